Background: an optimization exercise with open tools, aiming at small area. Do not read the settings as production practice. Only simulation tests tie the RTL to the original design; equivalence was not proved. Runs are listed by start time; runs that overlapped did not see each other's results, and the first one shown may already differ from the original design. The series may have gaps, and a smaller design here may also do less where the tests do not look. No driver is modelled on the clock port, so clocking that relies on it looks cheaper here than on a real chip. Power figures rest on the tool's default switching activity, not on a simulated workload.

## flow/run.sh

```bash
#!/bin/bash
# synth_recipe.tcl (not shown) runs the flow's synth.tcl, then flattens the netlist and writes it again
# the make line also repeats each setting of config.mk as NAME=value (left out here)
make -C /OpenROAD-flow-scripts/flow DESIGN_CONFIG=/design/flow/config.mk WORK_HOME=/design/flow/orfs CLKGATE_MAP_FILE= SYNTH_SCRIPT=/design/flow/synth_recipe.tcl finish
```

## flow/config.mk

```make
export PLATFORM = sky130hd
export DESIGN_NAME = decode_stage
export DESIGN_NICKNAME = decode_stage
export VERILOG_FILES = /design/flow/design.v
export SDC_FILE = /design/flow/constraint.sdc
export NUM_CORES = 4
export LEC_CHECK = 0
export CAP_MARGIN = 20
export CORE_MARGIN = 2
export CORE_UTILIZATION = 40
export SETUP_SLACK_MARGIN = 0.3
export SLEW_MARGIN = 20
```

## flow/constraint.sdc

```tcl
create_clock -name core_clock -period 8.0 [get_ports {clk}]
set_input_delay 1.6000 -clock core_clock [delete_from_list [all_inputs] [get_ports {clk}]]
set_output_delay 1.6000 -clock core_clock [all_outputs]
set_load 0.01 [all_outputs]
```

## flow/design.v

```verilog
package decode_pkg;
	localparam int XLEN       = 32;
	localparam int REG_ADDR_W = 5;
	localparam int NUM_REGS   = 32;
	typedef logic [XLEN-1:0]       word_t;
	typedef logic [REG_ADDR_W-1:0] reg_addr_t;
	localparam reg_addr_t LINK_REG = 5'd31;
	localparam logic [5:0] OP_SPECIAL = 6'b000000;
	localparam logic [5:0] OP_REGIMM  = 6'b000001;
	localparam logic [5:0] OP_J       = 6'b000010;
	localparam logic [5:0] OP_JAL     = 6'b000011;
	localparam logic [5:0] OP_BEQ     = 6'b000100;
	localparam logic [5:0] OP_BNE     = 6'b000101;
	localparam logic [5:0] OP_BLEZ    = 6'b000110;
	localparam logic [5:0] OP_BGTZ    = 6'b000111;
	localparam logic [5:0] OP_ADDI    = 6'b001000;
	localparam logic [5:0] OP_ADDIU   = 6'b001001;
	localparam logic [5:0] OP_SLTI    = 6'b001010;
	localparam logic [5:0] OP_SLTIU   = 6'b001011;
	localparam logic [5:0] OP_ANDI    = 6'b001100;
	localparam logic [5:0] OP_ORI     = 6'b001101;
	localparam logic [5:0] OP_XORI    = 6'b001110;
	localparam logic [5:0] OP_LUI     = 6'b001111;
	localparam logic [5:0] OP_LB      = 6'b100000;
	localparam logic [5:0] OP_LH      = 6'b100001;
	localparam logic [5:0] OP_LWL     = 6'b100010;
	localparam logic [5:0] OP_LW      = 6'b100011;
	localparam logic [5:0] OP_LBU     = 6'b100100;
	localparam logic [5:0] OP_LHU     = 6'b100101;
	localparam logic [5:0] OP_LWR     = 6'b100110;
	localparam logic [5:0] OP_SB      = 6'b101000;
	localparam logic [5:0] OP_SH      = 6'b101001;
	localparam logic [5:0] OP_SWL     = 6'b101010;
	localparam logic [5:0] OP_SW      = 6'b101011;
	localparam logic [5:0] OP_SWR     = 6'b101110;
	localparam logic [5:0] FN_SLL  = 6'b000000;
	localparam logic [5:0] FN_SRL  = 6'b000010;
	localparam logic [5:0] FN_SRA  = 6'b000011;
	localparam logic [5:0] FN_SLLV = 6'b000100;
	localparam logic [5:0] FN_SRLV = 6'b000110;
	localparam logic [5:0] FN_SRAV = 6'b000111;
	localparam logic [5:0] FN_JR   = 6'b001000;
	localparam logic [5:0] FN_JALR = 6'b001001;
	localparam logic [5:0] FN_ADD  = 6'b100000;
	localparam logic [5:0] FN_ADDU = 6'b100001;
	localparam logic [5:0] FN_SUB  = 6'b100010;
	localparam logic [5:0] FN_SUBU = 6'b100011;
	localparam logic [5:0] FN_AND  = 6'b100100;
	localparam logic [5:0] FN_OR   = 6'b100101;
	localparam logic [5:0] FN_XOR  = 6'b100110;
	localparam logic [5:0] FN_NOR  = 6'b100111;
	localparam logic [5:0] FN_SLT  = 6'b101010;
	localparam logic [5:0] FN_SLTU = 6'b101011;
	localparam logic [4:0] RT_BLTZ   = 5'b00000;
	localparam logic [4:0] RT_BGEZ   = 5'b00001;
	localparam logic [4:0] RT_BLTZAL = 5'b10000;
	localparam logic [4:0] RT_BGEZAL = 5'b10001;
	typedef enum logic [3:0] {
		BR_NONE,
		BR_BEQ,
		BR_BNE,
		BR_BGEZ,
		BR_BGTZ,
		BR_BLEZ,
		BR_BLTZ,
		BR_J,
		BR_JR
	} branch_kind_e;
endpackage
`timescale 1ns/1ns
module inst_decoder
(
	input  decode_pkg::word_t        inst_i,
	output logic         uses_rs_o,
	output logic         uses_rt_o,
	output logic         dest_we_o,
	output logic         legal_o,
	output decode_pkg::reg_addr_t    dest_addr_o,
	output decode_pkg::branch_kind_e branch_kind_o,
	output logic         is_branch_rel_o
);
	logic [5:0]   opcode;
	logic [5:0]   funct;
	logic [4:0]   shamt;
	decode_pkg::reg_addr_t    rs;
	decode_pkg::reg_addr_t    rt;
	decode_pkg::reg_addr_t    rd;
	logic         legal;
	logic         use_rs;
	logic         use_rt;
	logic         wr_rt;
	logic         wr_rd;
	logic         wr_link;
	logic         rel;
	decode_pkg::branch_kind_e kind;
	assign opcode = inst_i[31:26];
	assign rs     = inst_i[25:21];
	assign rt     = inst_i[20:16];
	assign rd     = inst_i[15:11];
	assign shamt  = inst_i[10:6];
	assign funct  = inst_i[5:0];
	always_comb
	begin
		legal   = 1'b0;
		use_rs  = 1'b0;
		use_rt  = 1'b0;
		wr_rt   = 1'b0;
		wr_rd   = 1'b0;
		wr_link = 1'b0;
		rel     = 1'b0;
		kind    = decode_pkg::BR_NONE;
		case (opcode)
			decode_pkg::OP_SPECIAL:
			begin
				case (funct)
					decode_pkg::FN_SLL, decode_pkg::FN_SRL, decode_pkg::FN_SRA:
					begin
						legal  = (rs == '0);
						use_rt = 1'b1;
						wr_rd  = 1'b1;
					end
					decode_pkg::FN_SLLV, decode_pkg::FN_SRLV, decode_pkg::FN_SRAV, decode_pkg::FN_ADD, decode_pkg::FN_ADDU, decode_pkg::FN_SUB, decode_pkg::FN_SUBU,
					decode_pkg::FN_AND, decode_pkg::FN_OR, decode_pkg::FN_XOR, decode_pkg::FN_NOR, decode_pkg::FN_SLT, decode_pkg::FN_SLTU:
					begin
						legal  = (shamt == '0);
						use_rs = 1'b1;
						use_rt = 1'b1;
						wr_rd  = 1'b1;
					end
					decode_pkg::FN_JR:
					begin
						legal  = (inst_i[20:6] == '0);
						use_rs = 1'b1;
						kind   = decode_pkg::BR_JR;
					end
					decode_pkg::FN_JALR:
					begin
						legal   = (rt == '0) && (shamt == '0);
						use_rs  = 1'b1;
						wr_link = 1'b1;
						kind    = decode_pkg::BR_JR;
					end
					default: legal = 1'b0;
				endcase
			end
			decode_pkg::OP_REGIMM:
			begin
				legal  = 1'b1;
				use_rs = 1'b1;
				rel    = 1'b1;
				case (rt)
					decode_pkg::RT_BLTZ: kind = decode_pkg::BR_BLTZ;
					decode_pkg::RT_BGEZ: kind = decode_pkg::BR_BGEZ;
					decode_pkg::RT_BLTZAL:
					begin
						kind    = decode_pkg::BR_BLTZ;
						wr_link = 1'b1;
					end
					decode_pkg::RT_BGEZAL:
					begin
						kind    = decode_pkg::BR_BGEZ;
						wr_link = 1'b1;
					end
					default: legal = 1'b0;
				endcase
			end
			decode_pkg::OP_J:
			begin
				legal = 1'b1;
				kind  = decode_pkg::BR_J;
			end
			decode_pkg::OP_JAL:
			begin
				legal   = 1'b1;
				wr_link = 1'b1;
				kind    = decode_pkg::BR_J;
			end
			decode_pkg::OP_BEQ, decode_pkg::OP_BNE:
			begin
				legal  = 1'b1;
				use_rs = 1'b1;
				use_rt = 1'b1;
				rel    = 1'b1;
				kind   = (opcode == decode_pkg::OP_BEQ) ? decode_pkg::BR_BEQ : decode_pkg::BR_BNE;
			end
			decode_pkg::OP_BLEZ, decode_pkg::OP_BGTZ:
			begin
				legal  = (rt == '0);
				use_rs = 1'b1;
				rel    = 1'b1;
				kind   = (opcode == decode_pkg::OP_BLEZ) ? decode_pkg::BR_BLEZ : decode_pkg::BR_BGTZ;
			end
			decode_pkg::OP_ADDI, decode_pkg::OP_ADDIU, decode_pkg::OP_SLTI, decode_pkg::OP_SLTIU, decode_pkg::OP_ANDI, decode_pkg::OP_ORI, decode_pkg::OP_XORI,
			decode_pkg::OP_LB, decode_pkg::OP_LBU, decode_pkg::OP_LH, decode_pkg::OP_LHU, decode_pkg::OP_LW:
			begin
				legal  = 1'b1;
				use_rs = 1'b1;
				wr_rt  = 1'b1;
			end
			decode_pkg::OP_LUI:
			begin
				legal = (rs == '0);
				wr_rt = 1'b1;
			end
			decode_pkg::OP_LWL, decode_pkg::OP_LWR:
			begin
				legal  = 1'b1;
				use_rs = 1'b1;
				use_rt = 1'b1;
				wr_rt  = 1'b1;
			end
			decode_pkg::OP_SB, decode_pkg::OP_SH, decode_pkg::OP_SW, decode_pkg::OP_SWL, decode_pkg::OP_SWR:
			begin
				legal  = 1'b1;
				use_rs = 1'b1;
				use_rt = 1'b1;
			end
			default: legal = 1'b0;
		endcase
	end
	assign legal_o         = legal;
	assign uses_rs_o       = legal & use_rs;
	assign uses_rt_o       = legal & use_rt;
	assign is_branch_rel_o = legal & rel;
	assign branch_kind_o   = legal ? kind : decode_pkg::BR_NONE;
	assign dest_we_o       = legal & (|inst_i) & (wr_rt | wr_rd | wr_link);
	assign dest_addr_o = !dest_we_o ? '0 :
		wr_link ? decode_pkg::LINK_REG :
		wr_rt ? rt : rd;
endmodule
`timescale 1ns/1ns
module reg_file
(
	input  logic      clk,
	input  logic      reset_n,
	input  decode_pkg::reg_addr_t raddr0_i,
	input  decode_pkg::reg_addr_t raddr1_i,
	input  decode_pkg::reg_addr_t waddr_i,
	input  logic      we_i,
	input  decode_pkg::word_t     wdata_i,
	output decode_pkg::word_t     rdata0_o,
	output decode_pkg::word_t     rdata1_o
);
	decode_pkg::word_t regs [decode_pkg::NUM_REGS];
	always_ff @(posedge clk)
	begin
		if (reset_n && we_i && (waddr_i != '0))
			regs[waddr_i] <= wdata_i;
	end
	assign rdata0_o = (raddr0_i == '0) ? '0 : regs[raddr0_i];
	assign rdata1_o = (raddr1_i == '0) ? '0 : regs[raddr1_i];
endmodule
`timescale 1ns/1ns
module branch_unit
(
	input  decode_pkg::word_t        inst_i,
	input  decode_pkg::word_t        pc_i,
	input  decode_pkg::word_t        rs_data_i,
	input  decode_pkg::word_t        rt_data_i,
	input  decode_pkg::branch_kind_e branch_kind_i,
	input  logic         is_branch_rel_i,
	input  logic         stall_i,
	output logic         branch_valid_o,
	output decode_pkg::word_t        branch_target_o
);
	decode_pkg::word_t seq_pc;
	decode_pkg::word_t rel_offset;
	logic  rs_zero;
	logic  rs_neg;
	logic  taken;
	assign seq_pc     = pc_i + decode_pkg::XLEN'(4);
	assign rel_offset = {{(decode_pkg::XLEN-18){inst_i[15]}}, inst_i[15:0], 2'b00};
	assign rs_zero    = (rs_data_i == '0);
	assign rs_neg     = rs_data_i[decode_pkg::XLEN-1];
	always_comb
	begin
		case (branch_kind_i)
			decode_pkg::BR_BEQ:      taken = (rs_data_i == rt_data_i);
			decode_pkg::BR_BNE:      taken = (rs_data_i != rt_data_i);
			decode_pkg::BR_BGEZ:     taken = ~rs_neg;
			decode_pkg::BR_BGTZ:     taken = ~rs_neg & ~rs_zero;
			decode_pkg::BR_BLEZ:     taken = rs_neg | rs_zero;
			decode_pkg::BR_BLTZ:     taken = rs_neg;
			decode_pkg::BR_J, decode_pkg::BR_JR: taken = 1'b1;
			default:     taken = 1'b0;
		endcase
	end
	assign branch_valid_o = taken & ~stall_i;
	always_comb
	begin
		if (branch_kind_i == decode_pkg::BR_NONE)
			branch_target_o = '0;
		else if (is_branch_rel_i)
			branch_target_o = seq_pc + rel_offset;
		else if (branch_kind_i == decode_pkg::BR_J)
			branch_target_o = {pc_i[decode_pkg::XLEN-1:decode_pkg::XLEN-4], inst_i[25:0], 2'b00};
		else
			branch_target_o = rs_data_i;
	end
endmodule
`timescale 1ns/1ns
module decode_issue
(
	input  logic      clk,
	input  logic      reset_n,
	input  logic      exception_i,
	input  decode_pkg::word_t     inst_i,
	input  decode_pkg::word_t     pc_i,
	input  decode_pkg::word_t     rs_data_i,
	input  decode_pkg::word_t     rt_data_i,
	input  logic      uses_rs_i,
	input  logic      uses_rt_i,
	input  logic      dest_we_i,
	input  logic      legal_i,
	input  decode_pkg::reg_addr_t dest_addr_i,
	input  decode_pkg::reg_addr_t conflict_addr0_i,
	input  decode_pkg::reg_addr_t conflict_addr1_i,
	output logic      stall_o,
	output decode_pkg::word_t     inst_o,
	output decode_pkg::word_t     pc_o,
	output decode_pkg::word_t     op0_o,
	output decode_pkg::word_t     op1_o,
	output decode_pkg::reg_addr_t reg_waddr_o,
	output logic      reg_we_o,
	output logic      illegal_inst_o
);
	decode_pkg::reg_addr_t rs_addr;
	decode_pkg::reg_addr_t rt_addr;
	logic      rs_hazard;
	logic      rt_hazard;
	logic      clear;
	function automatic logic hits(decode_pkg::reg_addr_t src, decode_pkg::reg_addr_t a0, decode_pkg::reg_addr_t a1,
		decode_pkg::reg_addr_t a2);
		hits = (src != '0) && ((src == a0) || (src == a1) || (src == a2));
	endfunction
	assign rs_addr = inst_i[25:21];
	assign rt_addr = inst_i[20:16];
	assign rs_hazard = uses_rs_i &&
		hits(rs_addr, reg_waddr_o, conflict_addr0_i, conflict_addr1_i);
	assign rt_hazard = uses_rt_i &&
		hits(rt_addr, reg_waddr_o, conflict_addr0_i, conflict_addr1_i);
	assign stall_o = rs_hazard | rt_hazard;
	assign clear = !reset_n || exception_i;
	always_ff @(posedge clk)
	begin
		if (clear || stall_o)
		begin
			inst_o         <= '0;
			pc_o           <= '0;
			op0_o          <= '0;
			op1_o          <= '0;
			reg_waddr_o    <= '0;
			reg_we_o       <= 1'b0;
			illegal_inst_o <= 1'b0;
		end
		else
		begin
			inst_o         <= inst_i;
			pc_o           <= pc_i;
			op0_o          <= rs_data_i;
			op1_o          <= rt_data_i;
			reg_waddr_o    <= dest_addr_i;
			reg_we_o       <= dest_we_i;
			illegal_inst_o <= ~legal_i;
		end
	end
endmodule
`timescale 1ns/1ns
module decode_stage
(
	input  logic      clk,
	input  logic      reset_n,
	input  decode_pkg::word_t     inst_i,
	input  decode_pkg::word_t     pc_i,
	input  logic      reg_we_i,
	input  decode_pkg::reg_addr_t reg_waddr_i,
	input  decode_pkg::word_t     reg_wdata_i,
	input  decode_pkg::reg_addr_t conflict_addr0_i,
	input  decode_pkg::reg_addr_t conflict_addr1_i,
	input  logic      exception_i,
	output decode_pkg::word_t     inst_o,
	output decode_pkg::word_t     pc_o,
	output decode_pkg::word_t     op0_o,
	output decode_pkg::word_t     op1_o,
	output decode_pkg::reg_addr_t reg_waddr_o,
	output logic      reg_we_o,
	output logic      illegal_inst_o,
	output logic      stall_o,
	output logic      branch_valid_o,
	output decode_pkg::word_t     branch_target_o
);
	logic         uses_rs;
	logic         uses_rt;
	logic         dest_we;
	logic         legal;
	decode_pkg::reg_addr_t    dest_addr;
	decode_pkg::branch_kind_e branch_kind;
	logic         is_branch_rel;
	decode_pkg::word_t        rs_data;
	decode_pkg::word_t        rt_data;
	logic         stall;
	assign stall_o = stall;
	inst_decoder u_decoder (
		.inst_i          (inst_i),
		.uses_rs_o       (uses_rs),
		.uses_rt_o       (uses_rt),
		.dest_we_o       (dest_we),
		.legal_o         (legal),
		.dest_addr_o     (dest_addr),
		.branch_kind_o   (branch_kind),
		.is_branch_rel_o (is_branch_rel)
	);
	reg_file u_reg_file (
		.clk      (clk),
		.reset_n  (reset_n),
		.raddr0_i (inst_i[25:21]),
		.raddr1_i (inst_i[20:16]),
		.waddr_i  (reg_waddr_i),
		.we_i     (reg_we_i),
		.wdata_i  (reg_wdata_i),
		.rdata0_o (rs_data),
		.rdata1_o (rt_data)
	);
	branch_unit u_branch (
		.inst_i          (inst_i),
		.pc_i            (pc_i),
		.rs_data_i       (rs_data),
		.rt_data_i       (rt_data),
		.branch_kind_i   (branch_kind),
		.is_branch_rel_i (is_branch_rel),
		.stall_i         (stall),
		.branch_valid_o  (branch_valid_o),
		.branch_target_o (branch_target_o)
	);
	decode_issue u_issue (
		.clk              (clk),
		.reset_n          (reset_n),
		.exception_i      (exception_i),
		.inst_i           (inst_i),
		.pc_i             (pc_i),
		.rs_data_i        (rs_data),
		.rt_data_i        (rt_data),
		.uses_rs_i        (uses_rs),
		.uses_rt_i        (uses_rt),
		.dest_we_i        (dest_we),
		.legal_i          (legal),
		.dest_addr_i      (dest_addr),
		.conflict_addr0_i (conflict_addr0_i),
		.conflict_addr1_i (conflict_addr1_i),
		.stall_o          (stall),
		.inst_o           (inst_o),
		.pc_o             (pc_o),
		.op0_o            (op0_o),
		.op1_o            (op1_o),
		.reg_waddr_o      (reg_waddr_o),
		.reg_we_o         (reg_we_o),
		.illegal_inst_o   (illegal_inst_o)
	);
endmodule
```

==> out/metrics.yaml, run 1 <==
ir_worst_vdd_uv: 185
swShare_pct: 24.1
fillers: 11500
numCtsBuffers: 119
drv_cap: 0
rsz0062_at_grt: "no"
m1WireLength_mm: 74.4
syn_avg_cell_area_um2: 16.5
gr-usage-all-layers_pct: 27.8
grt_max_degree: 68
first_pass_iters: 6
cts_buffer_depth: 3
portBuffers: 283
pin_count: 284
fin_crit_ns: 7.62
grt_pass1_vias: 35100
fin_setup_tns_ns: 0
syn_inst: 3315
fin_nets: 3929
routed_wl_mm: 197
holdWs_ns: 0.890
cts_root_buf: "clkbuf_16"
vias: 36100
pre_cts_ws_ns: 0.246
fmax_ghz: 0.131
synth-main-ff-cell: "edfxtp_1"
rrSetupSlack_ns: 4.89
cp_max_fo: 8
viasPerCell: 6.39
overflow: 0
initial_core_util_pct: 40.4
ys_ff_latch: 1159
postCtsSetupBuffers: 0
r2r_start: "u_issue.reg_waddr_o[3]$_SDFF_PP0_"
cts_tree: "done"
pwr-share-seq_pct: 47.1
drv_slew: 0
required_ns: 6.40
grt_first_pass_wirelength_mm: 273
drc_errors: 0
die_h_um: 374
postRouteAntennaNets: 0
postLayoutSetupSlackWorst_ns: 0.381
drt_iter0_drc: 5010
die_area_um2: 140000
min_to: "u_issue.op1_o[8]$_SDFF_PP0_"
gp_congestion: 0.935
arrival_ns: 6.02
critPathKind: "in -> out"
layout_worst_path_cycle_share_pct: 95.2
critPathLaunchType: "input port"
leakage_nw: 22.1
yosysSeqAreaShare_pct: 61.1
route.met3.wl_mm: 19.9
worstSkewPairLatency_ns: 0.74
clock_skew_ns: 0.0246
core-area_um2: 136000
r2r_cells: 9
placed_area_um2: 61200
wire_per_inst_um: 34.9
antenna_found_initial: 15
r2r_end: "u_issue.op1_o[13]$_SDFF_PP0_"
wl_met2_mm: 91.8
combPwrFrac_pct: 11.6
tightest_slew_ns: 1.11
design_area_um2: 65200
power-per-cell-area_nw_per_um2: 218
ys_warn_count: 4
async_flop_share_pct: 0
h-tree-depth: 3
min_from: "u_reg_file.regs[22][8]$_DFFE_PP_"
drive_gt1_share_pct: 24.7
top_layer: "met5"
place_hpwl_mm: 126
synth_edf_count: 1024
status: "finished clean"
p_int_mw: 10.8
finalSetupViolations: 0
final_hold_viol_count: 0
synth_cell_types: 82
synth_area_um2: 54800
pwr-share-clk_pct: 41.3
path_clk_slew_ns: 0.06
p_switching_mw: 3.42
relSlewSlack_pct: 25.6
area_growth_syn_to_layout_pct: 19.1
cp-end-kind: "output port"
cts_sinks: 1159
rows: 135
hold_depth: 5
die_w_um: 374
hold_class: "reg -> reg"
-- layout make-up --
class / count / area, um2 / area share, %
Sequential cell: 1159 / 33500 / 51.3
Multi-Input combinational cell: 1934 / 20400 / 31.3
Timing Repair Buffer: 521 / 4990 / 7.64
Clock buffer: 148 / 3210 / 4.92
Tap cell: 1781 / 2230 / 3.42
Clock inverter: 78 / 883 / 1.35
Inverter: 21 / 81.3 / 0.125
Antenna cell: 6 / 15.0 / 0.0230
-- per-layer routing --
metal	vias to the layer above	track usage (%)
li1	14400	-
met1	18800	36.3
met2	2383	44.1
met3	474	5.11
met4	14	14.7
met5	-	0
-- layout by cell type, fill, tap and decap left out, types with 12 or more instances in the layout --
cell	synthesis	routed
clkinv_2	0	19
a211oi_1	17	17
nor3_1	26	25
dfxtp_1	135	135
o21ai_0	37	36
nand2_1	125	125
ha_1	57	57
a21oi_1	96	95
xor2_1	34	34
nor2_4	0	32
nand3_1	63	63
a221oi_1	26	26
clkbuf_16	0	122
conb_1	1	32
a21o_1	16	16
clkdlybuf4s50_1	0	262
nor2b_1	18	14
buf_4	31	206
xnor2_1	48	48
and3_1	18	18
buf_2	47	15
buf_12	2	31
edfxtp_1	1024	1024
nor2_1	184	150
clkbuf_1	109	20
clkinv_1	0	26
a31oi_1	12	12
bufinv_16	0	19
inv_1	19	18
a22oi_1	125	125
and4_1	12	12
a22o_1	17	17
mux2i_1	244	244
o211ai_1	19	19
mux4_2	423	423
and2_1	76	76
mux2_2	14	14
nand2b_1	16	15
o22ai_1	29	29
nand4_1	22	22
-- timing repair --
item                       in CTS  in global routing
gates resized for setup         1                  8
pin swaps                       0                  0
hold buffers                    0                  0
hold endpoints to repair        0                  0
setup endpoints to repair       1                  3
-- critical path, stage by stage --
cell             delay [ns]
clkdlybuf4s50_1        0.87
buf_4                  0.29
nand2_1                0.42
o22ai_1                0.32
nor2_1                 0.10
xnor2_1                0.25
nand4_1                0.45
nor3_1                 0.42
nand4_1                0.21
mux2i_1                0.19
a211oi_2               0.25
clkdlybuf4s50_1        0.63
-- Yosys cell counts (all sizes together), types with 19 or more instances --
| cell type | number | area [um2] |
|---|---|---|
| inv | 21 | 78.8 |
| nor2 | 184 | 691 |
| dfxtp | 135 | 2700 |
| xor2 | 34 | 298 |
| clkbuf | 110 | 417 |
| nor3 | 29 | 160 |
| a221oi | 26 | 228 |
| a21oi | 96 | 480 |
| buf | 122 | 838 |
| nand2 | 125 | 469 |
| ha | 57 | 713 |
| and2 | 76 | 475 |
| nand3 | 63 | 315 |
| edfxtp | 1024 | 30700 |
| o22ai | 29 | 181 |
| o211ai | 19 | 143 |
| xnor2 | 48 | 420 |
| a211oi | 21 | 185 |
| mux2 | 24 | 278 |
| a22oi | 126 | 951 |
| nand4 | 22 | 138 |
| mux2i | 244 | 2440 |
| o21ai | 44 | 220 |
| mux4 | 423 | 9530 |
-- cell families after synthesis --
family	count (synthesis)	synth area share, %
AO/OA/AOI/OAI	460	5.89
XOR/XNOR	82	1.31
adder cells (fa/ha/maj)	58	1.34
buffers and inverters	253	2.44
flip-flops	1159	61.1
multiplexers	691	22.4
other	1	0.00685
AND/OR/NAND/NOR	611	5.57
-- flip-flops by register name (all words and copies together) (netlist names) --
signal	cells
u_issue.op1_o	32
u_issue.reg_we_o	1
u_issue.illegal_inst_o	1
u_issue.op0_o	32
u_issue.inst_o	32
u_issue.pc_o	32
u_reg_file.regs	1024
u_issue.reg_waddr_o	5
-- power by group through the flow --
stage / sequential [mW] / clock (mW) / combinational (mW)
floorplan: 6.83 / 0 / 0.864
global placement: 6.82 / 0 / 1.62
detailed placement: 6.82 / 0 / 1.62
CTS: 6.69 / 5.90 / 1.63
global route: 6.70 / 6.12 / 1.72
finish: 6.69 / 5.86 / 1.65
-- how the worst max path moves through the flow --
stage,cells after the start,endpoint,from,slack [ns]
2_1_floorplan,16,branch_target_o[25],inst_i[0],1.73
3_3_place_gp,19,branch_target_o[25],inst_i[0],0.12
3_5_place_dp,19,branch_target_o[25],inst_i[0],0.25
4_1_cts,13,branch_valid_o,inst_i[24],0.34
5_1_grt,14,branch_valid_o,inst_i[22],0.31
6_report,12,branch_valid_o,inst_i[20],0.38
-- through the flow --
step / total power, mW / utilization (%) / std cells
2_1_floorplan: 7.69 / - / 3346
3_3_place_gp: 8.44 / 45.0 / 5409
3_5_place_dp: 8.45 / 45.1 / 5416
4_1_cts: 14.2 / 48.1 / 5642
5_1_grt: 14.5 / 48.1 / 5646
6_report: 14.2 / 48.1 / 5648
==> run 2: changes to the inputs <==
--- a/flow/design.v
+++ b/flow/design.v
@@ -241,14 +241,48 @@
 	output decode_pkg::word_t     rdata0_o,
 	output decode_pkg::word_t     rdata1_o
 );
-	decode_pkg::word_t regs [decode_pkg::NUM_REGS];
-	always_ff @(posedge clk)
-	begin
-		if (reset_n && we_i && (waddr_i != '0))
-			regs[waddr_i] <= wdata_i;
-	end
-	assign rdata0_o = (raddr0_i == '0) ? '0 : regs[raddr0_i];
-	assign rdata1_o = (raddr1_i == '0) ? '0 : regs[raddr1_i];
+	localparam int NG = (decode_pkg::NUM_REGS + 1) / 3;    
+	decode_pkg::word_t regs [1:3*NG];
+	logic [3*NG:1] rsel0;
+	logic [3*NG:1] rsel1;
+	genvar i, b;
+	generate
+		for (i = 1; i <= 3*NG; i++)
+		begin : g_sel
+			if (i < decode_pkg::NUM_REGS)
+			begin : g_reg
+				always_ff @(posedge clk)
+				begin
+					if (reset_n && we_i && (waddr_i == i))
+						regs[i] <= wdata_i;
+				end
+				assign rsel0[i] = (raddr0_i == i);
+				assign rsel1[i] = (raddr1_i == i);
+			end
+			else
+			begin : g_none
+				assign regs[i]  = '0;
+				assign rsel0[i] = 1'b0;
+				assign rsel1[i] = 1'b0;
+			end
+		end
+	endgenerate
+	generate
+		for (b = 0; b < decode_pkg::XLEN; b++)
+		begin : g_bit
+			logic [NG-1:0] t0;
+			logic [NG-1:0] t1;
+			for (i = 0; i < NG; i++)
+			begin : g_grp
+				assign t0[i] = ~((rsel0[3*i+1] & regs[3*i+1][b]) | (rsel0[3*i+2] & regs[3*i+2][b])
+					| (rsel0[3*i+3] & regs[3*i+3][b]));
+				assign t1[i] = ~((rsel1[3*i+1] & regs[3*i+1][b]) | (rsel1[3*i+2] & regs[3*i+2][b])
+					| (rsel1[3*i+3] & regs[3*i+3][b]));
+			end
+			assign rdata0_o[b] = ~(&t0[3:0]) | ~(&t0[7:4]) | ~(&t0[NG-1:8]);
+			assign rdata1_o[b] = ~(&t1[3:0]) | ~(&t1[7:4]) | ~(&t1[NG-1:8]);
+		end
+	endgenerate
 endmodule
 `timescale 1ns/1ns
 module branch_unit
@@ -263,13 +297,42 @@
 	output logic         branch_valid_o,
 	output decode_pkg::word_t        branch_target_o
 );
-	decode_pkg::word_t seq_pc;
-	decode_pkg::word_t rel_offset;
+	localparam int AW = decode_pkg::XLEN - 2;    
+	logic [AW-1:0] a;
+	logic [AW-1:0] b;
+	logic [AW-1:0] p;
+	logic [AW-1:0] g;
+	logic [AW-1:0] c;       
+	logic [AW-1:0] rel_sum;
 	logic  rs_zero;
 	logic  rs_neg;
 	logic  taken;
-	assign seq_pc     = pc_i + decode_pkg::XLEN'(4);
-	assign rel_offset = {{(decode_pkg::XLEN-18){inst_i[15]}}, inst_i[15:0], 2'b00};
+	assign a = pc_i[decode_pkg::XLEN-1:2];
+	assign b = {{(AW-16){inst_i[15]}}, inst_i[15:0]};
+	assign p = a ^ b;
+	assign g = a & b;
+	always_comb
+	begin
+		logic [AW-1:0] gg;
+		logic [AW-1:0] pp;
+		gg = g;
+		pp = p;
+		gg[0] = g[0] | p[0];
+		for (int i = 1; (1 << i) <= AW; i++)
+			for (int j = (1 << i) - 1; j < AW; j += (1 << i))
+			begin
+				gg[j] = gg[j] | (pp[j] & gg[j - (1 << (i-1))]);
+				pp[j] = pp[j] & pp[j - (1 << (i-1))];
+			end
+		for (int i = 5; i > 0; i--)    
+			for (int j = (1 << i) + (1 << (i-1)) - 1; j < AW; j += (1 << i))
+			begin
+				gg[j] = gg[j] | (pp[j] & gg[j - (1 << (i-1))]);
+				pp[j] = pp[j] & pp[j - (1 << (i-1))];
+			end
+		c = {gg[AW-2:0], 1'b1};
+	end
+	assign rel_sum = p ^ c;
 	assign rs_zero    = (rs_data_i == '0);
 	assign rs_neg     = rs_data_i[decode_pkg::XLEN-1];
 	always_comb
@@ -291,7 +354,7 @@
 		if (branch_kind_i == decode_pkg::BR_NONE)
 			branch_target_o = '0;
 		else if (is_branch_rel_i)
-			branch_target_o = seq_pc + rel_offset;
+			branch_target_o = {rel_sum, pc_i[1:0]};
 		else if (branch_kind_i == decode_pkg::BR_J)
 			branch_target_o = {pc_i[decode_pkg::XLEN-1:decode_pkg::XLEN-4], inst_i[25:0], 2'b00};
 		else
==> flow/flow/run.sh (new file) <==
#!/bin/bash
# Own layout flow: the standard ORFS flow (standard.sh), with
#  - the standard synthesis, except that ABC maps the logic with another script
#    (flow/area.abc); registers, their names and cell types are those of the standard synthesis;
#  - ports buffered with the smallest buffer instead of clkdlybuf4s50_1;
#  - the resizer kept to small and mid-size buffers (flow/dont_use.tcl).
# Every step writes its full output to a log of its own in the work folder.
set -euo pipefail
W=$(pwd)
export MY_ABC_SCRIPT=$W/flow/area.abc
export BUFFER_PORTS_ARGS="-buffer_cell sky130_fd_sc_hd__buf_1"
export PRE_RESIZE_TCL=$W/flow/dont_use.tcl
export PRE_CTS_TCL=$W/flow/dont_use.tcl
export PRE_GLOBAL_ROUTE_TCL=$W/flow/dont_use.tcl
export PRE_GLOBAL_PLACE_TCL=$W/flow/dont_use.tcl
V=(SYNTH_SCRIPT=$W/flow/area_synth.tcl)
bash standard.sh "${V[@]}" synth     > $W/log_synth.txt 2>&1
bash standard.sh "${V[@]}" floorplan > $W/log_floorplan.txt 2>&1
bash standard.sh "${V[@]}" place     > $W/log_place.txt 2>&1
bash standard.sh "${V[@]}" cts       > $W/log_cts.txt 2>&1
bash standard.sh "${V[@]}" route     > $W/log_route.txt 2>&1
bash standard.sh "${V[@]}" finish    > $W/log_finish.txt 2>&1
==> flow/flow/area.abc (new file) <==
strash
&get -n
&st
&dch
&nf -p -C 32
&put
==> flow/flow/area_synth.tcl (new file) <==
# synth_recipe.tcl (the standard synthesis) with only the ABC mapping script replaced by an area-oriented one
proc synth {args} { yosys synth -nofsm -noshare {*}$args }
proc abc {args} {
  set i [lsearch -exact $args -script]
  if {$i >= 0} { set args [lreplace $args [expr {$i+1}] [expr {$i+1}] $::env(MY_ABC_SCRIPT)] }
  yosys abc {*}$args
}
source $::env(SCRIPTS_DIR)/synth.tcl
# left out here: clear keep_hierarchy, flatten, clean up, hide names made inside functions, write 1_2_yosys.v
==> flow/flow/dont_use.tcl (new file) <==
set_dont_use {sky130_fd_sc_hd__buf_8 sky130_fd_sc_hd__buf_12 sky130_fd_sc_hd__buf_16 sky130_fd_sc_hd__clkdlybuf4s* sky130_fd_sc_hd__dlygate* sky130_fd_sc_hd__dlymetal*}
==> flow/standard.sh (new file) <==
#!/bin/bash
# synth_recipe.tcl (not shown) runs the flow's synth.tcl, then flattens the netlist and writes it again
# the make line also repeats each setting of config.mk as NAME=value (left out here)
make -C /OpenROAD-flow-scripts/flow DESIGN_CONFIG=/design/flow/config.mk WORK_HOME=/design/flow/orfs CLKGATE_MAP_FILE= SYNTH_SCRIPT=/design/flow/synth_recipe.tcl "${@:-finish}"
--- a/flow/config.mk
+++ b/flow/config.mk
@@ -5,8 +5,12 @@
 export SDC_FILE = /design/flow/constraint.sdc
 export NUM_CORES = 4
 export LEC_CHECK = 0
-export CAP_MARGIN = 20
+export CAP_MARGIN = 10
 export CORE_MARGIN = 2
 export CORE_UTILIZATION = 40
+export CTS_BUF_LIST = sky130_fd_sc_hd__clkbuf_8 sky130_fd_sc_hd__clkbuf_16
+export CTS_CLUSTER_DIAMETER = 50
+export CTS_CLUSTER_SIZE = 20
+export GPL_TIMING_DRIVEN = 0
 export SETUP_SLACK_MARGIN = 0.3
-export SLEW_MARGIN = 20
+export SLEW_MARGIN = 10
removed: flow/run.sh
==> out/metrics.yaml, run 2 <==
fin_crit_ns: 7.90  # was 7.62 ns
route.met3.wl_mm: 29.4  # was 19.9 mm
ctsHoldBuffers: 0  # unchanged
ir_worst_vdd_uv: 191  # was 185 uV
overflow: 0  # unchanged
syn_avg_cell_area_um2: 16.3  # was 16.5 um2
p_switching_mw: 3.31  # was 3.42 mW
fin_nets: 3529  # was 3929
synth_area_leader_cell: "edfxtp_1"  # unchanged
combPwrFrac_pct: 7.8  # was 11.6%
pwr-share-clk_pct: 42.6  # was 41.3%
required_ns: 6.40  # about the same
critPathBufInv: 3  # unchanged
die_w_um: 341  # was 374 um
wl_met2_mm: 75.3  # was 91.8 mm
synth_area_um2: 45400  # was 54800 um2
area_growth_syn_to_layout_pct: 20.7  # was 19.1%
synth_common_cells: "edfxtp_1 (992), a222oi_1 (640), nand4_1 (145)"  # was edfxtp_1 (1024), mux4_2 (423), mux2i_1 (244)
regMostFlops: "u_reg_file.regs"  # unchanged
die_area_um2: 116000  # was 140000 um2
top_layer: "met5"  # unchanged
postRouteAntennaNets: 0  # unchanged
cp_cell_sequence: "buf_2 -> nor4b_1 -> and2_2 -> buf_6 -> a222oi_1 -> nand4_1 -> or3_1 -> xor2_1 -> nor4_1 -> nand4_1 -> o21ba_1 -> o41a_1 -> buf_1"  # was clkdlybuf4s50_1 -> buf_4 -> nand2_1 -> o22ai_1 -> nor2_1 -> xnor2_1 -> nand4_1 -> nor3_1 -> nand4_1 -> mux2i_1 -> a211oi_2 -> clkdlybuf4s50_1
clock_skew_ns: 0.0371  # was 0.0246 ns
cts_sinks: 1127  # was 1159
core-area_um2: 112000  # was 136000 um2
rsz0062_at_grt: "yes"  # was no
rows: 123  # was 135
critical_path.top_delay_family: "simple AND/OR/NAND/NOR gates"  # was buffers and inverters
synth_cell_types: 56  # was 82
drive_gt1_share_pct: 15.7  # was 24.7%
yosys-top-cells-area: "edfxtp_1 (66%), a222oi_1 (14%), dfxtp_1 (6.0%)"  # was edfxtp_1 (56%), mux4_2 (17%), dfxtp_1 (4.9%)
vias: 35100  # was 36100
initial_core_util_pct: 40.3  # was 40.4%
fin_setup_tns_ns: 0  # unchanged
largest_register_ffs: 992  # was 1024
gp_congestion: 0.880  # was 0.935
layout_worst_path_cycle_share_pct: 98.7  # was 95.2%
m1WireLength_mm: 62.7  # was 74.4 mm
arrival_ns: 6.30  # was 6.02 ns
pre_cts_ws_ns: -1.21  # was 0.246 ns
routed_wl_mm: 178  # was 197 mm
antenna_found_initial: 12  # was 15
grt_max_degree: 42  # was 68
yosysSeqAreaShare_pct: 71.6  # was 61.1%
drv_slew: 0  # unchanged
crit_top_cell: "nand4_1"
leakage_nw: 17.6  # was 22.1 nW
fmax_ghz: 0.127  # was 0.131 GHz
yosys.area.top_type_share_pct: 65.6  # was 56.2%
place_hpwl_mm: 122  # was 126 mm
critPathLaunchType: "input port"  # unchanged
drt_iter0_drc: 9455  # was 5010
holdWs_ns: 0.773  # was 0.890 ns
cp_max_fo: 19  # was 8
tightest_slew_ns: 1.24  # was 1.11 ns
drv_cap: 0  # unchanged
portBuffers: 283  # unchanged
relSlewSlack_pct: 17.2  # was 25.6%
first_pass_iters: 13  # was 6
cp-end-kind: "output port"  # unchanged
critPathKind: "in -> out"  # unchanged
power_mw: 13.1  # was 14.2 mW
grt_first_pass_wirelength_mm: 243  # was 273 mm
design_area_um2: 54800  # was 65200 um2
p_int_mw: 9.78  # was 10.8 mW
ys_ff_latch: 1127  # was 1159
pin_count: 284  # unchanged
finalSetupViolations: 0  # unchanged
syn_inst: 2791  # was 3315
gr-usage-all-layers_pct: 29.4  # was 27.8%
viasPerCell: 7.07  # was 6.39
drc_errors: 0  # unchanged
hold_class: "reg -> reg"  # unchanged
power-per-cell-area_nw_per_um2: 239  # was 218 nW/um2
numCtsBuffers: 107  # was 119
postLayoutSetupSlackWorst_ns: 0.100  # was 0.381 ns
worstSkewPairLatency_ns: 0.72  # was 0.74 ns
swShare_pct: 25.3  # was 24.1%
die_h_um: 341  # was 374 um
final_hold_viol_count: 0  # unchanged
grt_pass1_vias: 33100  # was 35100
ys_warn_count: 7  # was 4
placed_area_um2: 50600  # was 61200 um2
cts_tree: "done"  # unchanged
synth-main-ff-cell: "edfxtp_1"  # unchanged
final_util_pct: 48.7  # was 48.1%
path_clk_slew_ns: 0.06  # about the same
layout_common_cells: "edfxtp_1 (992), a222oi_1 (640), buf_1 (242), nand4_1 (145), dfxtp_1 (135)"  # was edfxtp_1 (1024), mux4_2 (423), clkdlybuf4s50_1 (262), mux2i_1 (244), buf_4 (206)
crit_path_top_delay_cell: "and2_2"  # was clkdlybuf4s50_1
place_inst: 4756  # was 5416
max_stage_delay_ns: 0.63  # was 0.87 ns
stdcell_count: 4970  # was 5648
synth_edf_count: 992  # was 1024
final_common_cell: "edfxtp_1"  # unchanged
wire_per_inst_um: 35.7  # was 34.9 um
yosysMostFrequentCell: "edfxtp_1"  # unchanged
status: "finished clean"  # unchanged
pwr-share-seq_pct: 49.5  # was 47.1%
async_flop_share_pct: 0  # unchanged
[run 2: cell types whose count changed after synthesis, moves of 109 or more]
| cell | previous run | this run |
|---|---|---|
| nor2b_1 | 18 | 140 |
| mux2i_1 | 244 | 5 |
| nand4_1 | 22 | 145 |
| a22oi_1 | 125 | 1 |
| mux4_2 | 423 | 0 |
| clkbuf_1 | 109 | 0 |
| a222oi_1 | 0 | 640 |
[run 2: area by class of cell]
cell class,instances,area [um2]
Fill cell,9592,57700
Sequential cell,1127,32500
Multi-Input combinational cell,1644,13500
Timing Repair Buffer,472,2950
Clock buffer,114,2840
Tap cell,1500,1880
Clock inverter,90,1070
Inverter,20,75.1
Antenna cell,3,7.51
[run 2: logic make-up after synthesis]
| kind of cell | Yosys count | share of synthesized area [%] |
|---|---|---|
| compound gates | 748 | 15.8 |
| xor+xnor | 77 | 1.49 |
| fa+ha+maj | 42 | 1.41 |
| buf+inv | 20 | 0.165 |
| flops | 1127 | 71.6 |
| mux | 5 | 0.110 |
| simple gates | 772 | 9.41 |
[run 2: worst paths after layout]
kind                            slack, ns                           endpoint  depth (start not counted)                              start
worst min-delay path                 0.77       u_issue.op1_o[24]$_SDFF_PP0_                          4  u_reg_file.regs[31][24]$_DFFE_PP_
worst max register to register       3.80  u_issue.reg_waddr_o[4]$_SDFF_PP0_                         13  u_issue.reg_waddr_o[0]$_SDFF_PP0_
worst max-delay path                 0.10                     branch_valid_o                         13                         inst_i[23]
worst min register to register       0.77       u_issue.op1_o[24]$_SDFF_PP0_                          4  u_reg_file.regs[31][24]$_DFFE_PP_
[run 2: power groups by stage]
stage / Sequential, mW / Combinational, mW / Clock [mW]
after detailed placement: 6.62 / 0.951 / 0
after global routing: 6.49 / 1.06 / 5.84
after global placement: 6.62 / 0.914 / 0
after floorplan: 6.63 / 0.395 / 0
after CTS: 6.48 / 0.976 / 5.61
final: 6.48 / 1.02 / 5.58
[run 2: repair_timing]
action,in CTS,in global routing
setup buffers,0,6
resized for setup,35,8
setup endpoints to repair,9,13
hold endpoints to repair,0,0
pin swaps,0,4
[run 2: worst min-delay path, stage by stage (launching register included)]
cell and delay [ns]:
edfxtp_1 0.34, nand2_1 0.05, nand3_1 0.05, or3_1 0.15, nor2b_1 0.13
[run 2: layer usage]
layer / GRT usage (%) / vias up
li1: - / 14100
met1: 38.2 / 17200
met2: 42.7 / 3313
met3: 11.2 / 471
met4: 15.1 / 12
met5: 0 / -
==> run 3: changes to the inputs <==
--- a/flow/config.mk
+++ b/flow/config.mk
@@ -8,9 +8,9 @@
 export CAP_MARGIN = 10
 export CORE_MARGIN = 2
 export CORE_UTILIZATION = 40
-export CTS_BUF_LIST = sky130_fd_sc_hd__clkbuf_8 sky130_fd_sc_hd__clkbuf_16
+export CTS_BUF_LIST = sky130_fd_sc_hd__clkbuf_4 sky130_fd_sc_hd__clkbuf_8
 export CTS_CLUSTER_DIAMETER = 50
-export CTS_CLUSTER_SIZE = 20
+export CTS_CLUSTER_SIZE = 14
 export GPL_TIMING_DRIVEN = 0
 export SETUP_SLACK_MARGIN = 0.3
 export SLEW_MARGIN = 10
==> out/metrics.yaml, run 3 <==
status: "finished clean"  # unchanged
critPathLaunchType: "input port"  # unchanged
pwr-share-seq_pct: 56.6  # was 49.5%
regMostFlops: "u_reg_file.regs"  # unchanged
core-area_um2: 112000  # unchanged
min_to: "u_issue.op1_o[24]$_SDFF_PP0_"  # unchanged
final_hold_viol_count: 0  # unchanged
syn_avg_cell_area_um2: 16.3  # unchanged
hold_class: "reg -> reg"  # unchanged
grt_pass1_vias: 33000  # was 33100
place_hpwl_mm: 122  # unchanged
drv_slew: 0  # unchanged
rows: 123  # unchanged
initial_core_util_pct: 40.3  # unchanged
synth-main-ff-cell: "edfxtp_1"  # unchanged
final_common_cell: "edfxtp_1"  # unchanged
layout_common_cells: "edfxtp_1 (992), a222oi_1 (640), buf_1 (244), nand4_1 (145), dfxtp_1 (135)"  # was edfxtp_1 (992), a222oi_1 (640), buf_1 (242), nand4_1 (145), dfxtp_1 (135)
ys_warn_count: 7  # unchanged
postRouteAntennaNets: 0  # unchanged
synth_area_leader_cell: "edfxtp_1"  # unchanged
grt_max_degree: 42  # unchanged
yosys.area.top_type_share_pct: 65.6  # unchanged
cts_tree: "done"  # unchanged
rsz0062_at_grt: "yes"  # unchanged
p_int_mw: 8.58  # was 9.78 mW
combPwrFrac_pct: 8.9  # was 7.8%
fillers: 9758  # was 9592
fin_nets: 3532  # was 3529
antenna_found_initial: 9  # was 12
yosysMostFrequentCell: "edfxtp_1"  # unchanged
yosysSeqAreaShare_pct: 71.6  # unchanged
tightest_slew_ns: 1.20  # was 1.24 ns
grt_first_pass_wirelength_mm: 243  # about the same
largest_register_ffs: 992  # unchanged
drc_errors: 0  # unchanged
wire_per_inst_um: 35.8  # was 35.7 um
vias: 35000  # was 35100
r2r_start: "u_issue.reg_waddr_o[0]$_SDFF_PP0_"  # unchanged
pre_cts_ws_ns: -1.21  # unchanged
leakage_nw: 16.9  # was 17.6 nW
die_h_um: 341  # unchanged
area_growth_syn_to_layout_pct: 17.4  # was 20.7%
relSlewSlack_pct: 20.0  # was 17.2%
drt_iter0_drc: 9738  # was 9455
power-per-cell-area_nw_per_um2: 215  # was 239 nW/um2
numCtsBuffers: 110  # was 107
synth_common_cells: "edfxtp_1 (992), a222oi_1 (640), nand4_1 (145)"  # unchanged
synth_area_um2: 45400  # unchanged
ys_ff_latch: 1127  # unchanged
r2r_end: "u_issue.reg_waddr_o[4]$_SDFF_PP0_"  # unchanged
hold_depth: 4  # unchanged
overflow: 0  # unchanged
pwr-share-clk_pct: 34.5  # was 42.6%
path_clk_slew_ns: 0.09  # was 0.06 ns
yosys-top-cells-area: "edfxtp_1 (66%), a222oi_1 (14%), dfxtp_1 (6.0%)"  # unchanged
clock_skew_ns: 0.0367  # was 0.0371 ns
postLayoutSetupSlackWorst_ns: 0.118  # was 0.100 ns
pin_count: 284  # unchanged
worstSkewPairLatency_ns: 0.79  # was 0.72 ns
fmax_ghz: 0.127  # about the same
swShare_pct: 25.1  # was 25.3%
syn_inst: 2791  # unchanged
routed_wl_mm: 177  # was 178 mm
ir_worst_vdd_uv: 146  # was 191 uV
arrival_ns: 6.28  # was 6.30 ns
synth_edf_count: 992  # unchanged
cp-end-kind: "output port"  # unchanged
rrSetupSlack_ns: 3.74  # was 3.80 ns
cp_max_fo: 19  # unchanged
die_w_um: 341  # unchanged
fin_setup_tns_ns: 0  # unchanged
r2r_cells: 13  # unchanged
critPathKind: "in -> out"  # unchanged
async_flop_share_pct: 0  # unchanged
drive_gt1_share_pct: 15.1  # was 15.7%
gp_congestion: 0.880  # unchanged
portBuffers: 283  # unchanged
synth_cell_types: 56  # unchanged
first_pass_iters: 14  # was 13
drv_cap: 0  # unchanged
viasPerCell: 7.07  # about the same
finalSetupViolations: 0  # unchanged
fin_crit_ns: 7.88  # was 7.90 ns
p_switching_mw: 2.88  # was 3.31 mW
layout_worst_path_cycle_share_pct: 98.5  # was 98.7%
min_from: "u_reg_file.regs[31][24]$_DFFE_PP_"  # unchanged
required_ns: 6.40  # about the same
die_area_um2: 116000  # unchanged
cts_sinks: 1127  # unchanged
gr-usage-all-layers_pct: 29.3  # was 29.4%
==> run 3: final cells by class <==
| class | count | area [um2] | area share (%) |
|---|---|---|---|
| well taps | 1500 | 1880 | 3.52 |
| multi-input cells | 1644 | 13500 | 25.3 |
| inverters | 20 | 75.1 | 0.141 |
| repair buffers | 472 | 2930 | 5.50 |
| flip-flops and latches | 1127 | 32500 | 61.0 |
| diodes | 5 | 12.5 | 0.0235 |
| clock inverters | 59 | 701 | 1.32 |
| clock buffers | 129 | 1700 | 3.19 |
==> run 3: worst max path at each step <==
stage	cells past startpoint	slack, ns	startpoint	to
global placement	11	-8.44	inst_i[20]	branch_valid_o
CTS	13	0.29	inst_i[23]	branch_valid_o
detailed placement	13	-1.21	inst_i[21]	branch_valid_o
global route	13	0.16	inst_i[23]	branch_valid_o
finish	13	0.12	inst_i[23]	branch_valid_o
floorplan	10	0.60	inst_i[16]	branch_valid_o
==> run 3: through the flow <==
| stage | instances | cell area [um2] | hold slack (ns) | power (mW) | util (%) |
|---|---|---|---|---|---|
| 2_1_floorplan | 2791 | 45400 | 0.641 | 7.02 | - |
| 3_3_place_gp | 4574 | 48300 | 0.720 | 7.53 | 43.0 |
| 3_5_place_dp | 4756 | 50600 | 0.734 | 7.57 | 45.0 |
| 4_1_cts | 4944 | 53200 | 0.769 | 11.4 | 47.3 |
| 5_1_grt | 4953 | 53300 | 0.821 | 11.7 | 47.4 |
| 6_report | 4956 | 53300 | 0.789 | 11.5 | 47.4 |
==> run 3: what timing repair did <==
action | CTS | global route
endpoints found under the setup margin | 9 | 13
pin swaps | 0 | 3
gates resized for setup | 36 | 8
setup buffers | 0 | 7
hold buffers | 0 | 0
==> run 3: power groups by stage <==
| stage | clock [mW] | sequential [mW] | combinational, mW |
|---|---|---|---|
| 2_1_floorplan | 0 | 6.63 | 0.395 |
| 3_3_place_gp | 0 | 6.62 | 0.914 |
| 3_5_place_dp | 0 | 6.62 | 0.951 |
| 4_1_cts | 3.97 | 6.48 | 0.977 |
| 5_1_grt | 4.19 | 6.49 | 1.05 |
| 6_report | 3.95 | 6.48 | 1.02 |
==> run 3: cell families (layout without fill, tap and decap cells) <==
group / count (synthesis) / after routing / synth area share, %
buf+inv: 20 / 680 / 0.165
flops: 1127 / 1127 / 71.6
fa+ha+maj: 42 / 42 / 1.41
mux: 5 / 5 / 0.110
xor+xnor: 77 / 77 / 1.49
other cells: 0 / 5 / 0
simple gates: 772 / 772 / 9.41
compound gates: 748 / 748 / 15.8
==> run 3: critical path, stage by stage <==
cell      delay, ns
buf_2          0.40
nor3_2         0.18
and3b_2        0.43
buf_6          0.29
a222oi_1       0.37
nand4_1        0.38
or3_1          0.75
nor4_1         0.50
nand4_1        0.18
o2111a_1       0.28
a311o_1        0.27
o41a_1         0.47
buf_1          0.15
==> run 3: metal layers <==
layer,track usage (%),vias to the layer above,share of wire [%]
li1,-,14000,-
met1,38.1,17200,35
met2,42.7,3325,42
met3,10.8,496,17
met4,15.5,8,5.8
met5,0,-,0.029
==> run 4: changes to the inputs <==
==> flow/flow/area.abc (replaced) <==
strash
&get -n
&st
&dch
&nf -R 1000 -p -C 32
&put
--- a/flow/config.mk
+++ b/flow/config.mk
@@ -9,8 +9,8 @@
 export CORE_MARGIN = 2
 export CORE_UTILIZATION = 40
 export CTS_BUF_LIST = sky130_fd_sc_hd__clkbuf_4 sky130_fd_sc_hd__clkbuf_8
-export CTS_CLUSTER_DIAMETER = 50
-export CTS_CLUSTER_SIZE = 14
+export CTS_CLUSTER_DIAMETER = 60
+export CTS_CLUSTER_SIZE = 16
 export GPL_TIMING_DRIVEN = 0
 export SETUP_SLACK_MARGIN = 0.3
 export SLEW_MARGIN = 10
==> out/metrics.yaml, run 4 <==
status: "finished clean"  # unchanged
place_hpwl_mm: 122  # about the same
grt_max_degree: 70  # was 42
pre_cts_ws_ns: -1.71  # was -1.21 ns
rrSetupSlack_ns: 4.98  # was 3.74 ns
ys_ff_latch: 1127  # unchanged
routed_wl_mm: 178  # was 177 mm
ctsHoldBuffers: 0  # unchanged
initial_core_util_pct: 40.2  # was 40.3%
clock_skew_ns: 0.0390  # was 0.0367 ns
drc_errors: 0  # unchanged
largest_register_ffs: 992  # unchanged
synth_area_um2: 45200  # was 45400 um2
layout_worst_path_cycle_share_pct: 98.2  # was 98.5%
leakage_nw: 17.0  # was 16.9 nW
hold_depth: 3  # was 4
wire_per_inst_um: 35.0  # was 35.8 um
tightest_slew_ns: 1.07  # was 1.20 ns
yosysSeqAreaShare_pct: 72.0  # was 71.6%
synthXorXnorAreaFrac_pct: 1.49  # about the same
path_clk_slew_ns: 0.10  # was 0.09 ns
required_ns: 6.40  # about the same
viasPerCell: 7.06  # was 7.07
grt_pass1_vias: 33800  # was 33000
synth_compound_area_share_pct: 15.6  # was 15.8%
fillers: 9516  # was 9758
area_growth_syn_to_layout_pct: 19.7  # was 17.4%
ir_worst_vdd_uv: 110  # was 146 uV
fin_crit_ns: 7.85  # was 7.88 ns
fin_setup_tns_ns: 0  # unchanged
pin_count: 284  # unchanged
fin_nets: 3663  # was 3532
postRouteAntennaNets: 0  # unchanged
yosysMostFrequentCell: "edfxtp_1"  # unchanged
layout_common_cells: "edfxtp_1 (992), a222oi_1 (640), buf_1 (261), nand4_1 (205), buf_6 (175)"  # was edfxtp_1 (992), a222oi_1 (640), buf_1 (244), nand4_1 (145), dfxtp_1 (135)
drv_cap: 0  # unchanged
synth_cell_types: 46  # was 56
cts_tree: "done"  # unchanged
cts_sinks: 1127  # unchanged
synth_area_leader_cell: "edfxtp_1"  # unchanged
gp_congestion: 0.935  # was 0.880
yosys-top-cells-area: "edfxtp_1 (66%), a222oi_1 (14%), dfxtp_1 (6.0%)"  # unchanged
synth-simple-area-share_pct: 9.27  # was 9.41%
synthAdderAreaFrac_pct: 1.41  # about the same
ys_warn_count: 7  # unchanged
drive_gt1_share_pct: 18.5  # was 15.1%
syn_inst: 2803  # was 2791
hold_class: "reg -> reg"  # unchanged
critPathLaunchType: "input port"  # unchanged
r2r_cells: 11  # was 13
synth_comb_area_leader: "compound AO/OA/AOI/OAI gates"  # unchanged
die_area_um2: 116000  # about the same
die_w_um: 340  # was 341 um
die_h_um: 340  # was 341 um
drt_iter0_drc: 10500  # was 9738
rsz0062_at_grt: "no"  # was yes
grt_first_pass_wirelength_mm: 246  # was 243 mm
numCtsBuffers: 96  # was 110
overflow: 0  # unchanged
yosys.area.top_type_share_pct: 66.0  # was 65.6%
fmax_ghz: 0.127  # about the same
regMostFlops: "u_reg_file.regs"  # unchanged
critPathKind: "in -> out"  # unchanged
relSlewSlack_pct: 29.0  # was 20.0%
first_pass_iters: 14  # unchanged
finalSetupViolations: 0  # unchanged
core-area_um2: 112000  # about the same
synth-main-ff-cell: "edfxtp_1"  # unchanged
async_flop_share_pct: 0  # unchanged
antenna_found_initial: 16  # was 9
final_hold_viol_count: 0  # unchanged
synth_edf_count: 992  # unchanged
final_common_cell: "edfxtp_1"  # unchanged
cp-end-kind: "output port"  # unchanged
gr-usage-all-layers_pct: 29.6  # was 29.3%
worstSkewPairLatency_ns: 0.82  # was 0.79 ns
power-per-cell-area_nw_per_um2: 208  # was 215 nW/um2
cp_max_fo: 12  # was 19
synth_common_cells: "edfxtp_1 (992), a222oi_1 (640), nand4_1 (205)"  # was edfxtp_1 (992), a222oi_1 (640), nand4_1 (145)
portBuffers: 283  # unchanged
rows: 123  # unchanged
syn_avg_cell_area_um2: 16.1  # was 16.3 um2
arrival_ns: 6.25  # was 6.28 ns
muxShareOfSynthArea_pct: 0.136  # was 0.110%
drv_slew: 0  # unchanged
vias: 35800  # was 35000
postLayoutSetupSlackWorst_ns: 0.146  # was 0.118 ns
run 4: changes by cell type in the layout (fill, tap and decap cells not counted), sizes merged, moves of 20 or more:
cell / delta
buf: +138
nor2: +75
nand3: -65
or3: -61
nand4: +60
clkbuf: -25
and2: -23
nand2: +22
and3: +21
nor3: +20
run 4: worst paths after layout:
kind / end / startpoint
setup / recovery: branch_valid_o / inst_i[21]
hold / removal: u_issue.op1_o[30]$_SDFF_PP0_ / u_reg_file.regs[31][30]$_DFFE_PP_
setup reg to reg: u_issue.op1_o[15]$_SDFF_PP0_ / u_issue.reg_waddr_o[0]$_SDFF_PP0_
hold reg to reg: u_issue.op1_o[30]$_SDFF_PP0_ / u_reg_file.regs[31][30]$_DFFE_PP_
run 4: through the flow:
| step | power (mW) | cell area [um2] | hold WS [ns] | instances | util [%] |
|---|---|---|---|---|---|
| 2_1_floorplan | 7.04 | 45200 | 0.597 | 2803 | - |
| 3_3_place_gp | 7.52 | 48100 | 0.627 | 4586 | 42.9 |
| 3_5_place_dp | 7.56 | 51200 | 0.628 | 4852 | 45.7 |
| 4_1_cts | 11.1 | 53800 | 0.651 | 5050 | 47.9 |
| 5_1_grt | 11.5 | 54000 | 0.693 | 5070 | 48.2 |
| 6_report | 11.2 | 54000 | 0.650 | 5071 | 48.2 |
run 4: worst max-delay path, cell delays in order:
cell	delay [ns]
clkbuf_4	0.19
clkbuf_16	0.21
nand2b_4	0.21
buf_1	0.14
nor3_2	0.06
buf_6	0.19
buf_6	0.17
a222oi_1	0.36
nand4_1	0.30
nor2_1	0.44
nand4_1	0.25
xor2_1	0.23
nor4_2	0.51
nand4_1	0.26
nor4_4	0.28
buf_6	0.16
a21oi_1	0.04
a21oi_1	0.17
nor4_2	0.08
nor2_2	0.18
clkbuf_2	0.17
run 4: cell type report:
type	count	area [um2]	share of cell area, %
tap	1500	1880	3.47
inverter	17	65.1	0.120
clock inverter	49	667	1.23
clock buffer	109	1430	2.65
timing repair buffer	605	4080	7.55
multi-input combinational	1659	13400	24.8
antenna	5	12.5	0.0232
sequential	1127	32500	60.1
run 4: metal layers:
metal | GRT usage, % | routed length (um) | vias up
li1 | - | - | 14300
met3 | 9.91 | 29400 | 581
met2 | 45.6 | 78400 | 3505
met5 | 0 | 77 | -
met4 | 13.5 | 9400 | 12
met1 | 37.8 | 60300 | 17400
run 4: power breakdown:
group          total [mW]  internal (mW)  switching, mW
sequential           6.48           6.45         0.0279
combinational        1.08          0.324          0.751
clock                3.66           1.58           2.08
run 4: repair_timing:
item                                    CTS  global route
gates resized for setup                  71            32
setup buffers                            40            16
pin swaps                                28            29
endpoints found under the setup margin   28             4
run 4: logic make-up after synthesis:
kind of cell | count (synthesis)
flip-flops | 1127
AND/OR/NAND/NOR | 800
AO/OA/AOI/OAI | 734
XOR/XNOR | 77
adder cells (fa/ha/maj) | 42
buffers and inverters | 17
multiplexers | 6
==> run 5: changes to the inputs <==
==> flow/flow/area.abc (replaced) <==
strash
&get -n
&st
&dch
&nf -p -C 32
&put
==> out/metrics.yaml, run 5 <==
status: "finished clean"  # unchanged
ir_worst_vdd_uv: 121  # was 110 uV
pwr-share-seq_pct: 59.2  # was 57.8%
synth_compound_area_share_pct: 15.8  # was 15.6%
synth_cell_types: 56  # was 46
regMostFlops: "u_reg_file.regs"  # unchanged
crit_path_top_delay_cell: "nor4_4"  # was nor4_2
final_common_cell: "edfxtp_1"  # unchanged
synthXorXnorAreaFrac_pct: 1.49  # about the same
die_h_um: 341  # was 340 um
viasPerCell: 7.06  # about the same
pin_count: 284  # unchanged
overflow: 0  # unchanged
p_int_mw: 8.21  # was 8.36 mW
leakage_nw: 16.6  # was 17.0 nW
drc_errors: 0  # unchanged
muxShareOfSynthArea_pct: 0.110  # was 0.136%
yosysMostFrequentCell: "edfxtp_1"  # unchanged
core-area_um2: 112000  # about the same
swShare_pct: 25.1  # was 25.5%
clock_skew_ns: 0.0450  # was 0.0390 ns
final_hold_viol_count: 0  # unchanged
pwr-share-clk_pct: 31.5  # was 32.6%
cp_cell_sequence: "buf_2 -> nor4_1 -> and2_2 -> buf_6 -> a222oi_1 -> nand4_1 -> or3_1 -> xor2_1 -> nor4_4 -> nand4_1 -> buf_2 -> o21ba_1 -> o41a_1 -> buf_1"  # was clkbuf_4 -> clkbuf_16 -> nand2b_4 -> buf_1 -> nor3_2 -> buf_6 -> buf_6 -> a222oi_1 -> nand4_1 -> nor2_1 -> nand4_1 -> xor2_1 -> nor4_2 -> nand4_1 -> nor4_4 -> buf_6 -> a21oi_1 -> a21oi_1 -> nor4_2 -> nor2_2 -> clkbuf_2
syn_inst: 2791  # was 2803
yosysSeqAreaShare_pct: 71.6  # was 72.0%
routed_wl_mm: 177  # was 178 mm
layout_common_cells: "edfxtp_1 (992), a222oi_1 (640), buf_1 (242), nand4_1 (145), dfxtp_1 (135)"  # was edfxtp_1 (992), a222oi_1 (640), buf_1 (261), nand4_1 (205), buf_6 (175)
finalSetupViolations: 0  # unchanged
arrival_ns: 6.27  # was 6.25 ns
die_area_um2: 116000  # about the same
async_flop_share_pct: 0  # unchanged
power-per-cell-area_nw_per_um2: 208  # about the same
r2r_cells: 13  # was 11
fin_setup_tns_ns: 0  # unchanged
wire_per_inst_um: 36.0  # was 35.0 um
largest_register_ffs: 992  # unchanged
grt_max_degree: 42  # was 70
first_pass_iters: 14  # unchanged
synth-simple-area-share_pct: 9.41  # was 9.27%
drv_slew: 0  # unchanged
pre_cts_ws_ns: -1.21  # was -1.71 ns
cts_sinks: 1127  # unchanged
critPathKind: "in -> out"  # unchanged
combPwrFrac_pct: 9.3  # was 9.6%
rows: 123  # unchanged
die_w_um: 341  # was 340 um
p_switching_mw: 2.75  # was 2.86 mW
drv_cap: 0  # unchanged
place_hpwl_mm: 122  # about the same
fmax_ghz: 0.127  # about the same
synth_area_leader_cell: "edfxtp_1"  # unchanged
ys_ff_latch: 1127  # unchanged
vias: 34700  # was 35800
syn_avg_cell_area_um2: 16.3  # was 16.1 um2
grt_first_pass_wirelength_mm: 242  # was 246 mm
ys_warn_count: 7  # unchanged
synth_edf_count: 992  # unchanged
cp_max_fo: 24  # was 12
worstSkewPairLatency_ns: 0.81  # was 0.82 ns
synth_common_cells: "edfxtp_1 (992), a222oi_1 (640), nand4_1 (145)"  # was edfxtp_1 (992), a222oi_1 (640), nand4_1 (205)
synth-main-ff-cell: "edfxtp_1"  # unchanged
yosys.area.top_type_share_pct: 65.6  # was 66.0%
cts_tree: "done"  # unchanged
relSlewSlack_pct: 18.6  # was 29.0%
ctsHoldBuffers: 0  # unchanged
critical_path.top_delay_family: "simple AND/OR/NAND/NOR gates"  # unchanged
postRouteAntennaNets: 0  # unchanged
portBuffers: 283  # unchanged
antenna_found_initial: 9  # was 16
rsz0062_at_grt: "yes"  # was no
synthAdderAreaFrac_pct: 1.41  # about the same
critPathBufInv: 4  # was 7
path_clk_slew_ns: 0.10  # about the same
cp-end-kind: "output port"  # unchanged
critPathLaunchType: "input port"  # unchanged
drive_gt1_share_pct: 14.4  # was 18.5%
synth_area_um2: 45400  # was 45200 um2
layout_worst_path_cycle_share_pct: 98.3  # was 98.2%
drt_iter0_drc: 9799  # was 10500
holdWs_ns: 0.752  # was 0.650 ns
fin_crit_ns: 7.87  # was 7.85 ns
area_growth_syn_to_layout_pct: 16.3  # was 19.7%
synth_comb_area_leader: "compound AO/OA/AOI/OAI gates"  # unchanged
gr-usage-all-layers_pct: 29.2  # was 29.6%
hold_class: "reg -> reg"  # unchanged
tightest_slew_ns: 1.22  # was 1.07 ns
numCtsBuffers: 90  # was 96
max_stage_delay_ns: 0.60  # was 0.51 ns
grt_pass1_vias: 32900  # was 33800
gp_congestion: 0.880  # was 0.935
fin_nets: 3512  # was 3663
worstSetupPathDepth: 14  # was 21
required_ns: 6.40  # about the same
postLayoutSetupSlackWorst_ns: 0.133  # was 0.146 ns
initial_core_util_pct: 40.3  # was 40.2%
hold_depth: 4  # was 3
yosys-top-cells-area: "edfxtp_1 (66%), a222oi_1 (14%), dfxtp_1 (6.0%)"  # unchanged
==> run 5: cell count changes after synthesis, sizes merged, moves of 9 or more <==
cell,delta
nor2b,+14
and2,+23
nand2,-22
and3,-21
nand4,-60
or3,+61
nor4b,+9
nor2,-75
nor4bb,+9
nor3,-20
nand3,+65
==> run 5: kinds of logic (layout without fill, tap and decap cells) <==
kind of cell | after synthesis | after routing
AO/OA/AOI/OAI | 748 | 748
multiplexers | 5 | 5
flip-flops | 1127 | 1127
buffers and inverters | 20 | 640
AND/OR/NAND/NOR | 772 | 772
other | 0 | 5
adder cells (fa/ha/maj) | 42 | 42
XOR/XNOR | 77 | 77
==> run 5: power by group through the flow <==
stage / combinational, mW / sequential [mW] / clock, mW
floorplan: 0.395 / 6.63 / 0
global placement: 0.914 / 6.62 / 0
detailed placement: 0.951 / 6.62 / 0
CTS: 0.977 / 6.48 / 3.47
global route: 1.05 / 6.49 / 3.66
finish: 1.02 / 6.48 / 3.46
==> run 5: final timing paths <==
kind,startpoint,endpoint,slack (ns)
worst max-delay path,inst_i[16],branch_valid_o,0.13
worst min-delay path,u_reg_file.regs[31][24]$_DFFE_PP_,u_issue.op1_o[24]$_SDFF_PP0_,0.75
worst max register to register,u_issue.reg_waddr_o[0]$_SDFF_PP0_,u_issue.reg_waddr_o[4]$_SDFF_PP0_,3.79
worst min register to register,u_reg_file.regs[31][24]$_DFFE_PP_,u_issue.op1_o[24]$_SDFF_PP0_,0.75
==> run 5: through the flow <==
step / cell area, um2 / instances / power, mW / util [%]
finish: 52800 / 4916 / 11.0 / 46.9
global route: 52800 / 4914 / 11.2 / 46.9
detailed placement: 50600 / 4756 / 7.57 / 45.0
global placement: 48300 / 4574 / 7.53 / 43.0
CTS: 52700 / 4904 / 10.9 / 46.8
floorplan: 45400 / 2791 / 7.02 / -
==> run 5: worst reg2reg max path: cells and delay by family, from the launching register on <==
| kind | cells | cell delay, ns |
|---|---|---|
| compound gates | 5 | 1.31 |
| buf+inv | 4 | 0.91 |
| flops | 1 | 0.46 |
| xor+xnor | 1 | 0.18 |
| simple gates | 3 | 1.26 |
==> run 5: routing by layer <==
layer,part of all wire [%],vias up,routed length [um],global-route usage (%)
li1,-,14000,-,-
met1,35,17000,62600,38.2
met2,43,3267,75600,42.5
met3,16,458,28800,10.8
met4,5.5,10,9810,15.1
met5,0.11,-,188,0.817
==> run 5: what timing repair did <==
action                     CTS  global route
hold endpoints to repair     0             0
resized for setup           36             8
setup endpoints to repair    9            13
pin swaps                    0             3
setup buffers                0             6
==> run 5: layout make-up <==
class / count / area (um2)
inverters: 20 / 75.1
fillers: 9787 / 59700
clock buffers: 119 / 1490
flip-flops and latches: 1127 / 32500
well taps: 1500 / 1880
multi-input cells: 1644 / 13500
repair buffers: 472 / 2950
diodes: 5 / 12.5
clock inverters: 29 / 393
==> run 6: changes to the inputs <==
--- a/flow/config.mk
+++ b/flow/config.mk
@@ -7,7 +7,7 @@
 export LEC_CHECK = 0
 export CAP_MARGIN = 10
 export CORE_MARGIN = 2
-export CORE_UTILIZATION = 40
+export CORE_UTILIZATION = 43
 export CTS_BUF_LIST = sky130_fd_sc_hd__clkbuf_4 sky130_fd_sc_hd__clkbuf_8
 export CTS_CLUSTER_DIAMETER = 60
 export CTS_CLUSTER_SIZE = 16
==> out/metrics.yaml, run 6 <==
status: "finished clean"  # unchanged
rsz0062_at_grt: "yes"  # unchanged
required_ns: 6.40  # about the same
r2r_start: "u_issue.reg_waddr_o[1]$_SDFF_PP0_"  # was u_issue.reg_waddr_o[0]$_SDFF_PP0_
grt_first_pass_wirelength_mm: 249  # was 242 mm
fin_nets: 3542  # was 3512
yosysSeqAreaShare_pct: 71.6  # unchanged
relSlewSlack_pct: 18.4  # was 18.6%
critPathBufInv: 4  # unchanged
leakage_nw: 16.8  # was 16.6 nW
cp_max_fo: 23  # was 24
fmax_ghz: 0.129  # was 0.127 GHz
synth_compound_area_share_pct: 15.8  # unchanged
overflow: 0  # unchanged
critPathKind: "in -> out"  # unchanged
power-per-cell-area_nw_per_um2: 207  # was 208 nW/um2
r2r_cells: 11  # was 13
min_to: "u_issue.op1_o[2]$_SDFF_PP0_"  # was u_issue.op1_o[24]$_SDFF_PP0_
arrival_ns: 6.15  # was 6.27 ns
synth_area_leader_cell: "edfxtp_1"  # unchanged
fin_setup_tns_ns: 0  # unchanged
finalSetupViolations: 0  # unchanged
ys_warn_count: 7  # unchanged
ir_worst_vdd_uv: 153  # was 121 uV
synth_common_cells: "edfxtp_1 (992), a222oi_1 (640), nand4_1 (145)"  # unchanged
first_pass_iters: 14  # unchanged
gr-usage-all-layers_pct: 32.3  # was 29.2%
postRouteAntennaNets: 0  # unchanged
place_hpwl_mm: 123  # was 122 mm
min_from: "u_reg_file.regs[31][2]$_DFFE_PP_"  # was u_reg_file.regs[31][24]$_DFFE_PP_
synthXorXnorAreaFrac_pct: 1.49  # unchanged
critical_path.top_delay_family: "simple AND/OR/NAND/NOR gates"  # unchanged
synth_cell_types: 56  # unchanged
synth_area_um2: 45400  # unchanged
r2r_end: "u_issue.op0_o[21]$_SDFF_PP0_"  # was u_issue.reg_waddr_o[4]$_SDFF_PP0_
hold_class: "reg -> reg"  # unchanged
crit_top_cell: "nand4_1"
core-area_um2: 105000  # was 112000 um2
routed_wl_mm: 181  # was 177 mm
layout_common_cells: "edfxtp_1 (992), a222oi_1 (640), buf_1 (246), nand4_1 (145), dfxtp_1 (135)"  # was edfxtp_1 (992), a222oi_1 (640), buf_1 (242), nand4_1 (145), dfxtp_1 (135)
synthAdderAreaFrac_pct: 1.41  # unchanged
cp_cell_sequence: "buf_4 -> nor2_1 -> and2_2 -> buf_6 -> a222oi_1 -> nand4_1 -> or3_1 -> xor2_1 -> nor4_4 -> nand4_1 -> buf_2 -> o21ba_1 -> o41a_1 -> buf_1"  # was buf_2 -> nor4_1 -> and2_2 -> buf_6 -> a222oi_1 -> nand4_1 -> or3_1 -> xor2_1 -> nor4_4 -> nand4_1 -> buf_2 -> o21ba_1 -> o41a_1 -> buf_1
area_growth_syn_to_layout_pct: 16.8  # was 16.3%
placed_area_um2: 50500  # was 50600 um2
synth-main-ff-cell: "edfxtp_1"  # unchanged
muxShareOfSynthArea_pct: 0.110  # unchanged
initial_core_util_pct: 43.2  # was 40.3%
portBuffers: 283  # unchanged
rows: 119  # was 123
antenna_found_initial: 12  # was 9
yosys.area.top_type_share_pct: 65.6  # unchanged
tightest_slew_ns: 1.22  # about the same
regMostFlops: "u_reg_file.regs"  # unchanged
ys_ff_latch: 1127  # unchanged
yosys-top-cells-area: "edfxtp_1 (66%), a222oi_1 (14%), dfxtp_1 (6.0%)"  # unchanged
fin_crit_ns: 7.75  # was 7.87 ns
max_stage_delay_ns: 0.59  # was 0.60 ns
pin_count: 284  # unchanged
synth_edf_count: 992  # unchanged
die_area_um2: 108000  # was 116000 um2
drv_slew: 0  # unchanged
final_common_cell: "edfxtp_1"  # unchanged
viasPerCell: 7.33  # was 7.06
async_flop_share_pct: 0  # unchanged
final_hold_viol_count: 0  # unchanged
layout_worst_path_cycle_share_pct: 96.9  # was 98.3%
drive_gt1_share_pct: 15.6  # was 14.4%
crit_path_top_delay_cell: "or3_1"  # was nor4_4
clock_skew_ns: 0.0473  # was 0.0450 ns
numCtsBuffers: 95  # was 90
ctsHoldBuffers: 0  # unchanged
drt_iter0_drc: 9986  # was 9799
grt_pass1_vias: 34100  # was 32900
wire_per_inst_um: 37.3  # was 36.0 um
grt_max_degree: 32  # was 42
rrSetupSlack_ns: 4.90  # was 3.79 ns
worstSkewPairLatency_ns: 0.82  # was 0.81 ns
synth_comb_area_leader: "compound AO/OA/AOI/OAI gates"  # unchanged
cp-end-kind: "output port"  # unchanged
cts_tree: "done"  # unchanged
die_w_um: 329  # was 341 um
syn_inst: 2791  # unchanged
yosysMostFrequentCell: "edfxtp_1"  # unchanged
critPathLaunchType: "input port"  # unchanged
drc_errors: 0  # unchanged
drv_cap: 0  # unchanged
syn_avg_cell_area_um2: 16.3  # unchanged
design_area_um2: 53000  # was 52800 um2
largest_register_ffs: 992  # unchanged
die_h_um: 329  # was 341 um
hold_depth: 4  # unchanged
cts_sinks: 1127  # unchanged
gp_congestion: 0.931  # was 0.880
power_mw: 11.0  # about the same
vias: 35600  # was 34700
path_clk_slew_ns: 0.09  # was 0.10 ns
synth-simple-area-share_pct: 9.41  # unchanged
run 6: changes by cell type in the layout (fill, tap and decap cells not counted), moves of 5 or more:
cell	previous run	this run
clkinvlp_4	2	11
or3_1	59	52
or3_4	6	13
buf_6	108	123
nor4b_1	5	0
inv_8	0	5
diode_2	5	13
run 6: tightest hold or removal path: stages (launching register included):
cell	delay, ns
edfxtp_1	0.36
nand2_1	0.06
nand3_1	0.06
or3_1	0.12
nor2b_1	0.13
run 6: final cells by class:
class	instances	area [um2]
well taps	1391	1740
fillers	8760	52000
inverters	20	75.1
repair buffers	497	3150
multi-input cells	1644	13600
diodes	13	32.5
flip-flops and latches	1127	32500
clock inverters	44	455
clock buffers	116	1480
run 6: kinds of logic after synthesis:
| family | after synthesis |
|---|---|
| buffers and inverters | 20 |
| AO/OA/AOI/OAI | 748 |
| XOR/XNOR | 77 |
| AND/OR/NAND/NOR | 772 |
| multiplexers | 5 |
| flip-flops | 1127 |
| adder cells (fa/ha/maj) | 42 |
run 6: stage by stage:
step / utilization (%) / setup WS, ns / hold slack (ns) / std cells
finish: 50.5 / 0.246 / 0.780 / 4852
global placement: 45.9 / -7.79 / 0.722 / 4465
CTS: 50.3 / 0.241 / 0.753 / 4833
global route: 50.5 / 0.243 / 0.828 / 4847
floorplan: - / 0.605 / 0.641 / 2791
detailed placement: 48.1 / -1.11 / 0.739 / 4647
run 6: repair_timing:
| action | CTS | global route |
|---|---|---|
| hold endpoints to repair | 0 | 0 |
| gates cloned | 1 | 0 |
| pin swaps | 2 | 6 |
| setup buffers | 25 | 6 |
| resized for setup | 44 | 27 |
| setup endpoints to repair | 14 | 11 |
run 6: worst max path at each step:
stage               startpoint              to  slack (ns)  cells after the start
floorplan           inst_i[16]  branch_valid_o        0.60                     10
global placement    inst_i[20]  branch_valid_o       -7.79                     11
detailed placement  inst_i[24]  branch_valid_o       -1.11                     13
CTS                 inst_i[25]  branch_valid_o        0.24                     13
global route        inst_i[25]  branch_valid_o        0.24                     14
finish              inst_i[22]  branch_valid_o        0.25                     14
run 6: routing by layer:
metal	GRT usage (%)	vias to the layer above	share of wire, %
met1	40.8	17400	34
met4	19.9	10	7.0
met2	48.7	3535	44
met3	9.91	572	15
met5	0	-	0.044
li1	-	14100	-
run 6: power breakdown:
group / switching, mW / internal, mW
clock: 2.03 / 1.40
combinational: 0.769 / 0.297
sequential: 0.0297 / 6.45
==> run 7: changes to the inputs <==
==> flow/flow/dont_use.tcl (replaced) <==
set_dont_use {sky130_fd_sc_hd__buf_12 sky130_fd_sc_hd__buf_16 sky130_fd_sc_hd__clkdlybuf4s* sky130_fd_sc_hd__dlygate* sky130_fd_sc_hd__dlymetal*}
--- a/flow/config.mk
+++ b/flow/config.mk
@@ -7,7 +7,7 @@
 export LEC_CHECK = 0
 export CAP_MARGIN = 10
 export CORE_MARGIN = 2
-export CORE_UTILIZATION = 43
+export CORE_UTILIZATION = 40
 export CTS_BUF_LIST = sky130_fd_sc_hd__clkbuf_4 sky130_fd_sc_hd__clkbuf_8
 export CTS_CLUSTER_DIAMETER = 60
 export CTS_CLUSTER_SIZE = 16
==> out/metrics.yaml, run 7 <==
area_growth_syn_to_layout_pct: 17.2  # was 16.8%
cts_tree: "done"  # unchanged
relSlewSlack_pct: 33.1  # was 18.4%
drt_iter0_drc: 9861  # was 9986
use_met3_pct: 10.3  # was 9.91%
yosysMostFrequentCell: "edfxtp_1"  # unchanged
largest_register_ffs: 992  # unchanged
ys_warn_count: 7  # unchanged
yosysSeqAreaShare_pct: 71.6  # unchanged
rows: 123  # was 119
grt-busiest-layer: "met2"  # unchanged
finalSetupViolations: 0  # unchanged
use_met2_pct: 43.4  # was 48.7%
cts_sinks: 1127  # unchanged
syn_inst: 2791  # unchanged
grt_max_degree: 42  # was 32
postRouteAntennaNets: 0  # unchanged
arrival_ns: 6.28  # was 6.15 ns
routed_wl_mm: 177  # was 181 mm
ys_ff_latch: 1127  # unchanged
synth_compound_area_share_pct: 15.8  # unchanged
syn_avg_cell_area_um2: 16.3  # unchanged
final_hold_viol_count: 0  # unchanged
synth_area_um2: 45400  # unchanged
wire_per_inst_um: 36.1  # was 37.3 um
required_ns: 6.40  # about the same
synthAdderAreaFrac_pct: 1.41  # unchanged
fillers: 9671  # was 8760
worstSkewPairLatency_ns: 0.79  # was 0.82 ns
yosys-top-cells-area: "edfxtp_1 (66%), a222oi_1 (14%), dfxtp_1 (6.0%)"  # unchanged
initial_core_util_pct: 40.3  # was 43.2%
die_w_um: 341  # was 329 um
overflow: 0  # unchanged
fin_crit_ns: 7.88  # was 7.75 ns
async_flop_share_pct: 0  # unchanged
placed_area_um2: 51000  # was 50500 um2
pin_count: 284  # unchanged
synth-main-ff-cell: "edfxtp_1"  # unchanged
core-area_um2: 112000  # was 105000 um2
grt_pass1_vias: 32800  # was 34100
tightest_slew_ns: 1.00  # was 1.22 ns
muxShareOfSynthArea_pct: 0.110  # unchanged
fin_nets: 3512  # was 3542
gp_congestion: 0.880  # was 0.931
ir_worst_vdd_uv: 142  # was 153 uV
final_util_pct: 47.3  # was 50.5%
status: "finished clean"  # unchanged
yosys.area.top_type_share_pct: 65.6  # unchanged
gr-usage-all-layers_pct: 29.3  # was 32.3%
globalRouteMet1Util_pct: 38.4  # was 40.8%
rsz0062_at_grt: "yes"  # unchanged
layout_worst_path_cycle_share_pct: 98.5  # was 96.9%
first_pass_iters: 12  # was 14
synthXorXnorAreaFrac_pct: 1.49  # unchanged
drv_cap: 0  # unchanged
synth-simple-area-share_pct: 9.41  # unchanged
clock_skew_ns: 0.0447  # was 0.0473 ns
critPathKind: "in -> out"  # unchanged
die_area_um2: 116000  # was 108000 um2
numCtsBuffers: 91  # was 95
layout_common_cells: "edfxtp_1 (992), a222oi_1 (640), buf_1 (242), nand4_1 (145), dfxtp_1 (135)"  # was edfxtp_1 (992), a222oi_1 (640), buf_1 (246), nand4_1 (145), dfxtp_1 (135)
hold_class: "reg -> reg"  # unchanged
die_h_um: 341  # was 329 um
leakage_nw: 16.7  # was 16.8 nW
grt_first_pass_wirelength_mm: 243  # was 249 mm
synth_area_leader_cell: "edfxtp_1"  # unchanged
power-per-cell-area_nw_per_um2: 206  # was 207 nW/um2
drc_errors: 0  # unchanged
regMostFlops: "u_reg_file.regs"  # unchanged
portBuffers: 283  # unchanged
path_clk_slew_ns: 0.10  # was 0.09 ns
drive_gt1_share_pct: 14.5  # was 15.6%
place_hpwl_mm: 123  # about the same
drv_slew: 0  # unchanged
rrSetupSlack_ns: 3.77  # was 4.90 ns
critPathLaunchType: "input port"  # unchanged
viasPerCell: 7.09  # was 7.33
synth_comb_area_leader: "compound AO/OA/AOI/OAI gates"  # unchanged
fmax_ghz: 0.127  # was 0.129 GHz
synth_edf_count: 992  # unchanged
vias: 34800  # was 35600
cp-end-kind: "output port"  # unchanged
synth_common_cells: "edfxtp_1 (992), a222oi_1 (640), nand4_1 (145)"  # unchanged
antenna_found_initial: 12  # unchanged
synth_cell_types: 56  # unchanged
cp_max_fo: 22  # was 23
final_common_cell: "edfxtp_1"  # unchanged
ctsHoldBuffers: 0  # unchanged
design_area_um2: 53200  # was 53000 um2
[run 7: cell families (layout without fill, tap and decap cells)]
logic type | count (synthesis) | in the layout
buf+inv | 20 | 636
mux | 5 | 5
flops | 1127 | 1127
xor+xnor | 77 | 77
other cells | 0 | 7
fa+ha+maj | 42 | 42
compound gates | 748 | 748
simple gates | 772 | 772
[run 7: timing repair]
| action | CTS | global route |
|---|---|---|
| setup buffers | 0 | 2 |
| endpoints found under the setup margin | 9 | 7 |
| hold endpoints to repair | 0 | 0 |
| gates resized for setup | 39 | 8 |
| pin swaps | 0 | 2 |
[run 7: path summary, 6_finish.rpt]
kind	startpoint	depth (start not counted)	endpoint
min reg2reg	u_reg_file.regs[31][24]$_DFFE_PP_	4	u_issue.op1_o[24]$_SDFF_PP0_
max	inst_i[19]	14	branch_valid_o
max reg2reg	u_issue.reg_waddr_o[0]$_SDFF_PP0_	13	u_issue.reg_waddr_o[3]$_SDFF_PP0_
min	u_reg_file.regs[31][24]$_DFFE_PP_	4	u_issue.op1_o[24]$_SDFF_PP0_
[run 7: worst max-delay path, stage by stage]
cell      delay (ns)
buf_2           0.46
nor4b_1         0.67
nor2b_4         0.69
buf_8           0.31
a222oi_1        0.15
nand4_1         0.21
or3_1           0.31
xor2_1          0.24
nor4_4          0.52
nand4_1         0.16
buf_2           0.21
o21ba_1         0.19
o41a_1          0.37
buf_1           0.15
[run 7: layer usage]
layer / routed length [um] / vias to the layer above
li1: - / 14000
met1: 62500 / 17000
met2: 75900 / 3326
met3: 28900 / 500
met4: 9890 / 6
met5: 29 / -
[run 7: area by class of cell]
class | count | area, um2 | share of cell area [%]
tap | 1500 | 1880 | 3.53
timing repair buffer | 471 | 3330 | 6.25
antenna | 7 | 17.5 | 0.0329
clock buffer | 111 | 1450 | 2.72
multi-input combinational | 1644 | 13500 | 25.4
sequential | 1127 | 32500 | 61.1
inverter | 20 | 75.1 | 0.141
clock inverter | 34 | 453 | 0.851
[run 7: power breakdown]
part           switching [mW]  total (mW)  leakage (nW)  internal [mW]
sequential             0.0261        6.48          10.0           6.45
combinational           0.738        1.04          5.71          0.297
clock                    2.01        3.47         0.974           1.46
[run 7: per-stage QoR]
stage	setup slack [ns]	TNS [ns]	total power, mW	instances	hold slack (ns)
2_1_floorplan	0.605	0	7.02	2791	0.641
5_1_grt	0.194	0	11.2	4911	0.806
3_3_place_gp	-8.44	-940.10	7.53	4574	0.720
3_5_place_dp	-1.16	-3.63	7.58	4758	0.737
4_1_cts	0.286	0	11.0	4903	0.754
6_report	0.121	0	11.0	4914	0.771

==> static timing again, ports no longer ideal <==
No port has a modelled driver above. Below, the same layouts with a new extraction and two added sets of constraints.
Step 1 assumes that a clkbuf_16 drives the clock port and a buf_2 every other input.
Step 2, shift: input delay + t, output delay - t, t = (earliest + latest rising clock arrival at the registers) / 2. This alone moves slack from input paths to output paths.
Three values: ideal ports, drivers, drivers and shift; two values: the first two.
run | t (ns) | setup slack, ns | latest minus earliest clock arrival (ns) | worst data-port slew with drivers (ns)
run 1 | 0.815 | 0.381 / 0.348 / 0.348 | 0.029 / 0.029 | 0.15
run 2 | 0.776 | 0.100 / 0.071 / 0.071 | 0.045 / 0.045 | 0.11
run 3 | 0.847 | 0.118 / 0.088 / 0.088 | 0.049 / 0.049 | 0.12
run 4 | 0.885 | 0.146 / 0.122 / 0.122 | 0.056 / 0.056 | 0.17
run 5 | 0.857 | 0.133 / 0.104 / 0.104 | 0.057 / 0.057 | 0.11
run 6 | 0.867 | 0.246 / 0.222 / 0.222 | 0.064 / 0.063 | 0.17
run 7 | 0.845 | 0.121 / 0.097 / 0.097 | 0.052 / 0.052 | 0.11
After both steps every run listed still meets setup and hold. The setup slack of run 1, which loses most, moves by -0.033 ns with the drivers and by -0.033 ns with both steps.
